Background: an optimization exercise with open tools, aiming at small area, a short achievable clock period and few clock cycles. Do not read the settings as production practice. Function was checked by simulation only, so behaviour that the tests miss may differ from the original. Order is by start time. A run may have started before the one above it ended, and the first run may already hold edits. Some runs may be left out. An edit can pass the tests and still lose a function that they never use.

**design.v**
```verilog
`timescale 1ns / 1ps
package hrq_pkg;
    localparam int DEPTH = 16;
    localparam int IDX_W = $clog2(DEPTH);
    localparam int CNT_W = $clog2(DEPTH + 1);
    localparam int OP_W     = 2;
    localparam int ID_W     = 8;
    localparam int TIME_W   = 16;
    localparam int PRIO_W   = 21;
    localparam int COUNT_W  = 5;
    localparam int STATUS_W = 2;
    localparam int FRAC_W   = 8;
    localparam int PRIO_ONE = 1 << FRAC_W;
    localparam int NUM_W    = TIME_W + FRAC_W;
    localparam int DEN_W    = TIME_W + 4;
    localparam int ITER_W   = $clog2(NUM_W + 1);
    localparam logic [PRIO_W-1:0] PRIO_MAX = '1;
    localparam int IN_DATA_W  = 64;
    localparam int OUT_DATA_W = 16;
    localparam int EST_LSB    = ID_W;
    localparam int WAIT_LSB   = EST_LSB + TIME_W;
    localparam int PRIO_LSB   = WAIT_LSB + TIME_W;
    localparam logic [OP_W-1:0] OP_ENQUEUE = 2'd0;
    localparam logic [OP_W-1:0] OP_DEQUEUE = 2'd1;
    localparam logic [OP_W-1:0] OP_TICK    = 2'd2;
    localparam logic [OP_W-1:0] OP_PICK    = 2'd3;
    localparam logic [STATUS_W-1:0] ST_OK        = 2'd0;
    localparam logic [STATUS_W-1:0] ST_FULL      = 2'd1;
    localparam logic [STATUS_W-1:0] ST_NOT_FOUND = 2'd2;
    typedef struct packed {
        logic [ID_W-1:0]   job;
        logic [TIME_W-1:0] wait_time;
        logic [TIME_W-1:0] est_time;
        logic [PRIO_W-1:0] prio;
    } t_entry;
    typedef struct packed {
        logic             we;
        logic [IDX_W-1:0] waddr;
        t_entry           wdata;
        logic [IDX_W-1:0] raddr;
    } t_ram_cmd;
    typedef struct packed {
        logic              start;
        logic [TIME_W-1:0] wait_time;
        logic [TIME_W-1:0] est_time;
    } t_div_req;
    typedef struct packed {
        logic              busy;
        logic              done;
        logic [PRIO_W-1:0] prio;
    } t_div_rsp;
endpackage
`timescale 1ns / 1ps
module hrq_ram (
    input  logic              i_clk,
    input  hrq_pkg::t_ram_cmd i_cmd,
    output hrq_pkg::t_entry   o_rdata
);
    logic [hrq_pkg::ID_W+2*hrq_pkg::TIME_W+hrq_pkg::PRIO_W-1:0] r_mem [0:hrq_pkg::DEPTH-1];
    hrq_pkg::t_entry r_q;
    always_ff @(posedge i_clk) begin
        if (i_cmd.we) begin
            r_mem[i_cmd.waddr] <= i_cmd.wdata;
        end
        r_q <= r_mem[i_cmd.raddr];
    end
    assign o_rdata = r_q;
endmodule
`timescale 1ns / 1ps
module hrq_div (
    input  logic              i_clk,
    input  logic              i_rst_n,
    input  hrq_pkg::t_div_req i_req,
    output hrq_pkg::t_div_rsp o_rsp
);
    localparam logic [hrq_pkg::NUM_W-1:0] SAT_QUO =
        hrq_pkg::NUM_W'((1 << hrq_pkg::PRIO_W) - hrq_pkg::PRIO_ONE);
    logic                          r_busy, n_busy;
    logic                          r_done, n_done;
    logic [hrq_pkg::ITER_W-1:0]    r_cnt, n_cnt;
    logic [hrq_pkg::NUM_W-1:0]     r_num, n_num;
    logic [hrq_pkg::NUM_W-1:0]     r_quo, n_quo;
    logic [hrq_pkg::DEN_W-1:0]     r_rem, n_rem;
    logic [hrq_pkg::DEN_W-1:0]     r_den, n_den;
    logic                          r_zero, n_zero;
    logic [hrq_pkg::PRIO_W-1:0]    r_prio, n_prio;
    logic [hrq_pkg::DEN_W:0]       trial;
    logic [hrq_pkg::DEN_W-1:0]     est_ext;
    assign est_ext = hrq_pkg::DEN_W'(i_req.est_time);
    assign trial   = {r_rem, r_num[hrq_pkg::NUM_W-1]};
    always_comb begin
        n_busy = r_busy;
        n_done = 1'b0;
        n_cnt  = r_cnt;
        n_num  = r_num;
        n_quo  = r_quo;
        n_rem  = r_rem;
        n_den  = r_den;
        n_zero = r_zero;
        n_prio = r_prio;
        if (i_req.start) begin
            n_busy = 1'b1;
            n_cnt  = hrq_pkg::ITER_W'(hrq_pkg::NUM_W);
            n_num  = {i_req.wait_time, hrq_pkg::FRAC_W'(0)};
            n_quo  = '0;
            n_rem  = '0;
            n_den  = (est_ext << 3) + (est_ext << 1);
            n_zero = (i_req.est_time == '0);
        end else if (r_busy) begin
            if (r_cnt != '0) begin
                n_cnt = r_cnt - 1'b1;
                n_num = r_num << 1;
                if (trial >= {1'b0, r_den}) begin
                    n_rem = hrq_pkg::DEN_W'(trial - {1'b0, r_den});
                    n_quo = {r_quo[hrq_pkg::NUM_W-2:0], 1'b1};
                end else begin
                    n_rem = trial[hrq_pkg::DEN_W-1:0];
                    n_quo = {r_quo[hrq_pkg::NUM_W-2:0], 1'b0};
                end
            end else begin
                n_busy = 1'b0;
                n_done = 1'b1;
                if (r_zero || (r_quo >= SAT_QUO)) begin
                    n_prio = hrq_pkg::PRIO_MAX;
                end else begin
                    n_prio = r_quo[hrq_pkg::PRIO_W-1:0]
                           + hrq_pkg::PRIO_W'(hrq_pkg::PRIO_ONE);
                end
            end
        end
    end
    always_ff @(posedge i_clk) begin
        if (!i_rst_n) begin
            r_busy <= 1'b0;
            r_done <= 1'b0;
        end else begin
            r_busy <= n_busy;
            r_done <= n_done;
        end
        r_cnt  <= n_cnt;
        r_num  <= n_num;
        r_quo  <= n_quo;
        r_rem  <= n_rem;
        r_den  <= n_den;
        r_zero <= n_zero;
        r_prio <= n_prio;
    end
    assign o_rsp.busy = r_busy;
    assign o_rsp.done = r_done;
    assign o_rsp.prio = r_prio;
endmodule
`timescale 1ns / 1ps
module hrrn_ready_queue_core (
    input  logic                             i_clk,
    input  logic                             i_rst_n,
    input  logic                             i_s_axis_tvalid,
    output logic                             o_s_axis_tready,
    input  logic [hrq_pkg::IN_DATA_W-1:0]    i_s_axis_tdata,
    input  logic [hrq_pkg::OP_W-1:0]         i_s_axis_tuser,
    output logic                             o_m_axis_tvalid,
    input  logic                             i_m_axis_tready,
    output logic [hrq_pkg::OUT_DATA_W-1:0]   o_m_axis_tdata
);
    localparam logic [2:0] S_IDLE = 3'd0;
    localparam logic [2:0] S_SCAN = 3'd1;   
    localparam logic [2:0] S_TAIL = 3'd2;   
    localparam logic [2:0] S_DIV  = 3'd3;   
    localparam logic [2:0] S_PICK = 3'd4;   
    localparam logic [2:0] S_OUT  = 3'd5;   
    logic [2:0]                     r_state, n_state;
    logic [hrq_pkg::OP_W-1:0]       r_op, n_op;
    logic [hrq_pkg::ID_W-1:0]       r_id, n_id;
    hrq_pkg::t_entry                r_new, n_new;
    hrq_pkg::t_entry                r_carry, n_carry;
    logic [hrq_pkg::CNT_W-1:0]      r_count, n_count;
    logic [hrq_pkg::CNT_W-1:0]      r_rd_cnt, n_rd_cnt;
    logic                           r_rv, n_rv;
    logic [hrq_pkg::IDX_W-1:0]      r_ri, n_ri;
    logic                           r_found, n_found;
    logic [hrq_pkg::IDX_W-1:0]      r_hit, n_hit;
    logic [hrq_pkg::STATUS_W-1:0]   r_status, n_status;
    logic [hrq_pkg::PRIO_W-1:0]     r_best_prio, n_best_prio;
    logic [hrq_pkg::ID_W-1:0]       r_best_id, n_best_id;
    logic                           r_m_valid, n_m_valid;
    logic [hrq_pkg::OUT_DATA_W-1:0] r_m_data, n_m_data;
    hrq_pkg::t_ram_cmd ram_cmd;
    hrq_pkg::t_entry   q;
    hrq_pkg::t_div_req div_req;
    hrq_pkg::t_div_rsp div_rsp;
    logic s_accept;
    logic rd_go;
    logic scan_last;
    logic hit_now;
    logic pick_go;
    logic [hrq_pkg::TIME_W-1:0] q_wait_inc;
    hrq_ram u_ram (
        .i_clk   (i_clk),
        .i_cmd   (ram_cmd),
        .o_rdata (q)
    );
    hrq_div u_div (
        .i_clk   (i_clk),
        .i_rst_n (i_rst_n),
        .i_req   (div_req),
        .o_rsp   (div_rsp)
    );
    assign o_s_axis_tready = (r_state == S_IDLE);
    assign s_accept        = i_s_axis_tvalid && o_s_axis_tready;
    assign o_m_axis_tvalid = r_m_valid;
    assign o_m_axis_tdata  = r_m_data;
    assign rd_go     = ((r_state == S_SCAN) || (r_state == S_PICK)) && (r_rd_cnt < r_count);
    assign scan_last = r_rv && (hrq_pkg::CNT_W'(r_ri) == r_count - 1'b1);
    assign hit_now   = r_rv && !r_found && (q.job == r_id);
    assign q_wait_inc = (q.wait_time == '1) ? q.wait_time : q.wait_time + 1'b1;
    always_comb begin
        n_state     = r_state;
        n_op        = r_op;
        n_id        = r_id;
        n_new       = r_new;
        n_carry     = r_carry;
        n_count     = r_count;
        n_rd_cnt    = r_rd_cnt;
        n_rv        = rd_go;
        n_ri        = r_rd_cnt[hrq_pkg::IDX_W-1:0];
        n_found     = r_found;
        n_hit       = r_hit;
        n_status    = r_status;
        n_best_prio = r_best_prio;
        n_best_id   = r_best_id;
        n_m_valid   = r_m_valid && !i_m_axis_tready;
        n_m_data    = r_m_data;
        pick_go     = 1'b0;
        ram_cmd       = '0;
        ram_cmd.raddr = r_rd_cnt[hrq_pkg::IDX_W-1:0];
        div_req       = '0;
        if (rd_go) begin
            n_rd_cnt = r_rd_cnt + 1'b1;
        end
        unique case (r_state)
            S_IDLE: begin
                if (s_accept) begin
                    n_op              = i_s_axis_tuser;
                    n_id              = i_s_axis_tdata[hrq_pkg::ID_W-1:0];
                    n_new.job         = i_s_axis_tdata[hrq_pkg::ID_W-1:0];
                    n_new.est_time    = i_s_axis_tdata[hrq_pkg::EST_LSB +: hrq_pkg::TIME_W];
                    n_new.wait_time   = i_s_axis_tdata[hrq_pkg::WAIT_LSB +: hrq_pkg::TIME_W];
                    n_new.prio        = i_s_axis_tdata[hrq_pkg::PRIO_LSB +: hrq_pkg::PRIO_W];
                    n_found           = 1'b0;
                    n_status          = hrq_pkg::ST_OK;
                    n_rd_cnt          = '0;
                    n_rv              = 1'b0;
                    unique case (i_s_axis_tuser)
                        hrq_pkg::OP_ENQUEUE: begin
                            if (r_count == hrq_pkg::CNT_W'(hrq_pkg::DEPTH)) begin
                                n_status = hrq_pkg::ST_FULL;
                                pick_go  = 1'b1;
                            end else if (r_count == '0) begin
                                n_state = S_TAIL;    
                            end else begin
                                n_state = S_SCAN;
                            end
                        end
                        hrq_pkg::OP_DEQUEUE, hrq_pkg::OP_TICK: begin
                            if (r_count == '0) begin
                                n_status = hrq_pkg::ST_NOT_FOUND;
                                pick_go  = 1'b1;
                            end else begin
                                n_state = S_SCAN;
                            end
                        end
                        hrq_pkg::OP_PICK: begin
                            pick_go = 1'b1;
                        end
                    endcase
                end
            end
            S_SCAN: begin
                if (r_rv) begin
                    unique case (r_op)
                        hrq_pkg::OP_ENQUEUE: begin
                            if (!r_found) begin
                                if (r_new.prio > q.prio) begin
                                    ram_cmd.we    = 1'b1;
                                    ram_cmd.waddr = r_ri;
                                    ram_cmd.wdata = r_new;
                                    n_found       = 1'b1;
                                    n_carry       = q;
                                end
                            end else begin
                                ram_cmd.we    = 1'b1;
                                ram_cmd.waddr = r_ri;
                                ram_cmd.wdata = r_carry;
                                n_carry       = q;
                            end
                            if (scan_last) begin
                                n_state = S_TAIL;
                            end
                        end
                        hrq_pkg::OP_DEQUEUE: begin
                            if (hit_now) begin
                                n_found = 1'b1;
                            end else if (r_found) begin
                                ram_cmd.we    = 1'b1;
                                ram_cmd.waddr = r_ri - 1'b1;
                                ram_cmd.wdata = q;
                            end
                            if (scan_last) begin
                                if (r_found || hit_now) begin
                                    n_count = r_count - 1'b1;
                                end else begin
                                    n_status = hrq_pkg::ST_NOT_FOUND;
                                end
                                pick_go = 1'b1;
                            end
                        end
                        hrq_pkg::OP_TICK: begin
                            if (hit_now) begin
                                n_hit             = r_ri;
                                n_carry           = q;
                                n_carry.wait_time = q_wait_inc;
                                div_req.start     = 1'b1;
                                div_req.wait_time = q_wait_inc;
                                div_req.est_time  = q.est_time;
                                n_state           = S_DIV;
                            end else if (scan_last) begin
                                n_status = hrq_pkg::ST_NOT_FOUND;
                                pick_go  = 1'b1;
                            end
                        end
                        hrq_pkg::OP_PICK: begin
                            pick_go = 1'b1;
                        end
                    endcase
                end
            end
            S_TAIL: begin
                ram_cmd.we    = 1'b1;
                ram_cmd.waddr = r_count[hrq_pkg::IDX_W-1:0];
                ram_cmd.wdata = r_found ? r_carry : r_new;
                n_count       = r_count + 1'b1;
                pick_go       = 1'b1;
            end
            S_DIV: begin
                if (div_rsp.done) begin
                    ram_cmd.we         = 1'b1;
                    ram_cmd.waddr      = r_hit;
                    ram_cmd.wdata      = r_carry;
                    ram_cmd.wdata.prio = div_rsp.prio;
                    pick_go            = 1'b1;
                end
            end
            S_PICK: begin
                if (r_count == '0) begin
                    n_state = S_OUT;
                end else if (r_rv) begin
                    if ((r_ri == '0) || (q.prio > r_best_prio)) begin
                        n_best_prio = q.prio;
                        n_best_id   = q.job;
                    end
                    if (scan_last) begin
                        n_state = S_OUT;
                    end
                end
            end
            S_OUT: begin
                if (!r_m_valid || i_m_axis_tready) begin
                    n_m_valid = 1'b1;
                    n_m_data  = {r_status,
                                 hrq_pkg::COUNT_W'(r_count),
                                 (r_count != '0),
                                 r_best_id};
                    n_state   = S_IDLE;
                end
            end
            default: begin
                n_state = S_IDLE;
            end
        endcase
        if (pick_go) begin
            n_state     = S_PICK;
            n_rd_cnt    = '0;
            n_rv        = 1'b0;
            n_best_id   = '0;
            n_best_prio = '0;
        end
    end
    always_ff @(posedge i_clk) begin
        if (!i_rst_n) begin
            r_state   <= S_IDLE;
            r_count   <= '0;
            r_rd_cnt  <= '0;
            r_rv      <= 1'b0;
            r_found   <= 1'b0;
            r_m_valid <= 1'b0;
        end else begin
            r_state   <= n_state;
            r_count   <= n_count;
            r_rd_cnt  <= n_rd_cnt;
            r_rv      <= n_rv;
            r_found   <= n_found;
            r_m_valid <= n_m_valid;
        end
        r_op        <= n_op;
        r_id        <= n_id;
        r_new       <= n_new;
        r_carry     <= n_carry;
        r_ri        <= n_ri;
        r_hit       <= n_hit;
        r_status    <= n_status;
        r_best_prio <= n_best_prio;
        r_best_id   <= n_best_id;
        r_m_data    <= n_m_data;
    end
endmodule
```
**run.sh**
```bash
#!/bin/bash
# synth_recipe.tcl (not shown) runs the flow's synth.tcl, then flattens the netlist and writes it again
# the make line also repeats each setting of config.mk as NAME=value (left out here)
make -C /OpenROAD-flow-scripts/flow DESIGN_CONFIG=/design/flow/config.mk WORK_HOME=/design/flow/orfs CLKGATE_MAP_FILE= SYNTH_SCRIPT=/design/flow/synth_recipe.tcl finish
```
**config.mk**
```make
export PLATFORM = sky130hd
export DESIGN_NAME = hrrn_ready_queue_core
export DESIGN_NICKNAME = hrrn_ready_queue_core
export VERILOG_FILES = /design/flow/design.v
export SDC_FILE = /design/flow/constraint.sdc
export NUM_CORES = 4
export LEC_CHECK = 0
export CAP_MARGIN = 20
export CORE_MARGIN = 2
export CORE_UTILIZATION = 40
export SLEW_MARGIN = 20
```
**constraint.sdc**
```tcl
create_clock -name core_clock -period 5.0 [get_ports {i_clk}]
set_input_delay 1.0000 -clock core_clock [delete_from_list [all_inputs] [get_ports {i_clk}]]
set_output_delay 1.0000 -clock core_clock [all_outputs]
set_load 0.01 [all_outputs]
```
==> results of run 1 <==
-- worst paths after layout --
| check | startpoint | cells after the start | endpoint | slack [ns] |
|---|---|---|---|---|
| setup / recovery | u_ram.r_q[54]$_DFF_P_ | 17 | u_div.r_den[17]$_DFFE_PP_ | 0.73 |
| setup reg to reg | u_ram.r_q[54]$_DFF_P_ | 17 | u_div.r_den[17]$_DFFE_PP_ | 0.73 |
| hold / removal | r_best_id[1]$_SDFFE_PP0P_ | 0 | r_m_data[1]$_DFFE_PP_ | 0.43 |
| hold reg to reg | r_best_id[1]$_SDFFE_PP0P_ | 0 | r_m_data[1]$_DFFE_PP_ | 0.43 |
-- registers in the layout (all words and copies together), names as in the netlist, 2 cells and up --
register	cells
r_best_id	8
r_best_prio	21
r_carry	61
r_count	5
r_hit	4
r_m_data	16
r_new	60
r_op	2
r_rd_cnt	5
r_ri	4
r_state	3
r_status	2
u_div.r_cnt	5
u_div.r_den	19
u_div.r_num	16
u_div.r_prio	21
u_div.r_quo	24
u_div.r_rem	20
u_ram.r_mem	976
u_ram.r_q	61
-- cell type report --
class,count,area share
antenna,1,0.0000396
clock buffer,194,0.0611
clock inverter,62,0.0102
inverter,99,0.00589
multi-input combinational,1515,0.239
sequential,1340,0.612
tap,1781,0.0353
timing repair buffer,218,0.0362
-- metrics by stage --
step	setup TNS (ns)	setup slack (ns)
after floorplan	-194.56	-0.353
after global placement	0	0.832
after detailed placement	0	0.818
after CTS	0	0.789
after global routing	0	0.519
final	0	0.731
-- worst max-delay path, delay by kind of cell, from the launching register on --
kind                     cells  cell delay, ns
buffers and inverters        2            0.24
XOR/XNOR                     2            0.25
adder cells (fa/ha/maj)      2            0.63
AND/OR/NAND/NOR              5            1.31
AO/OA/AOI/OAI                6            1.05
flip-flops                   1            0.53
-- layer usage --
metal  track usage  vias up  routed length, microns
met3        0.0306      136                    8920
met5             0        -                      10
met4        0.0408        2                    1790
li1              -    12700                       -
met1         0.282    15100                   60000
met2         0.284      952                   59500
-- cells by family after synthesis --
group                    count (synthesis)  share of synthesized area
AO/OA/AOI/OAI                          412                     0.0478
XOR/XNOR                                84                     0.0135
adder cells (fa/ha/maj)                 97                     0.0226
buffers and inverters                  256                     0.0183
flip-flops                            1340                      0.709
multiplexers                           418                      0.147
AND/OR/NAND/NOR                        504                     0.0418
-- Yosys cell counts (all sizes together), types with 58 or more instances --
master	count	share of area
xnor2	58	0.0093
nand2	218	0.015
nor2	118	0.0081
edfxtp	1179	0.65
a21oi	82	0.0078
clkbuf	106	0.0073
inv	99	0.0068
mux2i	106	0.019
mux4	305	0.13
o21ai	166	0.016
ha	95	0.022
dfxtp	161	0.059
==> impl_metrics.csv, run 1 <==
group,metric,value,unit
run_status,status,"finished clean",
timing,clock.fmax,0.234,GHz
worst_setup_path,cp_common_cell,"a21oi_1",
floorplanning,chipWidth,373,microns
worst_setup_path,slowest_stage,"dfxtp_1",
placed_design,io_buffers,84,
cells_and_area,final_cells,5210,
timing,period_needed,4.27,ns
worst_setup_path,endpoint_kind,"register",
global_routing,overflow,0,
worst_setup_path,path_class,"reg2reg",
detailed_routing,first_pass_iters,6,
cts,cts_setup_buffers,0,
timing,rsz0062_at_grt,"no",
detailed_routing,wl,130000,microns
timing,slew_violations,0,
cts,cts_max_path_buffers,3,
floorplanning,die_y,373,microns
cts,cts_resized,0,
cells_and_area,seqCellArea,38600,sq um
cells_and_area,nets,3479,
detailed_routing,avgViaCountPerCell,5.55,
logic_synthesis,synth-seq-area-share,0.709,
worst_setup_path,slowest_delay,0.53,ns
cts,cts_hold_buf,0,
detailed_routing,vias,28900,
floorplanning,start_util,0.403,
cells_and_area,mostFrequentLayoutCell,"edfxtp_1",
timing,fin_worst_skew,0.0280,ns
cells_and_area,final_cell_mix,"edfxtp_1, mux4_2, nand2_1",
cells_and_area,multi_input_area,15100,sq um
timing,hold_slack,0.432,ns
timing,hold_viol_final,0,
cts,clock-sinks,1340,
cts,insertion_delay,0.77,ns
worst_setup_path,path_max_fanout,14,
timing,relSlewSlack,0.291,
timing,tightestPinTransition,1.06,ns
logic_synthesis,synth_ff_type,"edfxtp_1",
logic_synthesis,ys_seq_elements,1340,
detailed_routing,route.detailed.drc,0,
cts,h-tree-depth,4,
cells_and_area,fillers,11300,
global_routing,grt_use_total,0.187,
floorplanning,core,135000,sq um
timing,finalCritPeriodShare,0.854,
worst_setup_path,cp_cell_sequence,"xnor2_1 -> nand4_1 -> nor3_2 -> nand3_2 -> inv_2 -> and2_1 -> ha_1 -> inv_1 -> fa_1 -> nor2b_1 -> o21ai_0 -> a21boi_0 -> o211ai_1 -> a21oi_1 -> o31ai_1 -> a21oi_1 -> xor2_1",
cells_and_area,design_area,63100,sq um
floorplanning,ios,88,
logic_synthesis,postSynthCellCount,3111,
placed_design,hpwl,74700,microns
logic_synthesis,syn_nets,3278,
global_routing,grt_max_degree,81,
worst_setup_path,arrival,4.77,ns
cts,root_buffer,"clkbuf_16",
cts,path_clk_slew,0.06,ns
global_routing,grt_pass1_wl,192000,microns
logic_synthesis,synth_area,54500,sq um
logic_synthesis,synthArstFlopShare,0,
detailed_routing,postRouteAntennaNets,0,
worst_setup_path,worstSetupStartpointType,"register",
run,maxCapViolCount,0,
worst_setup_path,critPathRequiredTime,5.50,ns
global_routing,grt_pass1_vias,28700,
placed_design,place_congestion,0.818,
cells_and_area,area_growth,15.9,%
cells_and_area,final_util,0.467,
detailed_routing,drt_first_iter_violations,3040,
cts,cts_buffers,138,
worst_hold_path,hold_class,"reg2reg",
logic_synthesis,syn_avg_cell_area,17.5,sq um
global_routing,antenna_found_initial,13,
logic_synthesis,yosysUniqueCellTypes,70,
detailed_routing,wire_per_inst,25.0,microns
placed_design,dp_cells,4953,
floorplanning,die_area,139000,sq um
timing,setup_violations,0,
logic_synthesis,yosysWarnings,3,
cts,cts_tree,"done",
logic_synthesis,synth_edf_count,1179,
placed_design,placed_area,58600,sq um
cells_and_area,drive_gt1_frac,0.204,
floorplanning,row_count,135,
Testbench counts, summed over its fixed seeds: cycles 145,084.
Power of run 1 is not shown: the default activity estimate is doubtful for this run.
==> inputs of run 2 (changes only) <==
==> design.v (replaced) <==
`timescale 1ns / 1ps
package hrq_pkg;
    localparam int DEPTH = 16;
    localparam int IDX_W = 4;
    localparam int CNT_W = 5;
    localparam int OP_W     = 2;
    localparam int ID_W     = 8;
    localparam int TIME_W   = 16;
    localparam int PRIO_W   = 21;
    localparam int STATUS_W = 2;
    localparam int IN_DATA_W  = 64;
    localparam int OUT_DATA_W = 16;
    localparam int EST_LSB    = ID_W;
    localparam int WAIT_LSB   = EST_LSB + TIME_W;
    localparam int PRIO_LSB   = WAIT_LSB + TIME_W;
    localparam logic [OP_W-1:0] OP_ENQUEUE = 2'd0;
    localparam logic [OP_W-1:0] OP_DEQUEUE = 2'd1;
    localparam logic [OP_W-1:0] OP_TICK    = 2'd2;
    localparam logic [OP_W-1:0] OP_PICK    = 2'd3;
    localparam logic [STATUS_W-1:0] ST_OK        = 2'd0;
    localparam logic [STATUS_W-1:0] ST_FULL      = 2'd1;
    localparam logic [STATUS_W-1:0] ST_NOT_FOUND = 2'd2;
endpackage
`timescale 1ns / 1ps
`timescale 1ns / 1ps
module hrq_div #(
    parameter int K = 3
) (
    input  logic        i_clk,
    input  logic        i_rst_n,
    input  logic        i_load,    
    input  logic [15:0] i_wait,    
    input  logic [15:0] i_est,
    input  logic        i_hold,    
    output logic        o_busy,
    output logic        o_fin,     
    output logic [20:0] o_prio
);
    localparam int C = (21 + K - 1) / K;
    logic        r_busy;
    logic [2:0]  r_cnt;
    logic        r_zero;
    logic [19:0] r_d;
    logic [19:0] r_rem;
    logic [20:0] r_nq;
    logic [19:0] rem [0:K];
    logic [20:0] nq  [0:K];
    logic [21:0] trial;
    always_comb begin
        rem[0] = r_rem;
        nq[0]  = r_nq;
        for (int i = 0; i < K; i++) begin
            trial = {1'b0, rem[i], nq[i][20]} - {2'b00, r_d};
            if (!trial[21]) begin
                rem[i+1] = trial[19:0];
                nq[i+1]  = {nq[i][19:0], 1'b1};
            end else begin
                rem[i+1] = {rem[i][18:0], nq[i][20]};
                nq[i+1]  = {nq[i][19:0], 1'b0};
            end
        end
    end
    assign o_busy = r_busy;
    assign o_fin  = r_busy && (r_cnt == 3'd1);
    assign o_prio = r_zero ? 21'h1FFFFF : {nq[K][20:8] + 13'd1, nq[K][7:0]};
    always_ff @(posedge i_clk) begin
        if (!i_rst_n) begin
            r_busy <= 1'b0;
        end else if (i_load) begin
            r_busy <= 1'b1;
        end else if (o_fin && !i_hold) begin
            r_busy <= 1'b0;
        end
        if (i_load) begin
            r_cnt  <= (i_est == 16'd0) ? 3'd1 : 3'(C);
            r_zero <= (i_est == 16'd0);
            r_d    <= {1'b0, i_est, 3'b000} + {3'b000, i_est, 1'b0};
            r_rem  <= {17'd0, i_wait[15:13]};
            r_nq   <= {i_wait[12:0], 8'd0};
        end else if (r_busy && !(o_fin && i_hold)) begin
            r_cnt <= r_cnt - 3'd1;
            r_rem <= rem[K];
            r_nq  <= nq[K];
        end
    end
endmodule
`timescale 1ns / 1ps
module hrrn_ready_queue_core (
    input  logic                             i_clk,
    input  logic                             i_rst_n,
    input  logic                             i_s_axis_tvalid,
    output logic                             o_s_axis_tready,
    input  logic [hrq_pkg::IN_DATA_W-1:0]    i_s_axis_tdata,
    input  logic [hrq_pkg::OP_W-1:0]         i_s_axis_tuser,
    output logic                             o_m_axis_tvalid,
    input  logic                             i_m_axis_tready,
    output logic [hrq_pkg::OUT_DATA_W-1:0]   o_m_axis_tdata
);
    localparam int N = hrq_pkg::DEPTH;
    logic        x_v;
    logic [1:0]  x_op;
    logic [60:0] x_d;
    logic [7:0]  x_id;
    logic [15:0] x_est;
    logic [15:0] x_wait;
    logic [20:0] x_prio;
    assign x_id   = x_d[7:0];
    assign x_est  = x_d[23:8];
    assign x_wait = x_d[39:24];
    assign x_prio = x_d[60:40];
    logic [N-1:0]        t_val;
    logic [N-1:0][7:0]   t_job;
    logic [N-1:0][15:0]  t_est;
    logic [N-1:0][15:0]  t_wait;
    logic [N-1:0][20:0]  t_prio;
    logic [N-1:0][3:0]   t_rank;
    logic [4:0]          cnt;
    logic        r_v;
    logic [1:0]  r_st;
    logic        o_v;
    logic [15:0] o_d;
    logic          tk_prep;
    logic [N-1:0]  tk_slot;
    logic          dv_busy, dv_fin;
    logic [20:0]   dv_prio;
    logic [15:0]   rd_wait, rd_est, wp;
    logic out_free, res_free, x_adv;
    logic is_enq, is_deq, is_tick;
    logic full;
    assign is_enq  = (x_op == hrq_pkg::OP_ENQUEUE);
    assign is_deq  = (x_op == hrq_pkg::OP_DEQUEUE);
    assign is_tick = (x_op == hrq_pkg::OP_TICK);
    assign full    = cnt[4];
    logic [N-1:0] m, lt, sel, h, f;
    logic [N-1:0][4:0] v;
    logic anym;
    logic [4:0] minv;
    logic [3:0] pos;
    always_comb begin
        for (int s = 0; s < N; s++) begin
            m[s]   = t_val[s] && (t_job[s] == x_id);
            lt[s]  = t_val[s] && (x_prio > t_prio[s]);
            sel[s] = is_enq ? lt[s] : m[s];
            v[s]   = sel[s] ? {1'b0, t_rank[s]} : 5'd16;
        end
    end
    assign anym = |m;
    logic [7:0][4:0] mn1;
    logic [3:0][4:0] mn2;
    logic [1:0][4:0] mn3;
    always_comb begin
        for (int i = 0; i < 8; i++) mn1[i] = (v[2*i] < v[2*i+1]) ? v[2*i] : v[2*i+1];
        for (int i = 0; i < 4; i++) mn2[i] = (mn1[2*i] < mn1[2*i+1]) ? mn1[2*i] : mn1[2*i+1];
        for (int i = 0; i < 2; i++) mn3[i] = (mn2[2*i] < mn2[2*i+1]) ? mn2[2*i] : mn2[2*i+1];
        minv = (mn3[0] < mn3[1]) ? mn3[0] : mn3[1];
    end
    assign pos = minv[4] ? cnt[3:0] : minv[3:0];
    always_comb begin
        for (int s = 0; s < N; s++) begin
            h[s] = m[s] && (t_rank[s] == minv[3:0]);
            f[s] = !t_val[s];
            for (int j = 0; j < s; j++) if (!t_val[j]) f[s] = 1'b0;
        end
    end
    assign out_free = !o_v || i_m_axis_tready;
    assign res_free = !r_v || out_free;
    assign x_adv = x_v && res_free &&
                   (!is_tick || (!tk_prep && !dv_busy && !anym) || dv_fin);
    assign o_s_axis_tready = !x_v || x_adv;
    assign o_m_axis_tvalid = o_v;
    assign o_m_axis_tdata  = o_d;
    logic enq_do, deq_do, tk_look;
    assign enq_do  = x_adv && is_enq && !full;
    assign deq_do  = x_adv && is_deq && anym;
    assign tk_look = x_v && is_tick && !tk_prep && !dv_busy && anym;
    always_comb begin
        rd_wait = '0;
        rd_est  = '0;
        for (int s = 0; s < N; s++) begin
            rd_wait = rd_wait | (tk_slot[s] ? t_wait[s] : 16'd0);
            rd_est  = rd_est  | (tk_slot[s] ? t_est[s]  : 16'd0);
        end
    end
    assign wp = (rd_wait == 16'hFFFF) ? rd_wait : rd_wait + 16'd1;
    hrq_div #(.K(3)) u_div (
        .i_clk   (i_clk),
        .i_rst_n (i_rst_n),
        .i_load  (tk_prep),
        .i_wait  (wp),
        .i_est   (rd_est),
        .i_hold  (!res_free),
        .o_busy  (dv_busy),
        .o_fin   (dv_fin),
        .o_prio  (dv_prio)
    );
    logic tk_fin_do;
    assign tk_fin_do = x_adv && is_tick && dv_fin;
    logic [N-1:0][25:0] key;
    logic [7:0][25:0]   k1;
    logic [7:0][7:0]    j1;
    logic [3:0][25:0]   k2;
    logic [3:0][7:0]    j2;
    logic [1:0][25:0]   k3;
    logic [1:0][7:0]    j3;
    logic [7:0]         pick_id;
    always_comb begin
        for (int s = 0; s < N; s++)
            key[s] = t_val[s] ? {1'b1, t_prio[s], ~t_rank[s]} : 26'd0;
        for (int i = 0; i < 8; i++) begin
            k1[i] = (key[2*i] > key[2*i+1]) ? key[2*i]   : key[2*i+1];
            j1[i] = (key[2*i] > key[2*i+1]) ? t_job[2*i] : t_job[2*i+1];
        end
        for (int i = 0; i < 4; i++) begin
            k2[i] = (k1[2*i] > k1[2*i+1]) ? k1[2*i] : k1[2*i+1];
            j2[i] = (k1[2*i] > k1[2*i+1]) ? j1[2*i] : j1[2*i+1];
        end
        for (int i = 0; i < 2; i++) begin
            k3[i] = (k2[2*i] > k2[2*i+1]) ? k2[2*i] : k2[2*i+1];
            j3[i] = (k2[2*i] > k2[2*i+1]) ? j2[2*i] : j2[2*i+1];
        end
        pick_id = (k3[0] > k3[1]) ? j3[0] : j3[1];
    end
    always_ff @(posedge i_clk) begin
        if (!i_rst_n) begin
            x_v     <= 1'b0;
            r_v     <= 1'b0;
            o_v     <= 1'b0;
            t_val   <= '0;
            cnt     <= '0;
            tk_prep <= 1'b0;
        end else begin
            if (o_s_axis_tready) x_v <= i_s_axis_tvalid;
            if (res_free) r_v <= x_adv;
            if (out_free) o_v <= r_v;
            tk_prep <= tk_look;
            if (enq_do) begin
                cnt   <= cnt + 5'd1;
                t_val <= t_val | f;
            end else if (deq_do) begin
                cnt   <= cnt - 5'd1;
                t_val <= t_val & ~h;
            end
        end
        if (o_s_axis_tready) begin
            x_op <= i_s_axis_tuser;
            x_d  <= i_s_axis_tdata[60:0];
        end
        if (x_adv && res_free) begin
            if (is_enq)
                r_st <= full ? hrq_pkg::ST_FULL : hrq_pkg::ST_OK;
            else if (is_deq || is_tick)
                r_st <= anym || dv_fin ? hrq_pkg::ST_OK : hrq_pkg::ST_NOT_FOUND;
            else
                r_st <= hrq_pkg::ST_OK;
        end
        if (r_v && out_free)
            o_d <= {r_st, cnt, (cnt != 5'd0), (cnt != 5'd0) ? pick_id : 8'd0};
        if (tk_look) tk_slot <= h;
        for (int s = 0; s < N; s++) begin
            if (enq_do && f[s]) begin
                t_job[s]  <= x_id;
                t_est[s]  <= x_est;
                t_wait[s] <= x_wait;
                t_prio[s] <= x_prio;
                t_rank[s] <= pos;
            end else begin
                if (tk_prep && tk_slot[s]) t_wait[s] <= wp;
                if (tk_fin_do && tk_slot[s]) t_prio[s] <= dv_prio;
                if (enq_do && t_val[s] && (t_rank[s] >= pos))
                    t_rank[s] <= t_rank[s] + 4'd1;
                if (deq_do && t_val[s] && (t_rank[s] > minv[3:0]))
                    t_rank[s] <= t_rank[s] - 4'd1;
            end
        end
    end
endmodule
==> run 2 against run 1 <==
Compared with the run above: the layout now fails its checks (negative setup slack); synthesized area grew 57%; setup slack worse by 7.4 ns; first-iteration DRC count rose by 140%; register-to-register slack got worse by 7.4 ns; core utilization grew 7.8 points; synthesized cell count rose to 2.8 times the previous value; non-clock buffer count grew 2243; flip-flop and latch count down 113.
==> impl_metrics.csv, run 2 <==
group,metric,value,unit
run_status,status,"finished with violations",
run_status,violations,"negative setup slack",
worst_setup_path,slowest_delay,0.40,ns
timing,finalCritPeriodShare,2.34,
floorplanning,chipWidth,467,microns
timing,clock.fmax,0.0855,GHz
cts,cts_buffers,150,
cells_and_area,reg.largest.list,"t_prio x336, t_est x256, t_wait x256",
cts,root_buffer,"clkbuf_16",
detailed_routing,drt_first_iter_violations,7359,
placed_design,dp_cells,13500,
detailed_routing,postRouteAntennaNets,0,
logic_synthesis,synth_area,85800,sq um
floorplanning,core,214000,sq um
cells_and_area,largest_reg_flops,336,
cells_and_area,area_growth,35.9,%
detailed_routing,wire_per_inst,23.8,microns
global_routing,grt_max_degree,60,
logic_synthesis,ys_seq_elements,1227,
logic_synthesis,netlist_top_cells_area,"edfxtp_1, ha_1, mux2i_1",
cts,cts_hold_buf,0,
logic_synthesis,yosysUniqueCellTypes,90,
global_routing,overflow,0,
detailed_routing,vias,77200,
timing,tightestPinTransition,1.19,ns
cells_and_area,mostFrequentLayoutCell,"buf_4",
timing,setup_violations,1423,
floorplanning,row_count,170,
timing,period_needed,11.69,ns
placed_design,io_buffers,84,
cells_and_area,design_area,117000,sq um
logic_synthesis,synth_top_area_frac,0.412,
cts,cts_tree,"done",
global_routing,grt_pass1_wl,485000,microns
logic_synthesis,synthArstFlopShare,0,
cells_and_area,final_cells,13900,
floorplanning,die_y,467,microns
floorplanning,start_util,0.401,
logic_synthesis,syn_avg_cell_area,9.70,sq um
cells_and_area,final_cell_mix,"buf_4, edfxtp_1, ha_1",
worst_setup_path,critPathRequiredTime,5.58,ns
cells_and_area,regMostFlops,"t_prio",
floorplanning,ios,88,
worst_setup_path,slowest_stage,"edfxtp_1",
run,maxCapViolCount,0,
timing,fin_worst_skew,0.0575,ns
placed_design,hpwl,253000,microns
logic_synthesis,syn_nets,9962,
timing,hold_viol_final,0,
timing,rsz0062_at_grt,"yes",
floorplanning,die_area,218000,sq um
detailed_routing,avgViaCountPerCell,5.54,
worst_setup_path,endpoint_kind,"register",
logic_synthesis,postSynthCellCount,8847,
worst_setup_path,worstPathBufferInverterCount,5,
cells_and_area,drive_gt1_frac,0.290,
logic_synthesis,synth_common_cells,"edfxtp_1, ha_1, nand2_1, inv_1, a21oi_1",
worst_setup_path,path_max_fanout,8,
cells_and_area,nets,12100,
timing,slew_violations,0,
placed_design,place_congestion,0.961,
cts,clock-sinks,1227,
logic_synthesis,synth_edf_count,1176,
logic_synthesis,yosysMostFrequentCell,"edfxtp_1",
worst_setup_path,worstSetupStartpointType,"register",
logic_synthesis,synth_ff_type,"edfxtp_1",
logic_synthesis,synth_largest_area_cell,"edfxtp_1",
detailed_routing,route.detailed.drc,0,
timing,worst_slack,-6.69,ns
worst_setup_path,arrival,12.28,ns
worst_hold_path,hold_class,"reg2reg",
cts,cts_max_path_buffers,3,
timing,relSlewSlack,0.209,
worst_setup_path,crit_family,"compound AO/OA/AOI/OAI gates",
logic_synthesis,yosysWarnings,4,
worst_setup_path,cp_common_cell,"o21a_1",
global_routing,antenna_found_initial,9,
logic_synthesis,synth-seq-area-share,0.423,
worst_setup_path,path_class,"reg2reg",
global_routing,grt_use_total,0.297,
detailed_routing,wl,332000,microns
cts,insertion_delay,0.86,ns
placed_design,placed_area,109000,sq um
global_routing,grt_pass1_vias,75900,
cts,path_clk_slew,0.06,ns
detailed_routing,first_pass_iters,8,
cts,h-tree-depth,4,
-- run 2: cell count changes after synthesis, moves of 250 or more --
cell / change
ha_1: +929
a21oi_1: +668
mux4_2: -305
nor2_1: +556
clkbuf_1: +250
o21ai_0: +281
inv_1: +701
nand2_1: +749
mux2i_1: +297
-- run 2: worst paths after layout --
check / cells past startpoint / start / to / slack, ns
hold reg to reg: 2 / u_div.r_nq[0]$_SDFFE_PP0P_ / u_div.r_nq[3]$_SDFFE_PP0P_ / 0.48
setup / recovery: 72 / t_rank[17]$_DFFE_PP_ / o_d[0]$_SDFFCE_PN0P_ / -6.69
hold / removal: 2 / u_div.r_nq[0]$_SDFFE_PP0P_ / u_div.r_nq[3]$_SDFFE_PP0P_ / 0.48
setup reg to reg: 72 / t_rank[17]$_DFFE_PP_ / o_d[0]$_SDFFCE_PN0P_ / -6.69
-- run 2: area by class of cell --
class | instances | area [sq um]
tap | 2838 | 3550
timing repair buffer | 2461 | 20900
sequential | 1227 | 36300
fill | 18800 | 97300
clock buffer | 183 | 3950
antenna | 4 | 10.0
clock inverter | 93 | 1180
multi-input combinational | 6325 | 47700
inverter | 811 | 3050
-- run 2: kinds of logic (layout without fill, tap and decap cells) --
| family | count (synthesis) | count (layout) | share of synthesized area |
|---|---|---|---|
| multiplexers | 477 | 477 | 0.0568 |
| flip-flops | 1227 | 1227 | 0.423 |
| adder cells (fa/ha/maj) | 1046 | 1046 | 0.154 |
| buffers and inverters | 1295 | 3548 | 0.0578 |
| AO/OA/AOI/OAI | 2112 | 2112 | 0.154 |
| XOR/XNOR | 248 | 248 | 0.0253 |
| AND/OR/NAND/NOR | 2442 | 2442 | 0.129 |
| other | 0 | 4 | 0 |
-- run 2: what timing repair did --
item | 4_1_cts | 5_1_grt
gates cloned | 0 | 1
setup buffers | 64 | 64
setup endpoints to repair | 1449 | 1820
gates resized for setup | 216 | 208
pin swaps | 103 | 89
-- run 2: tightest hold or removal path: stages (launching register included) --
cell and delay (ns):
dfxtp_1 0.33, nand2_1 0.06, a21oi_1 0.05
-- run 2: layer usage --
layer	share of wire	routed length (microns)	track usage
met2	0.45	150000	0.474
met1	0.42	139000	0.397
met3	0.073	24300	0.0418
met5	0	0	0
met4	0.055	18200	0.140
-- run 2: metrics by stage --
step / util / hold slack, ns / setup WS (ns) / TNS (ns)
global placement: 0.507 / 0.465 / -7.11 / -1658.59
global route: 0.545 / 0.482 / -7.45 / -2071.15
CTS: 0.538 / 0.485 / -6.72 / -1601.52
finish: 0.545 / 0.484 / -6.69 / -1597.97
detailed placement: 0.507 / 0.474 / -7.23 / -1731.71
floorplan: - / 0.400 / -6.31 / -980.59
Testbench counts for the RTL of run 2, summed over its fixed seeds: cycles 8,216.
Power of run 2 is not shown: the default activity estimate is doubtful for this run.
==> inputs of run 3 (changes only) <==
==> design.v (replaced) <==
`timescale 1ns / 1ps
package hrq_pkg;
    localparam int DEPTH = 16;
    localparam int IDX_W = 4;
    localparam int CNT_W = 5;
    localparam int OP_W     = 2;
    localparam int ID_W     = 8;
    localparam int TIME_W   = 16;
    localparam int PRIO_W   = 21;
    localparam int STATUS_W = 2;
    localparam int IN_DATA_W  = 64;
    localparam int OUT_DATA_W = 16;
    localparam int EST_LSB    = ID_W;
    localparam int WAIT_LSB   = EST_LSB + TIME_W;
    localparam int PRIO_LSB   = WAIT_LSB + TIME_W;
    localparam logic [OP_W-1:0] OP_ENQUEUE = 2'd0;
    localparam logic [OP_W-1:0] OP_DEQUEUE = 2'd1;
    localparam logic [OP_W-1:0] OP_TICK    = 2'd2;
    localparam logic [OP_W-1:0] OP_PICK    = 2'd3;
    localparam logic [STATUS_W-1:0] ST_OK        = 2'd0;
    localparam logic [STATUS_W-1:0] ST_FULL      = 2'd1;
    localparam logic [STATUS_W-1:0] ST_NOT_FOUND = 2'd2;
endpackage
`timescale 1ns / 1ps
`timescale 1ns / 1ps
module hrq_div (
    input  logic        i_clk,
    input  logic        i_rst_n,
    input  logic        i_load,    
    input  logic [15:0] i_wait,    
    input  logic [19:0] i_d,       
    output logic        o_busy,
    output logic        o_done,
    output logic [20:0] o_prio
);
    function automatic logic geq24(input logic [23:0] a, input logic [23:0] b);
        logic [31:0] g, p;
        g = '0;
        p = '1;
        for (int i = 0; i < 24; i++) begin
            g[i] = a[i] & !b[i];
            p[i] = a[i] | !b[i];
        end
        g[0] = p[0];             
        for (int w = 1; w < 32; w = w * 2) begin
            for (int i = 0; i + w < 32; i = i + 2 * w) begin
                g[i] = g[i + w] | (p[i + w] & g[i]);
                p[i] = p[i + w] & p[i];
            end
        end
        geq24 = g[0];
    endfunction
    function automatic logic [20:0] sub23(input logic [22:0] a, input logic [22:0] b);
        logic [22:0] g, p, x;
        logic [22:0] c;
        for (int i = 0; i < 23; i++) begin
            g[i] = a[i] & !b[i];
            p[i] = a[i] | !b[i];
            x[i] = a[i] ^ !b[i];
        end
        g[0] = p[0];
        for (int l = 0; l < 5; l++) begin
            for (int i = 0; i < 23; i++) begin
                if ((i >> l) & 1) begin
                    g[i] = g[i] | (p[i] & g[((i >> l) << l) - 1]);
                    p[i] = p[i] & p[((i >> l) << l) - 1];
                end
            end
        end
        c[0] = 1'b1;
        for (int i = 1; i < 23; i++) c[i] = g[i - 1];
        sub23 = {g[22], 20'(x[19:0] ^ c[19:0])};
    endfunction
    function automatic logic [21:0] add22(input logic [21:0] a, input logic [21:0] b);
        logic [21:0] g, p, x;
        logic [21:0] c;
        for (int i = 0; i < 22; i++) begin
            g[i] = a[i] & b[i];
            p[i] = a[i] | b[i];
            x[i] = a[i] ^ b[i];
        end
        for (int l = 0; l < 5; l++) begin
            for (int i = 0; i < 22; i++) begin
                if ((i >> l) & 1) begin
                    g[i] = g[i] | (p[i] & g[((i >> l) << l) - 1]);
                    p[i] = p[i] & p[((i >> l) << l) - 1];
                end
            end
        end
        c[0] = 1'b0;
        for (int i = 1; i < 22; i++) c[i] = g[i - 1];
        add22 = x ^ c;
    endfunction
    logic        r_prep;     
    logic        r_busy;     
    logic [3:0]  r_cnt;
    logic [19:0] r_d;
    logic [21:0] r_d3;
    logic [19:0] r_rem;
    logic [21:0] r_nq;
    logic [15:0] r_w;
    logic [23:0] num;
    logic        est0;
    logic [6:0]  z;       
    logic [6:0]  st;
    logic [19:0] rem0;
    logic [21:0] nq0;
    logic [3:0]  cnt0;
    assign num  = {r_w, 8'd0};
    assign est0 = (r_d == 20'd0);
    function automatic int pj(input int j);
        pj = (j == 6) ? 22 : 4 * j;
    endfunction
    always_comb begin
        for (int j = 0; j < 6; j++)
            z[j] = !geq24(num >> pj(j), {4'd0, r_d});
        z[6] = 1'b1;
        rem0 = '0;
        nq0  = '0;
        cnt0 = '0;
        for (int j = 0; j <= 6; j++) begin
            st[j] = z[j] && ((j == 0) || !z[(j == 0) ? 0 : j - 1]);
            if (st[j]) begin
                rem0 = rem0 | 20'(num >> pj(j));
                nq0  = nq0 | 22'(num << (22 - pj(j)));
                cnt0 = cnt0 | 4'(pj(j) / 2);
            end
        end
    end
    logic [22:0] r4;
    logic [20:0] s1, s2, s3;
    logic [19:0] rem1;
    logic [1:0]  dig;
    logic [12:0] hi_inc;
    logic        cy;
    always_comb begin
        r4 = {1'b0, r_rem, r_nq[21:20]};
        s1 = sub23(r4, {3'd0, r_d});
        s2 = sub23(r4, {2'd0, r_d, 1'b0});
        s3 = sub23(r4, {1'b0, r_d3});
        if (s3[20]) begin
            dig = 2'd3; rem1 = s3[19:0];
        end else if (s2[20]) begin
            dig = 2'd2; rem1 = s2[19:0];
        end else if (s1[20]) begin
            dig = 2'd1; rem1 = s1[19:0];
        end else begin
            dig = 2'd0; rem1 = r4[19:0];
        end
        cy = 1'b1;
        for (int i = 0; i < 13; i++) begin
            hi_inc[i] = r_nq[6 + i] ^ cy;
            cy = cy & r_nq[6 + i];
        end
    end
    logic last;
    assign last   = r_busy && (r_cnt == 4'd1);
    assign o_busy = r_prep || r_busy;
    assign o_done = (r_prep && (est0 || st[0])) || last;
    assign o_prio = r_prep ? (est0 ? 21'h1FFFFF : 21'd256)
                           : {hi_inc, r_nq[5:0], dig};
    always_ff @(posedge i_clk) begin
        if (!i_rst_n) begin
            r_prep <= 1'b0;
            r_busy <= 1'b0;
        end else begin
            r_prep <= i_load;
            if (r_prep)
                r_busy <= !est0 && !st[0];
            else if (last)
                r_busy <= 1'b0;
        end
        if (i_load) begin
            r_w <= i_wait;
            r_d <= i_d;
        end
        if (r_prep) begin
            r_cnt <= cnt0;
            r_d3  <= add22({2'd0, r_d}, {1'b0, r_d, 1'b0});
            r_rem <= rem0;
            r_nq  <= nq0;
        end else if (r_busy) begin
            r_cnt <= r_cnt - 4'd1;
            r_rem <= rem1;
            r_nq  <= {r_nq[19:0], dig};
        end
    end
endmodule
`timescale 1ns / 1ps
module hrrn_ready_queue_core (
    input  logic                             i_clk,
    input  logic                             i_rst_n,
    input  logic                             i_s_axis_tvalid,
    output logic                             o_s_axis_tready,
    input  logic [hrq_pkg::IN_DATA_W-1:0]    i_s_axis_tdata,
    input  logic [hrq_pkg::OP_W-1:0]         i_s_axis_tuser,
    output logic                             o_m_axis_tvalid,
    input  logic                             i_m_axis_tready,
    output logic [hrq_pkg::OUT_DATA_W-1:0]   o_m_axis_tdata
);
    localparam int N = hrq_pkg::DEPTH;
    logic        x_v;
    logic [1:0]  x_op;
    logic [60:0] x_d;
    logic [7:0]  in_id;
    logic [15:0] in_est;
    logic [15:0] in_wait;
    logic [20:0] in_prio;
    logic [1:0]  in_op;
    logic [19:0] in_d;
    assign in_id   = x_d[7:0];
    assign in_est  = x_d[23:8];
    assign in_wait = x_d[39:24];
    assign in_prio = x_d[60:40];
    assign in_op   = x_op;
    assign in_d    = add20({1'b0, in_est, 3'b000}, {3'b000, in_est, 1'b0});
    function automatic logic [19:0] add20(input logic [19:0] a, input logic [19:0] b);
        logic [19:0] g, p, x;
        logic [19:0] c;
        for (int i = 0; i < 20; i++) begin
            g[i] = a[i] & b[i];
            p[i] = a[i] | b[i];
            x[i] = a[i] ^ b[i];
        end
        for (int l = 0; l < 5; l++) begin
            for (int i = 0; i < 20; i++) begin
                if ((i >> l) & 1) begin
                    g[i] = g[i] | (p[i] & g[((i >> l) << l) - 1]);
                    p[i] = p[i] & p[((i >> l) << l) - 1];
                end
            end
        end
        c[0] = 1'b0;
        for (int i = 1; i < 20; i++) c[i] = g[i - 1];
        add20 = x ^ c;
    endfunction
    function automatic logic [1:0] cmp21(input logic [20:0] a, input logic [20:0] b);
        logic [31:0] g, p;
        g = '0;
        p = '1;
        for (int i = 0; i < 21; i++) begin
            g[i] = a[i] & !b[i];
            p[i] = a[i] | !b[i];
        end
        for (int w = 1; w < 32; w = w * 2) begin
            for (int i = 0; i + w < 32; i = i + 2 * w) begin
                g[i] = g[i + w] | (p[i + w] & g[i]);
                p[i] = p[i + w] & p[i];
            end
        end
        cmp21 = {g[0], g[0] | p[0]};
    endfunction
    logic [N-1:0]        t_val;
    logic [N-1:0][7:0]   t_job;
    logic [N-1:0][19:0]  t_d;      
    logic [N-1:0][15:0]  t_wait;
    logic [N-1:0][20:0]  t_prio;
    logic [N-1:0][N-1:0] r_bef;    
    logic [N-1:0][N-1:0] r_beat;   
    logic [4:0]          cnt;
    logic        o_v;
    logic [1:0]  o_st;
    logic          tk_p, tk_g;
    logic [N-1:0]  tk_slot;
    logic          dv_busy, dv_done;
    logic [20:0]   dv_prio;
    logic [N-1:0][N-1:0] bef, beat;
    always_comb begin
        for (int a = 0; a < N; a++) begin
            for (int b = 0; b < N; b++) begin
                if (a < b) begin
                    bef[a][b]  = r_bef[a][b];
                    beat[a][b] = r_beat[a][b];
                end else if (a > b) begin
                    bef[a][b]  = !r_bef[b][a];
                    beat[a][b] = !r_beat[b][a];
                end else begin
                    bef[a][b]  = 1'b0;
                    beat[a][b] = 1'b0;
                end
            end
        end
    end
    logic tk_busy, out_free, acc, go, full;
    logic is_enq, is_deq, is_tick;
    assign tk_busy  = tk_p || dv_busy || tk_g;
    assign out_free = !o_v || i_m_axis_tready;
    assign go      = x_v && !tk_busy && out_free;    
    assign o_s_axis_tready = !x_v || (go && !(is_tick && anym)) || tk_g;
    assign acc     = go;
    assign full    = cnt[4];
    assign is_enq  = (in_op == hrq_pkg::OP_ENQUEUE);
    assign is_deq  = (in_op == hrq_pkg::OP_DEQUEUE);
    assign is_tick = (in_op == hrq_pkg::OP_TICK);
    logic [20:0]  cmp_p;
    logic [N-1:0] gt, ge, m, lt, sel, z, after, first, f, newbeat, wsl;
    logic anym;
    assign cmp_p = in_prio;    
    always_comb begin
        for (int s = 0; s < N; s++) begin
            {gt[s], ge[s]} = cmp21(cmp_p, t_prio[s]);
            m[s]  = t_val[s] && (t_job[s] == in_id);
            lt[s] = t_val[s] && gt[s];
            sel[s] = tk_g ? tk_slot[s] : (is_enq ? lt[s] : m[s]);
        end
        for (int t = 0; t < N; t++) begin
            z[t] = 1'b0;
            for (int u = 0; u < N; u++)
                if (u != t && sel[u] && bef[u][t]) z[t] = 1'b1;
            after[t]   = lt[t] || z[t];
            first[t]   = m[t] && !z[t];
            newbeat[t] = (tk_g ? z[t] : after[t]) ? ge[t] : gt[t];
        end
        for (int s = 0; s < N; s++) begin
            f[s] = !t_val[s];
            for (int j = 0; j < s; j++) if (!t_val[j]) f[s] = 1'b0;
        end
        wsl = tk_g ? tk_slot : f;
    end
    assign anym = |m;
    logic enq_do, deq_do, tk_look;
    assign enq_do  = acc && is_enq && !full;
    assign deq_do  = acc && is_deq && anym;
    assign tk_look = acc && is_tick && anym;
    logic [N-1:0] win;
    logic [7:0]   pick_id;
    always_comb begin
        pick_id = '0;
        for (int s = 0; s < N; s++) begin
            win[s] = t_val[s];
            for (int t = 0; t < N; t++)
                if (t != s && t_val[t] && !beat[s][t]) win[s] = 1'b0;
            pick_id = pick_id | (win[s] ? t_job[s] : 8'd0);
        end
    end
    assign o_m_axis_tvalid = o_v;
    assign o_m_axis_tdata  = {o_st, cnt, (cnt != 5'd0), pick_id};
    logic [15:0] rd_wait, wp;
    logic [19:0] rd_d;
    always_comb begin
        rd_wait = '0;
        rd_d    = '0;
        for (int s = 0; s < N; s++) begin
            rd_wait = rd_wait | (tk_slot[s] ? t_wait[s] : 16'd0);
            rd_d    = rd_d    | (tk_slot[s] ? t_d[s]    : 20'd0);
        end
    end
    always_comb begin
        logic cy;
        cy = 1'b1;
        for (int i = 0; i < 16; i++) begin
            wp[i] = rd_wait[i] ^ cy;
            cy = cy & rd_wait[i];
        end
        if (cy) wp = 16'hFFFF;
    end
    logic [15:0] wr_wait;
    assign wr_wait = tk_p ? wp : in_wait;
    hrq_div u_div (
        .i_clk   (i_clk),
        .i_rst_n (i_rst_n),
        .i_load  (tk_p),
        .i_wait  (wp),
        .i_d     (rd_d),
        .o_busy  (dv_busy),
        .o_done  (dv_done),
        .o_prio  (dv_prio)
    );
    always_ff @(posedge i_clk) begin
        if (!i_rst_n) begin
            x_v   <= 1'b0;
            o_v   <= 1'b0;
            t_val <= '0;
            cnt   <= '0;
            tk_p  <= 1'b0;
            tk_g  <= 1'b0;
        end else begin
            if (o_s_axis_tready) x_v <= i_s_axis_tvalid;
            tk_p <= tk_look;
            tk_g <= dv_done;
            if (acc)
                o_v <= !tk_look;
            else if (tk_g)
                o_v <= 1'b1;
            else if (i_m_axis_tready)
                o_v <= 1'b0;
            if (enq_do) begin
                cnt   <= cnt + 5'd1;
                t_val <= t_val | f;
            end else if (deq_do) begin
                cnt   <= cnt - 5'd1;
                t_val <= t_val & ~first;
            end
        end
        if (o_s_axis_tready) begin
            x_op <= i_s_axis_tuser;
            x_d  <= i_s_axis_tdata[60:0];
        end else if (dv_done) begin
            x_d[60:40] <= dv_prio;
        end
        if (acc) begin
            if (is_enq)
                o_st <= full ? hrq_pkg::ST_FULL : hrq_pkg::ST_OK;
            else if ((is_deq || is_tick) && !anym)
                o_st <= hrq_pkg::ST_NOT_FOUND;
            else
                o_st <= hrq_pkg::ST_OK;
        end
        if (tk_look) tk_slot <= first;
        for (int s = 0; s < N; s++) begin
            if (enq_do && f[s]) begin
                t_job[s]  <= in_id;
                t_d[s]    <= in_d;
            end
            if ((enq_do && f[s]) || (tk_p && tk_slot[s])) t_wait[s] <= wr_wait;
            if ((enq_do && f[s]) || (tk_g && tk_slot[s])) t_prio[s] <= cmp_p;
        end
        for (int a = 0; a < N; a++) begin
            for (int b = a + 1; b < N; b++) begin
                if (enq_do && (f[a] || f[b]))
                    r_bef[a][b] <= f[a] ? after[b] : !after[a];
                if ((enq_do || tk_g) && (wsl[a] || wsl[b]))
                    r_beat[a][b] <= wsl[a] ? newbeat[b] : !newbeat[a];
            end
        end
    end
endmodule
==> run 3 against run 2 <==
Compared with the run above: the layout still fails its checks (negative setup slack); setup slack gained 6.7 ns; global-route usage up 2.3 points; clock skew about the same; design area decreased by 24%; final cell count fell by 34%; critical endpoint is now o_m_axis_tdata[0]; highest routed layer is now met5.
==> impl_metrics.csv, run 3 <==
group,metric,value,unit
logic_synthesis,syn_nets,6285,
placed_design,place_congestion,1.06,
timing,hold_slack,0.521,ns
cells_and_area,final_cell_mix,"edfxtp_1, buf_4, a21oi_1",
floorplanning,core,183000,sq um
run,maxCapViolCount,0,
logic_synthesis,synth_xor_xnor_area_share,0.0241,
cts,cts_hold_buf,0,
cells_and_area,reg.largest.list,"t_prio x336, t_d x304, t_wait x256",
logic_synthesis,yosysWarnings,2,
cells_and_area,fillers,16300,
cells_and_area,largest_reg_flops,336,
timing,worst_slack,-0.00443,ns
floorplanning,chipWidth,432,microns
cts,cts_max_path_buffers,3,
timing,hold_viol_final,0,
logic_synthesis,synth_largest_area_cell,"edfxtp_1",
floorplanning,ios,88,
logic_synthesis,synthSimpleGateAreaFrac,0.102,
timing,clock.fmax,0.200,GHz
timing,fin_worst_skew,0.0579,ns
logic_synthesis,postSynthCellCount,5991,
run_status,status,"finished with violations",
detailed_routing,wire_per_inst,33.4,microns
cts,insertion_delay,0.87,ns
logic_synthesis,synth-seq-area-share,0.600,
cts,root_buffer,"clkbuf_16",
detailed_routing,wl,307000,microns
worst_setup_path,path_class,"reg2out",
cells_and_area,final_util,0.485,
logic_synthesis,syn_avg_cell_area,12.2,sq um
detailed_routing,vias,58900,
worst_hold_path,hold_class,"reg2reg",
detailed_routing,first_pass_iters,10,
placed_design,hpwl,214000,microns
cts,cts_buffers,163,
global_routing,overflow,0,
floorplanning,start_util,0.401,
cells_and_area,drive_gt1_frac,0.179,
logic_synthesis,yosysUniqueCellTypes,115,
global_routing,antenna_found_initial,11,
logic_synthesis,synth_top_area_frac,0.593,
worst_setup_path,worstSetupStartpointType,"register",
cells_and_area,mostFrequentLayoutCell,"edfxtp_1",
logic_synthesis,synth_edf_count,1447,
logic_synthesis,synthAdderAreaFrac,0.0486,
run_status,violations,"negative setup slack",
logic_synthesis,synth_ff_type,"edfxtp_1",
cells_and_area,seqCellArea,44000,sq um
logic_synthesis,synth_compound_area_frac,0.178,
logic_synthesis,synth_comb_area_leader,"compound AO/OA/AOI/OAI gates",
global_routing,grt_pass1_wl,426000,microns
worst_setup_path,critPathRequiredTime,4.00,ns
timing,finalCritPeriodShare,1.00,
timing,tightestPinTransition,1.23,ns
logic_synthesis,synthMuxAreaShare,0.0114,
cts,clock-sinks,1474,
timing,period_needed,5.00,ns
worst_setup_path,reg2reg_slack,0.03,ns
floorplanning,row_count,157,
detailed_routing,avgViaCountPerCell,6.42,
logic_synthesis,synthArstFlopShare,0,
global_routing,grt_pass1_vias,55800,
timing,slew_violations,0,
cells_and_area,area_growth,20.8,%
detailed_routing,postRouteAntennaNets,0,
cells_and_area,nets,6943,
logic_synthesis,synth_common_cells,"edfxtp_1, a21oi_1, nand2_1, inv_1, nor2_1",
logic_synthesis,netlist_top_cells_area,"edfxtp_1, ha_1, a21oi_1",
timing,relSlewSlack,0.172,
logic_synthesis,synth_area,73300,sq um
worst_setup_path,endpoint_kind,"primary output",
placed_design,io_buffers,84,
cts,cts_tree,"done",
logic_synthesis,ys_seq_elements,1474,
cells_and_area,regMostFlops,"t_prio",
cells_and_area,multi_input_area,27400,sq um
detailed_routing,route.detailed.drc,0,
logic_synthesis,yosysMostFrequentCell,"edfxtp_1",
cts,h-tree-depth,4,
global_routing,grt_max_degree,121,
cts,path_clk_slew,0.06,ns
detailed_routing,drt_first_iter_violations,8630,
worst_setup_path,arrival,4.00,ns
floorplanning,die_y,432,microns
timing,setup_violations,1,
floorplanning,die_area,187000,sq um
worst_setup_path,path_max_fanout,9,
global_routing,grt_use_total,0.320,
-- run 3: critical path, stage by stage, from the launching register on --
cell             delay (ns)
dfxtp_1                0.57
clkinvlp_4             0.37
buf_4                  0.24
o221ai_1               0.30
nor4_4                 0.10
buf_4                  0.22
a221oi_1               0.25
and3_1                 0.23
nand4_1                0.25
clkdlybuf4s50_1        0.59
-- run 3: area by class of cell --
class	instances	share of cell area
Inverter	303	0.0131
Tap cell	2385	0.0337
Clock inverter	87	0.0112
Multi-Input combinational cell	3866	0.309
Clock buffer	205	0.0490
Sequential cell	1474	0.497
Timing Repair Buffer	841	0.0868
Antenna cell	9	0.000254
-- run 3: metrics by stage --
step / setup TNS (ns) / setup WS [ns] / cells / instance area, sq um
after CTS: -0.0101 / -0.00220 / 9146 / 88200
after detailed placement: -44.66 / -0.226 / 8834 / 82500
after global placement: -47.55 / -0.236 / 8834 / 82400
final: -0.00443 / -0.00443 / 9170 / 88600
after global routing: -0.0799 / -0.00958 / 9162 / 88500
after floorplan: 0 / 0.0357 / 5991 / 73400
-- run 3: layer usage --
layer	vias to the layer above	track usage	share of wire
li1	24700	-	-
met1	29600	0.435	0.40
met2	3852	0.484	0.44
met3	780	0.0719	0.11
met4	6	0.156	0.055
met5	-	0	0.00015
-- run 3: path summary, 6_finish.rpt --
check,start,endpoint,cells after the start
hold / removal,u_div.r_nq[1]$_SDFFCE_PP0P_,u_div.r_nq[3]$_SDFFCE_PP0P_,2
setup / recovery,t_val[9]$_SDFFE_PN0P_,o_m_axis_tdata[0],9
setup reg to reg,x_d[52]$_DFFE_PP_,bef[190]$_DFFE_PP_,18
hold reg to reg,u_div.r_nq[1]$_SDFFCE_PP0P_,u_div.r_nq[3]$_SDFFCE_PP0P_,2
-- run 3: kinds of logic (layout without fill, tap and decap cells) --
group,Yosys count,in the layout
buffers and inverters,663,1436
and+or+nand+nor,1462,1462
DFF,1474,1474
other,0,9
adders and majority gates,285,285
muxes,81,93
AOI/OAI and AO/OA,1824,1824
xor gates and xnor gates,202,202
-- run 3: timing repair --
item,in CTS,in global routing
resized for setup,58,27
pin swaps,4,5
endpoints found under the setup margin,277,312
setup buffers,10,11
gates cloned,10,3
Testbench counts for the RTL of run 3, summed over its fixed seeds: cycles 8,224.
Power of run 3 is not shown: the default activity estimate is doubtful for this run.
==> inputs of run 4 (changes only) <==
--- a/design.v
+++ b/design.v
@@ -30,6 +30,8 @@
     input  logic [15:0] i_wait,    
     input  logic [19:0] i_d,       
     output logic        o_busy,
+    output logic        o_prep,    
+    output logic [15:0] o_wait,    
     output logic        o_done,
     output logic [20:0] o_prio
 );
@@ -156,6 +158,8 @@
     logic last;
     assign last   = r_busy && (r_cnt == 4'd1);
     assign o_busy = r_prep || r_busy;
+    assign o_prep = r_prep;
+    assign o_wait = r_w;
     assign o_done = (r_prep && (est0 || st[0])) || last;
     assign o_prio = r_prep ? (est0 ? 21'h1FFFFF : 21'd256)
                            : {hi_inc, r_nq[5:0], dig};
@@ -256,44 +260,47 @@
     logic [N-1:0][15:0]  t_wait;
     logic [N-1:0][20:0]  t_prio;
     logic [N-1:0][N-1:0] r_bef;    
-    logic [N-1:0][N-1:0] r_beat;   
+    logic [N-1:0]        best;     
+    logic                rc;       
     logic [4:0]          cnt;
-    logic        o_v;
+    logic        o_v, q1_v, pend;
+    logic [15:0] o_d, q1_d;
     logic [1:0]  o_st;
-    logic          tk_p, tk_g;
+    logic        rc_f;     
+    logic          tk_g;
     logic [N-1:0]  tk_slot;
     logic          dv_busy, dv_done;
     logic [20:0]   dv_prio;
-    logic [N-1:0][N-1:0] bef, beat;
+    logic [N-1:0][N-1:0] bef;
     always_comb begin
         for (int a = 0; a < N; a++) begin
             for (int b = 0; b < N; b++) begin
                 if (a < b) begin
                     bef[a][b]  = r_bef[a][b];
-                    beat[a][b] = r_beat[a][b];
                 end else if (a > b) begin
                     bef[a][b]  = !r_bef[b][a];
-                    beat[a][b] = !r_beat[b][a];
                 end else begin
                     bef[a][b]  = 1'b0;
-                    beat[a][b] = 1'b0;
                 end
             end
         end
     end
-    logic tk_busy, out_free, acc, go, full;
+    logic tk_busy, acc, go, full, xdone;
+    logic rc_deq, rc_tk, any_g;
     logic is_enq, is_deq, is_tick;
-    assign tk_busy  = tk_p || dv_busy || tk_g;
-    assign out_free = !o_v || i_m_axis_tready;
-    assign go      = x_v && !tk_busy && out_free;    
-    assign o_s_axis_tready = !x_v || (go && !(is_tick && anym)) || tk_g;
+    assign tk_busy  = dv_busy || tk_g;
+    assign go      = x_v && !tk_busy && !rc && !rc_f && !(pend && o_v && q1_v);
+    assign xdone   = (go && !(is_tick && anym) && !rc_deq) || (tk_g && !rc_tk) || rc_f;
+    assign o_s_axis_tready = !x_v || (go && !(is_tick && anym) && !rc_deq) ||
+                             (tk_g && !(|(tk_slot & best))) || rc_f;
     assign acc     = go;
     assign full    = cnt[4];
     assign is_enq  = (in_op == hrq_pkg::OP_ENQUEUE);
     assign is_deq  = (in_op == hrq_pkg::OP_DEQUEUE);
     assign is_tick = (in_op == hrq_pkg::OP_TICK);
     logic [20:0]  cmp_p;
-    logic [N-1:0] gt, ge, m, lt, sel, z, after, first, f, newbeat, wsl;
+    logic [N-1:0] gt, ge, m, lt, sel, z, ze, after, first, f, newbeat, greater;
+    logic nb_best, s_wins;
     logic anym;
     assign cmp_p = in_prio;    
     always_comb begin
@@ -301,68 +308,101 @@
             {gt[s], ge[s]} = cmp21(cmp_p, t_prio[s]);
             m[s]  = t_val[s] && (t_job[s] == in_id);
             lt[s] = t_val[s] && gt[s];
-            sel[s] = tk_g ? tk_slot[s] : (is_enq ? lt[s] : m[s]);
+            greater[s] = t_val[s] && !ge[s];
+            sel[s] = (tk_g || rc_f) ? tk_slot[s] : m[s];
         end
         for (int t = 0; t < N; t++) begin
-            z[t] = 1'b0;
-            for (int u = 0; u < N; u++)
+            z[t]  = 1'b0;
+            ze[t] = 1'b0;
+            for (int u = 0; u < N; u++) begin
                 if (u != t && sel[u] && bef[u][t]) z[t] = 1'b1;
-            after[t]   = lt[t] || z[t];
-            first[t]   = m[t] && !z[t];
+                if (u != t && lt[u] && bef[u][t]) ze[t] = 1'b1;
+            end
+            after[t]   = lt[t] || ze[t];
+            first[t]   = sel[t] && !z[t];
             newbeat[t] = (tk_g ? z[t] : after[t]) ? ge[t] : gt[t];
         end
         for (int s = 0; s < N; s++) begin
             f[s] = !t_val[s];
             for (int j = 0; j < s; j++) if (!t_val[j]) f[s] = 1'b0;
         end
-        wsl = tk_g ? tk_slot : f;
     end
-    assign anym = |m;
+    assign anym  = |m;
+    assign any_g = |greater;
+    logic bhead;
+    always_comb begin
+        bhead = 1'b1;
+        for (int u = 0; u < N; u++)
+            if (t_val[u] && !best[u] && |(best & bef[u])) bhead = 1'b0;
+    end
+    assign nb_best = |(best & gt) || (|(best & ge) && !bhead);
+    always_comb begin
+        s_wins = 1'b1;
+        for (int t = 0; t < N; t++)
+            if (t_val[t] && !tk_slot[t] && !newbeat[t]) s_wins = 1'b0;
+    end
+    assign rc_deq = go && is_deq && |(m & best) && (cnt != 5'd1);
+    assign rc_tk  = tk_g && |(tk_slot & best) && !s_wins;
+    logic [N-1:0] cset, csel;
+    logic [20:0]  rd_prio;
+    always_comb begin
+        cset = rc ? greater : (t_val & ~best);
+        rd_prio = '0;
+        for (int s = 0; s < N; s++) begin
+            csel[s] = cset[s];
+            for (int j = 0; j < s; j++) if (cset[j]) csel[s] = 1'b0;
+            rd_prio = rd_prio | (csel[s] ? t_prio[s] : 21'd0);
+        end
+    end
     logic enq_do, deq_do, tk_look;
     assign enq_do  = acc && is_enq && !full;
     assign deq_do  = acc && is_deq && anym;
     assign tk_look = acc && is_tick && anym;
-    logic [N-1:0] win;
     logic [7:0]   pick_id;
     always_comb begin
         pick_id = '0;
-        for (int s = 0; s < N; s++) begin
-            win[s] = t_val[s];
-            for (int t = 0; t < N; t++)
-                if (t != s && t_val[t] && !beat[s][t]) win[s] = 1'b0;
-            pick_id = pick_id | (win[s] ? t_job[s] : 8'd0);
-        end
+        for (int s = 0; s < N; s++)
+            pick_id = pick_id | (best[s] ? t_job[s] : 8'd0);
     end
+    logic [15:0] res;
+    logic        pop, cap;
+    assign res  = {o_st, cnt, (cnt != 5'd0), (cnt != 5'd0) ? pick_id : 8'd0};
+    assign pop  = o_v && i_m_axis_tready;
+    assign cap  = pend && !(o_v && q1_v && !pop);
     assign o_m_axis_tvalid = o_v;
-    assign o_m_axis_tdata  = {o_st, cnt, (cnt != 5'd0), pick_id};
-    logic [15:0] rd_wait, wp;
+    assign o_m_axis_tdata  = o_d;
+    logic [15:0] rd_wait, wp, wsrc, dv_w;
+    logic        dv_prep;
     logic [19:0] rd_d;
     always_comb begin
         rd_wait = '0;
         rd_d    = '0;
         for (int s = 0; s < N; s++) begin
-            rd_wait = rd_wait | (tk_slot[s] ? t_wait[s] : 16'd0);
-            rd_d    = rd_d    | (tk_slot[s] ? t_d[s]    : 20'd0);
+            rd_wait = rd_wait | (first[s] ? t_wait[s] : 16'd0);
+            rd_d    = rd_d    | (first[s] ? t_d[s]    : 20'd0);
         end
     end
     always_comb begin
         logic cy;
         cy = 1'b1;
         for (int i = 0; i < 16; i++) begin
-            wp[i] = rd_wait[i] ^ cy;
-            cy = cy & rd_wait[i];
+            wp[i] = wsrc[i] ^ cy;
+            cy = cy & wsrc[i];
         end
         if (cy) wp = 16'hFFFF;
     end
     logic [15:0] wr_wait;
-    assign wr_wait = tk_p ? wp : in_wait;
+    assign wsrc    = dv_prep ? dv_w : in_wait;
+    assign wr_wait = wp;
     hrq_div u_div (
         .i_clk   (i_clk),
         .i_rst_n (i_rst_n),
-        .i_load  (tk_p),
-        .i_wait  (wp),
+        .i_load  (tk_look),
+        .i_wait  (rd_wait),
         .i_d     (rd_d),
         .o_busy  (dv_busy),
+        .o_prep  (dv_prep),
+        .o_wait  (dv_w),
         .o_done  (dv_done),
         .o_prio  (dv_prio)
     );
@@ -372,18 +412,26 @@
             o_v   <= 1'b0;
             t_val <= '0;
             cnt   <= '0;
-            tk_p  <= 1'b0;
             tk_g  <= 1'b0;
+            rc    <= 1'b0;
+            rc_f  <= 1'b0;
+            pend  <= 1'b0;
+            q1_v  <= 1'b0;
         end else begin
             if (o_s_axis_tready) x_v <= i_s_axis_tvalid;
-            tk_p <= tk_look;
+            else if (xdone)      x_v <= 1'b0;
             tk_g <= dv_done;
-            if (acc)
-                o_v <= !tk_look;
-            else if (tk_g)
-                o_v <= 1'b1;
-            else if (i_m_axis_tready)
-                o_v <= 1'b0;
+            pend <= xdone || (pend && !cap);
+            if (pop) begin
+                o_v  <= q1_v || cap;
+                q1_v <= q1_v && cap;
+            end else if (!o_v) begin
+                o_v  <= cap;
+            end else if (!q1_v) begin
+                q1_v <= cap;
+            end
+            rc   <= rc_deq || rc_tk || (rc && any_g);
+            rc_f <= rc && !any_g;
             if (enq_do) begin
                 cnt   <= cnt + 5'd1;
                 t_val <= t_val | f;
@@ -397,6 +445,22 @@
             x_d  <= i_s_axis_tdata[60:0];
         end else if (dv_done) begin
             x_d[60:40] <= dv_prio;
+        end else if (is_deq || tk_g || rc) begin
+            x_d[60:40] <= rd_prio;
+        end
+        if (enq_do && (cnt == 5'd0 || nb_best))
+            best <= f;
+        else if (tk_g && s_wins)
+            best <= tk_slot;
+        else if (rc_f)
+            best <= first;
+        if (pop) begin
+            o_d  <= q1_v ? q1_d : res;
+            q1_d <= res;
+        end else if (!o_v) begin
+            o_d  <= res;
+        end else if (!q1_v) begin
+            q1_d <= res;
         end
         if (acc) begin
             if (is_enq)
@@ -407,20 +471,19 @@
                 o_st <= hrq_pkg::ST_OK;
         end
         if (tk_look) tk_slot <= first;
+        else if (rc && !any_g) tk_slot <= t_val & ge & ~gt;    
         for (int s = 0; s < N; s++) begin
             if (enq_do && f[s]) begin
                 t_job[s]  <= in_id;
                 t_d[s]    <= in_d;
             end
-            if ((enq_do && f[s]) || (tk_p && tk_slot[s])) t_wait[s] <= wr_wait;
+            if ((enq_do && f[s]) || (dv_prep && tk_slot[s])) t_wait[s] <= wr_wait;
             if ((enq_do && f[s]) || (tk_g && tk_slot[s])) t_prio[s] <= cmp_p;
         end
         for (int a = 0; a < N; a++) begin
             for (int b = a + 1; b < N; b++) begin
                 if (enq_do && (f[a] || f[b]))
                     r_bef[a][b] <= f[a] ? after[b] : !after[a];
-                if ((enq_do || tk_g) && (wsl[a] || wsl[b]))
-                    r_beat[a][b] <= wsl[a] ? newbeat[b] : !newbeat[a];
             end
         end
     end
--- a/config.mk
+++ b/config.mk
@@ -8,4 +8,5 @@
 export CAP_MARGIN = 20
 export CORE_MARGIN = 2
 export CORE_UTILIZATION = 40
+export SETUP_SLACK_MARGIN = 0.5
 export SLEW_MARGIN = 20
==> run 4 against run 3 <==
Compared with the run above: now clean on timing, DRC and antenna; critical path depth increased by 2; final cell count rose by 4.5%; critical path type unchanged; maximum frequency rose by 6.6%; clock skew shrank 0.0021 ns; synthesized area grew 1.6%; largest cell class unchanged; critical endpoint is now o_s_axis_tready; flip-flop and latch count fell by 69; synthesized cell count grew 7.3%; via count up 8.9%.
==> impl_metrics.csv, run 4 <==
group,metric,value,unit
run_status,status,"finished clean",
logic_synthesis,ys_seq_elements,1405,
timing,rsz0062_at_grt,"yes",
detailed_routing,postRouteAntennaNets,0,
worst_setup_path,path_class,"reg2out",
placed_design,hpwl,252000,microns
worst_setup_path,worstSetupStartpointType,"register",
cts,cts_hold_buf,0,
floorplanning,chipWidth,436,microns
timing,relSlewSlack,0.101,
floorplanning,die_area,190000,sq um
timing,hold_viol_final,0,
logic_synthesis,yosysMostFrequentCell,"edfxtp_1",
timing,period_needed,4.69,ns
timing,finalCritPeriodShare,0.939,
worst_hold_path,hold-path-cell-count,0,
logic_synthesis,yosysWarnings,2,
detailed_routing,avgViaCountPerCell,6.69,
cts,cts_buffers,155,
cts,cts_tree,"done",
global_routing,grt_use_total,0.366,
placed_design,dp_cells,9215,
logic_synthesis,synth_common_cells,"edfxtp_1, nand2_1, clkbuf_1, inv_1, nor2_1",
cells_and_area,nets,7262,
placed_design,io_buffers,84,
floorplanning,core,185000,sq um
floorplanning,row_count,158,
timing,tns,0,ns
logic_synthesis,synth_ff_type,"edfxtp_1",
detailed_routing,route.detailed.drc,0,
run,maxCapViolCount,0,
timing,tightestPinTransition,1.34,ns
logic_synthesis,postSynthCellCount,6427,
logic_synthesis,synth_largest_area_cell,"edfxtp_1",
global_routing,grt_max_degree,52,
cells_and_area,mostFrequentLayoutCell,"edfxtp_1",
cells_and_area,final_cells,9585,
worst_hold_path,hold_class,"reg2reg",
cts,path_clk_slew,0.06,ns
detailed_routing,vias,64100,
detailed_routing,wire_per_inst,37.3,microns
logic_synthesis,synth_area,74500,sq um
global_routing,top_usage_layer,"met2",
floorplanning,ios,88,
cells_and_area,drive_gt1_frac,0.189,
timing,fin_worst_skew,0.0559,ns
logic_synthesis,synth_top_area_frac,0.554,
logic_synthesis,synth-seq-area-share,0.562,
worst_setup_path,path_max_fanout,32,
cells_and_area,design_area,90100,sq um
placed_design,place_congestion,1.12,
global_routing,grt_pass1_wl,489000,microns
timing,hold_slack,0.519,ns
global_routing,antenna_found_initial,19,
logic_synthesis,syn_avg_cell_area,11.6,sq um
cts,h-tree-depth,4,
cells_and_area,reg.largest.list,"t_prio x336, t_d x304, t_wait x256",
floorplanning,die_y,436,microns
cells_and_area,fillers,16600,
global_routing,grt_use_met2,0.541,
global_routing,grt_use_met3,0.104,
worst_setup_path,reg2reg_depth,17,
cts,root_buffer,"clkbuf_16",
logic_synthesis,syn_nets,6725,
global_routing,met1_usage,0.486,
detailed_routing,first_pass_iters,10,
worst_setup_path,endpoint_kind,"primary output",
detailed_routing,drt_first_iter_violations,10500,
cts,cts_max_path_buffers,3,
logic_synthesis,synthArstFlopShare,0,
cts,insertion_delay,0.86,ns
cells_and_area,largest_reg_flops,336,
global_routing,grt_pass1_vias,60400,
logic_synthesis,yosysUniqueCellTypes,108,
timing,clock.fmax,0.213,GHz
timing,setup_violations,0,
floorplanning,start_util,0.402,
global_routing,overflow,0,
detailed_routing,wl,358000,microns
cells_and_area,regMostFlops,"t_prio",
logic_synthesis,synth_edf_count,1375,
worst_setup_path,critPathRequiredTime,4.00,ns
placed_design,placed_area,83200,sq um
cts,clock-sinks,1405,
logic_synthesis,netlist_top_cells_area,"edfxtp_1, ha_1, a22oi_1",
cells_and_area,area_growth,21.0,%
cells_and_area,final_cell_mix,"edfxtp_1, buf_4, nand2_1",
worst_setup_path,arrival,3.69,ns
timing,slew_violations,0,
-- run 4: cell types whose count changed in the layout (fill, tap and decap cells not counted), sizes merged, moves of 54 or more --
cell / before / now
a22oi: 132 / 293
a21oi: 459 / 304
a22o: 160 / 100
nand2: 399 / 510
nor2: 256 / 315
edfxtp: 1447 / 1375
a222oi: 47 / 111
inv: 292 / 346
o22ai: 120 / 209
-- run 4: cell type report --
class / count / area, sq um / area share
Sequential cell: 1405 / 41900 / 0.465
Multi-Input combinational cell: 4191 / 30700 / 0.340
Timing Repair Buffer: 854 / 7950 / 0.0882
Clock buffer: 175 / 3980 / 0.0441
Tap cell: 2480 / 3100 / 0.0344
Inverter: 357 / 1380 / 0.0153
Clock inverter: 105 / 1110 / 0.0124
Antenna cell: 18 / 45.0 / 0.000500
-- run 4: logic make-up after synthesis --
family / share of synthesized area
buffers and inverters: 0.0445
AOI/OAI and AO/OA: 0.200
muxes: 0.00984
and+or+nand+nor: 0.108
DFF: 0.562
adders and majority gates: 0.0511
xor gates and xnor gates: 0.0237
-- run 4: path summary, 6_finish.rpt --
check | slack (ns) | end | from
max | 0.31 | o_s_axis_tready | x_d[5]$_DFFE_PP_
max reg2reg | 0.41 | best[15]$_DFFE_PP_ | x_d[5]$_DFFE_PP_
min | 0.52 | t_prio[305]$_DFFE_PP_ | x_d[51]$_DFFE_PP_
min reg2reg | 0.52 | t_prio[305]$_DFFE_PP_ | x_d[51]$_DFFE_PP_
-- run 4: routing by layer --
layer | share of wire | wire, microns
met5 | 0.00035 | 126
met4 | 0.064 | 22800
met3 | 0.11 | 40400
met2 | 0.43 | 155000
met1 | 0.39 | 140000
-- run 4: timing repair --
item                                   in CTS  in global routing
pin swaps                                  13                 32
setup endpoints to repair                 445                491
endpoints found under the hold margin       0                  0
gates resized for setup                    84                167
gates cloned                                2                  1
setup buffers                              28                 41
-- run 4: worst max-delay path, cell delays in order (launching register included) --
cell and delay (ns):
edfxtp_1 0.41, buf_12 0.20, xnor2_1 0.35, nand3_1 0.25, nor3_1 0.35, a22o_1 0.19, or3_1 0.14, o211ai_1 0.09
buf_4 0.21, a311oi_4 0.35, inv_4 0.14, buf_6 0.15
-- run 4: stage by stage --
stage	setup slack [ns]	util
floorplan	0.545	-
global placement	0.135	0.449
detailed placement	0.120	0.449
CTS	0.315	0.480
global route	0.211	0.486
finish	0.306	0.487
Testbench counts for the RTL of run 4, summed over its fixed seeds: cycles 8,086.
Power of run 4 is not shown: the default activity estimate is doubtful for this run.
==> inputs of run 5 (changes only) <==
--- a/config.mk
+++ b/config.mk
@@ -8,5 +8,5 @@
 export CAP_MARGIN = 20
 export CORE_MARGIN = 2
 export CORE_UTILIZATION = 40
-export SETUP_SLACK_MARGIN = 0.5
+export SETUP_SLACK_MARGIN = 0.3
 export SLEW_MARGIN = 20
==> run 5 against run 4 <==
Compared with the run above: via count shrank 0.32%; wire length down 2.5%; critical path type unchanged; setup slack worse by 0.047 ns; non-clock buffer count fell by 55; final cell count down 0.53%; design area is 1.1% lower; die area did not move; largest cell class unchanged; flip-flop and latch count did not move.
==> impl_metrics.csv, run 5 <==
group,metric,value,unit
detailed_routing,wl,349000,microns
detailed_routing,avgViaCountPerCell,6.70,
floorplanning,start_util,0.402,
logic_synthesis,synth_top_area_frac,0.554,
worst_hold_path,hold_class,"reg2reg",
logic_synthesis,synth_common_cells,"edfxtp_1, nand2_1, clkbuf_1, inv_1, nor2_1",
logic_synthesis,yosysUniqueCellTypes,108,
timing,finalCritPeriodShare,0.948,
cts,cts_hold_buf,0,
logic_synthesis,synth_edf_count,1375,
cells_and_area,area_growth,19.6,%
timing,clock.fmax,0.211,GHz
cells_and_area,final_cell_mix,"edfxtp_1, buf_4, nand2_1",
placed_design,dp_cells,9205,
detailed_routing,wire_per_inst,36.6,microns
worst_setup_path,reg2reg_depth,15,
cells_and_area,largest_reg_flops,336,
timing,period_needed,4.74,ns
worst_setup_path,path_class,"reg2out",
timing,hold_viol_final,0,
worst_setup_path,arrival,3.74,ns
logic_synthesis,synth_area,74500,sq um
cts,clock-sinks,1405,
logic_synthesis,synth_largest_area_cell,"edfxtp_1",
cells_and_area,nets,7209,
global_routing,grt_pass1_vias,60300,
cts,insertion_delay,0.86,ns
detailed_routing,postRouteAntennaNets,0,
worst_setup_path,critPathCapture,"o_s_axis_tready",
placed_design,place_congestion,1.15,
worst_setup_path,reg2reg_slack,0.29,ns
detailed_routing,route.detailed.drc,0,
logic_synthesis,yosysWarnings,2,
detailed_routing,vias,63900,
logic_synthesis,netlist_top_cells_area,"edfxtp_1, ha_1, a22oi_1",
detailed_routing,drt_first_iter_violations,10000,
detailed_routing,first_pass_iters,11,
worst_setup_path,startpoint,"best[12]$_DFFE_PP_",
timing,setup_violations,0,
timing,fin_worst_skew,0.0846,ns
worst_setup_path,worstSetupStartpointType,"register",
floorplanning,die_y,436,microns
cells_and_area,regMostFlops,"t_prio",
cells_and_area,mostFrequentLayoutCell,"edfxtp_1",
logic_synthesis,synthArstFlopShare,0,
logic_synthesis,postSynthCellCount,6427,
logic_synthesis,synth-seq-area-share,0.562,
floorplanning,row_count,158,
worst_setup_path,r2r-end,"bef[3]$_DFFE_PP_",
cells_and_area,drive_gt1_frac,0.169,
timing,slew_violations,0,
global_routing,grt_pass1_wl,480000,microns
logic_synthesis,syn_nets,6725,
floorplanning,chipWidth,436,microns
worst_setup_path,r2r_start,"x_d[44]$_DFFE_PP_",
timing,relSlewSlack,0.182,
floorplanning,core,185000,sq um
cells_and_area,fillers,16700,
timing,rsz0062_at_grt,"yes",
logic_synthesis,yosysMostFrequentCell,"edfxtp_1",
floorplanning,die_area,190000,sq um
cts,path_clk_slew,0.06,ns
global_routing,grt_max_degree,57,
run,maxCapViolCount,0,
cts,cts_max_path_buffers,3,
cts,h-tree-depth,4,
placed_design,io_buffers,84,
logic_synthesis,syn_avg_cell_area,11.6,sq um
run_status,status,"finished clean",
cts,cts_tree,"done",
cells_and_area,reg.largest.list,"t_prio x336, t_d x304, t_wait x256",
cells_and_area,final_cells,9534,
global_routing,overflow,0,
placed_design,hpwl,244000,microns
logic_synthesis,synth_ff_type,"edfxtp_1",
worst_setup_path,endpoint_kind,"primary output",
global_routing,antenna_found_initial,20,
cts,root_buffer,"clkbuf_16",
timing,tns,0,ns
timing,tightestPinTransition,1.22,ns
global_routing,grt_use_total,0.357,
floorplanning,ios,88,
worst_setup_path,path_max_fanout,7,
logic_synthesis,ys_seq_elements,1405,
cts,cts_buffers,156,
worst_setup_path,critPathRequiredTime,4.00,ns
==> run 5: cell families (layout without fill, tap and decap cells) <==
family / Yosys count / count (layout) / synth area share
AO/OA/AOI/OAI: 2001 / 2001 / 0.200
AND/OR/NAND/NOR: 1610 / 1612 / 0.108
flip-flops: 1405 / 1405 / 0.562
buffers and inverters: 832 / 1439 / 0.0445
adder cells (fa/ha/maj): 310 / 310 / 0.0511
XOR/XNOR: 202 / 202 / 0.0237
multiplexers: 67 / 67 / 0.00984
other: 0 / 18 / 0
==> run 5: cell type report <==
cell class	instances	area (sq um)	area share
Tap cell	2480	3100	0.0348
Clock inverter	83	946	0.0106
Timing Repair Buffer	799	7520	0.0844
Antenna cell	18	45.0	0.000505
Multi-Input combinational cell	4192	30200	0.338
Clock buffer	200	4110	0.0461
Sequential cell	1405	41900	0.470
Inverter	357	1350	0.0151
==> run 5: metrics by stage <==
| stage | setup WS (ns) | cell area (sq um) | utilization | hold WS, ns |
|---|---|---|---|---|
| after global routing | 0.188 | 89100 | 0.481 | 0.562 |
| after CTS | 0.139 | 88500 | 0.478 | 0.541 |
| after detailed placement | 0.150 | 83200 | 0.449 | 0.524 |
| after global placement | 0.0460 | 83200 | 0.449 | 0.519 |
| final | 0.259 | 89100 | 0.481 | 0.535 |
| after floorplan | 0.321 | 74500 | - | 0.460 |
==> run 5: critical path, stage by stage (launching register included) <==
cell	delay (ns)
edfxtp_1	0.82
inv_1	0.48
nor4_4	0.37
a21oi_1	0.06
nand4_1	0.14
o211ai_1	0.10
buf_4	0.20
a311oi_4	0.38
inv_4	0.13
buf_6	0.16
==> run 5: per-layer routing <==
metal / up-vias / GRT usage / routed length [microns]
met4: 18 / 0.196 / 23000
li1: 26200 / - / -
met1: 31900 / 0.472 / 135000
met2: 4625 / 0.528 / 150000
met3: 1084 / 0.0985 / 40700
met5: - / 0 / 117
==> run 5: worst min-delay path by stage <==
| stage | to | slack [ns] | cells past startpoint | from |
|---|---|---|---|---|
| 2_1_floorplan | o_v$_SDFF_PN0_ | 0.46 | 2 | pend$_SDFF_PN0_ |
| 3_3_place_gp | u_div.r_w[4]$_DFFE_PP_ | 0.52 | 1 | t_wait[36]$_DFFE_PP_ |
| 3_5_place_dp | u_div.r_w[4]$_DFFE_PP_ | 0.52 | 1 | t_wait[36]$_DFFE_PP_ |
| 4_1_cts | q1_d[1]$_DFFE_PP_ | 0.54 | 2 | q1_d[1]$_DFFE_PP_ |
| 5_1_grt | u_div.r_w[3]$_DFFE_PP_ | 0.56 | 1 | t_wait[35]$_DFFE_PP_ |
| 6_report | q1_d[1]$_DFFE_PP_ | 0.53 | 2 | q1_d[1]$_DFFE_PP_ |
==> run 5: what timing repair did <==
action | CTS | global route
resized for setup | 24 | 91
endpoints found under the setup margin | 93 | 397
setup buffers | 7 | 15
gates cloned | 0 | 4
pin swaps | 4 | 28
Power of run 5 is not shown: the default activity estimate is doubtful for this run.
==> inputs of run 6 (changes only) <==
--- a/config.mk
+++ b/config.mk
@@ -5,8 +5,8 @@
 export SDC_FILE = /design/flow/constraint.sdc
 export NUM_CORES = 4
 export LEC_CHECK = 0
-export CAP_MARGIN = 20
+export CAP_MARGIN = 5
 export CORE_MARGIN = 2
 export CORE_UTILIZATION = 40
-export SETUP_SLACK_MARGIN = 0.3
-export SLEW_MARGIN = 20
+export SETUP_SLACK_MARGIN = 0.5
+export SLEW_MARGIN = 5
==> run 6 against run 5 <==
Compared with the run above: setup slack better by 0.096 ns; critical endpoint unchanged; hold slack worse by 0.016 ns; final cell count increased by 0.94%; still clean; global-route usage rose by 0.95 points; synthesized area is the same; sequential share of layout area shrank 1.1 points; synthesized cell count did not move; clock-buffer cell count down 21.
==> impl_metrics.csv, run 6 <==
group,metric,value,unit
logic_synthesis,yosysMostFrequentCell,"edfxtp_1",
global_routing,overflow,0,
cts,root_buffer,"clkbuf_16",
detailed_routing,postRouteAntennaNets,0,
cts,clock-sinks,1405,
cts,h-tree-depth,4,
run,maxCapViolCount,0,
cells_and_area,largest_reg_flops,336,
floorplanning,start_util,0.402,
logic_synthesis,yosysUniqueCellTypes,108,
worst_setup_path,r2r_start,"x_d[5]$_DFFE_PP_",
timing,fin_worst_skew,0.0699,ns
detailed_routing,first_pass_iters,10,
worst_setup_path,worstSetupStartpointType,"register",
cells_and_area,area_growth,22.4,%
detailed_routing,wl,362000,microns
timing,tightestPinTransition,1.27,ns
logic_synthesis,synth_xor_xnor_area_share,0.0237,
cts,cts_max_path_buffers,3,
worst_setup_path,slowest_stage,"edfxtp_1",
floorplanning,die_y,436,microns
floorplanning,ios,88,
timing,period_needed,4.64,ns
cells_and_area,nets,7305,
logic_synthesis,synth_edf_count,1375,
logic_synthesis,synth_area,74500,sq um
worst_setup_path,critPathRequiredTime,4.00,ns
timing,hold_viol_final,0,
worst_setup_path,slowest_delay,0.41,ns
worst_setup_path,startpoint,"x_d[1]$_DFFE_PP_",
cts,cts_hold_buf,0,
logic_synthesis,synth_compound_area_frac,0.200,
logic_synthesis,synthArstFlopShare,0,
detailed_routing,wire_per_inst,37.6,microns
timing,clock.fmax,0.215,GHz
logic_synthesis,synthSimpleGateAreaFrac,0.108,
global_routing,grt_max_degree,52,
cts,cts_tree,"done",
timing,setup_violations,0,
cells_and_area,seqCellArea,41900,sq um
worst_setup_path,reg2reg_depth,19,
timing,finalCritPeriodShare,0.929,
worst_setup_path,path_max_fanout,8,
logic_synthesis,synth_top_area_frac,0.554,
worst_setup_path,reg2reg_slack,0.40,ns
cells_and_area,mostFrequentLayoutCell,"edfxtp_1",
placed_design,io_buffers,84,
worst_setup_path,cp_cell_sequence,"buf_12 -> xnor2_1 -> nand4_1 -> buf_4 -> nor3_4 -> a22oi_1 -> nand4_1 -> o211ai_1 -> buf_4 -> a311oi_4 -> inv_4 -> buf_6",
timing,tns,0,ns
worst_setup_path,endpoint_kind,"primary output",
logic_synthesis,syn_nets,6725,
run_status,status,"finished clean",
worst_hold_path,hold_class,"reg2reg",
floorplanning,row_count,158,
detailed_routing,vias,64400,
worst_setup_path,r2r-end,"u_div.r_d[13]$_DFFE_PP_",
floorplanning,core,185000,sq um
logic_synthesis,synth-seq-area-share,0.562,
global_routing,grt_use_total,0.366,
worst_setup_path,path_class,"reg2out",
worst_hold_path,hold-path-cell-count,0,
logic_synthesis,postSynthCellCount,6427,
detailed_routing,avgViaCountPerCell,6.69,
logic_synthesis,synthMuxAreaShare,0.00984,
logic_synthesis,ys_seq_elements,1405,
logic_synthesis,syn_avg_cell_area,11.6,sq um
detailed_routing,drt_first_iter_violations,10300,
worst_hold_path,holdPathEnd,"t_prio[305]$_DFFE_PP_",
floorplanning,die_area,190000,sq um
cells_and_area,drive_gt1_frac,0.199,
floorplanning,chipWidth,436,microns
placed_design,hpwl,252000,microns
worst_setup_path,arrival,3.64,ns
global_routing,grt_pass1_wl,489000,microns
cts,insertion_delay,0.86,ns
logic_synthesis,synthAdderAreaFrac,0.0511,
global_routing,grt_pass1_vias,60400,
cells_and_area,reg.largest.list,"t_prio x336, t_d x304, t_wait x256",
worst_hold_path,hp-start,"x_d[51]$_DFFE_PP_",
timing,slew_violations,0,
logic_synthesis,synth_common_cells,"edfxtp_1, nand2_1, clkbuf_1, inv_1, nor2_1",
logic_synthesis,synth_ff_type,"edfxtp_1",
cells_and_area,final_cell_mix,"edfxtp_1, buf_4, nand2_1",
cells_and_area,fillers,16500,
timing,relSlewSlack,0.145,
cts,path_clk_slew,0.06,ns
logic_synthesis,yosysWarnings,2,
cells_and_area,multi_input_area,31000,sq um
logic_synthesis,netlist_top_cells_area,"edfxtp_1, ha_1, a22oi_1",
placed_design,place_congestion,1.12,
logic_synthesis,synth_largest_area_cell,"edfxtp_1",
cts,cts_buffers,153,
logic_synthesis,synth_comb_area_leader,"compound AO/OA/AOI/OAI gates",
timing,rsz0062_at_grt,"yes",
detailed_routing,route.detailed.drc,0,
global_routing,antenna_found_initial,21,
cells_and_area,regMostFlops,"t_prio",
==> run 6: area by class of cell <==
class | instances | area share
sequential | 1405 | 0.459
inverter | 357 | 0.0151
clock buffer | 179 | 0.0434
clock inverter | 102 | 0.0131
multi-input combinational | 4193 | 0.340
timing repair buffer | 897 | 0.0943
tap | 2480 | 0.0340
antenna | 11 | 0.000302
==> run 6: what timing repair did <==
item                       in CTS  in global routing
hold endpoints to repair        0                  0
pin swaps                      29                 70
cloned                          3                  9
setup buffers                  44                 60
setup endpoints to repair     470                493
gates resized for setup       128                202
==> run 6: metal layers <==
layer,wire length [microns],track usage
met3,40900,0.101
met2,155000,0.545
met1,141000,0.484
met5,263,0.00504
met4,24200,0.196
==> run 6: how the worst max path moves through the flow <==
stage          slack, ns  depth (start not counted)              endpoint
4_1_cts             0.39                         11       o_s_axis_tready
2_1_floorplan       0.55                         15     x_d[57]$_DFFE_PP_
5_1_grt             0.30                         11       o_s_axis_tready
6_report            0.36                         12       o_s_axis_tready
3_3_place_gp        0.14                         15  tk_slot[4]$_DFFE_PP_
3_5_place_dp        0.08                         13     x_d[58]$_DFFE_PP_
==> run 6: cell families (layout without fill, tap and decap cells) <==
| family | after synthesis | count (layout) |
|---|---|---|
| compound gates | 2001 | 2001 |
| flops | 1405 | 1405 |
| other cells | 0 | 11 |
| simple gates | 1610 | 1613 |
| fa+ha+maj | 310 | 310 |
| mux | 67 | 67 |
| buf+inv | 832 | 1535 |
| xor+xnor | 202 | 202 |
==> run 6: through the flow <==
stage / area (sq um) / instances / utilization / hold slack [ns] / setup WS [ns]
floorplan: 74600 / 6427 / - / 0.460 / 0.545
global placement: 83200 / 9215 / 0.449 / 0.490 / 0.135
detailed placement: 83200 / 9215 / 0.449 / 0.499 / 0.0848
CTS: 89400 / 9543 / 0.483 / 0.518 / 0.391
global route: 91100 / 9613 / 0.492 / 0.534 / 0.298
finish: 91200 / 9624 / 0.492 / 0.518 / 0.355
==> run 6: worst max-delay path: cells and delay by family, from the launching register on <==
kind / cells / cell delay (ns)
buffers and inverters: 5 / 0.86
flip-flops: 1 / 0.41
XOR/XNOR: 1 / 0.34
AO/OA/AOI/OAI: 3 / 0.58
AND/OR/NAND/NOR: 3 / 0.57
Power of run 6 is not shown: the default activity estimate is doubtful for this run.
==> inputs of run 7 (changes only) <==
--- a/config.mk
+++ b/config.mk
@@ -5,8 +5,9 @@
 export SDC_FILE = /design/flow/constraint.sdc
 export NUM_CORES = 4
 export LEC_CHECK = 0
-export CAP_MARGIN = 5
+export CAP_MARGIN = 20
 export CORE_MARGIN = 2
 export CORE_UTILIZATION = 40
 export SETUP_SLACK_MARGIN = 0.5
-export SLEW_MARGIN = 5
+export SLEW_MARGIN = 20
+export TNS_END_PERCENT = 5
==> run 7 against run 6 <==
Compared with the run above: still clean; synthesized cell count is the same; die area is the same; first-iteration DRC count shrank 1.6%; critical path type unchanged; largest cell class unchanged; non-clock buffer count shrank 59.
==> impl_metrics.csv, run 7 <==
group,metric,value,unit
run_status,status,"finished clean",
logic_synthesis,yosysUniqueCellTypes,108,
logic_synthesis,synth_area,74500,sq um
floorplanning,ios,88,
worst_setup_path,path_max_fanout,32,
run,maxCapViolCount,0,
detailed_routing,postRouteAntennaNets,0,
cts,h-tree-depth,4,
logic_synthesis,synth_top_area_frac,0.554,
cts,path_clk_slew,0.06,ns
cts,insertion_delay,0.86,ns
logic_synthesis,yosysWarnings,2,
logic_synthesis,synth_largest_area_cell,"edfxtp_1",
timing,period_needed,4.74,ns
cells_and_area,mostFrequentLayoutCell,"edfxtp_1",
cells_and_area,final_cell_mix,"edfxtp_1, buf_4, nand2_1",
worst_setup_path,path_class,"reg2out",
timing,rsz0062_at_grt,"yes",
logic_synthesis,postSynthCellCount,6427,
cells_and_area,drive_gt1_frac,0.180,
global_routing,grt_use_total,0.366,
cts,clock-sinks,1405,
global_routing,antenna_found_initial,21,
global_routing,overflow,0,
cells_and_area,nets,7246,
logic_synthesis,synth_edf_count,1375,
detailed_routing,drt_first_iter_violations,10200,
cts,cts_tree,"done",
worst_setup_path,worstSetupStartpointType,"register",
logic_synthesis,yosysMostFrequentCell,"edfxtp_1",
detailed_routing,route.detailed.drc,0,
cells_and_area,reg.largest.list,"t_prio x336, t_d x304, t_wait x256",
floorplanning,core,185000,sq um
floorplanning,start_util,0.402,
global_routing,grt_pass1_wl,489000,microns
worst_setup_path,arrival,3.74,ns
timing,tns,0,ns
worst_setup_path,reg2reg_slack,0.27,ns
logic_synthesis,synth_common_cells,"edfxtp_1, nand2_1, clkbuf_1, inv_1, nor2_1",
global_routing,grt_max_degree,52,
detailed_routing,vias,63900,
logic_synthesis,synth-seq-area-share,0.562,
cts,cts_max_path_buffers,3,
timing,setup_violations,0,
timing,slew_violations,0,
logic_synthesis,netlist_top_cells_area,"edfxtp_1, ha_1, a22oi_1",
worst_hold_path,hold_class,"reg2reg",
cts,cts_hold_buf,0,
worst_setup_path,critPathRequiredTime,4.00,ns
placed_design,io_buffers,84,
detailed_routing,first_pass_iters,9,
floorplanning,row_count,158,
cells_and_area,fillers,16600,
floorplanning,die_y,436,microns
floorplanning,chipWidth,436,microns
placed_design,hpwl,252000,microns
detailed_routing,avgViaCountPerCell,6.68,
logic_synthesis,synthArstFlopShare,0,
detailed_routing,wl,358000,microns
logic_synthesis,syn_avg_cell_area,11.6,sq um
logic_synthesis,ys_seq_elements,1405,
logic_synthesis,synth_ff_type,"edfxtp_1",
global_routing,grt_pass1_vias,60300,
worst_setup_path,endpoint_kind,"primary output",
timing,finalCritPeriodShare,0.948,
timing,clock.fmax,0.211,GHz
detailed_routing,wire_per_inst,37.4,microns
timing,fin_worst_skew,0.0547,ns
cells_and_area,largest_reg_flops,336,
timing,tightestPinTransition,1.29,ns
logic_synthesis,syn_nets,6725,
cts,root_buffer,"clkbuf_16",
cts,cts_buffers,155,
floorplanning,die_area,190000,sq um
cells_and_area,area_growth,20.2,%
timing,hold_viol_final,0,
timing,relSlewSlack,0.137,
placed_design,place_congestion,1.12,
cells_and_area,regMostFlops,"t_prio",
==> run 7: cell counts after synthesis <==
Identical to the previous run, type by type.
==> run 7: what timing repair did <==
action                     in CTS  in global routing
gates resized for setup        54                101
hold endpoints to repair        0                  0
gates cloned                    2                  1
pin swaps                      12                 14
setup buffers                  23                 30
setup endpoints to repair     445                506
==> run 7: per-stage QoR <==
stage | std cells | hold slack (ns) | setup WS (ns) | area (sq um) | util
finish | 9567 | 0.518 | 0.260 | 89600 | 0.484
global route | 9551 | 0.538 | 0.217 | 89500 | 0.483
CTS | 9520 | 0.519 | 0.312 | 88800 | 0.479
detailed placement | 9215 | 0.491 | 0.120 | 83200 | 0.449
global placement | 9215 | 0.490 | 0.135 | 83200 | 0.449
floorplan | 6427 | 0.460 | 0.545 | 74600 | -
==> run 7: final cells by class <==
| class | instances | area (sq um) | area share |
|---|---|---|---|
| Timing Repair Buffer | 838 | 7770 | 0.0868 |
| Clock inverter | 105 | 1110 | 0.0124 |
| Antenna cell | 16 | 40.0 | 0.000447 |
| Multi-Input combinational cell | 4191 | 30300 | 0.338 |
| Clock buffer | 175 | 3980 | 0.0444 |
| Tap cell | 2480 | 3100 | 0.0346 |
| Sequential cell | 1405 | 41900 | 0.468 |
| Inverter | 357 | 1370 | 0.0153 |
==> run 7: layer usage <==
| metal | track usage | vias up | wire length, microns |
|---|---|---|---|
| met1 | 0.485 | 32000 | 140000 |
| met4 | 0.194 | 20 | 22200 |
| met5 | 0 | - | 197 |
| met2 | 0.542 | 4615 | 155000 |
| li1 | - | 26300 | - |
| met3 | 0.102 | 987 | 40500 |
==> run 7: path summary, 6_finish.rpt <==
kind                                               to  cells past startpoint               from
worst max-delay path                  o_s_axis_tready                     11   x_d[5]$_DFFE_PP_
worst min-delay path            t_prio[305]$_DFFE_PP_                      0  x_d[51]$_DFFE_PP_
worst max register to register     best[15]$_DFFE_PP_                     16   x_d[5]$_DFFE_PP_
worst min register to register  t_prio[305]$_DFFE_PP_                      0  x_d[51]$_DFFE_PP_
==> run 7: cell families after synthesis <==
family | share of synthesized area
xor gates and xnor gates | 0.0237
DFF | 0.562
adders and majority gates | 0.0511
and+or+nand+nor | 0.108
buffers and inverters | 0.0445
AOI/OAI and AO/OA | 0.200
muxes | 0.00984
==> run 7: worst max-delay path, cell delays in order, from the launching register on <==
cell and delay (ns):
edfxtp_1 0.41, buf_12 0.19, xnor2_1 0.36, nand3_1 0.26, nor3_1 0.36, a22o_1 0.19
or3_1 0.14, o211ai_1 0.09, buf_4 0.21, a311oi_4 0.35, inv_4 0.14, buf_6 0.15
Power of run 7 is not shown: the default activity estimate is doubtful for this run.
==> inputs of run 8 (changes only) <==
--- a/config.mk
+++ b/config.mk
@@ -8,6 +8,6 @@
 export CAP_MARGIN = 20
 export CORE_MARGIN = 2
 export CORE_UTILIZATION = 40
-export SETUP_SLACK_MARGIN = 0.5
+export SETUP_SLACK_MARGIN = 0.8
 export SLEW_MARGIN = 20
 export TNS_END_PERCENT = 5
==> run 8 against run 7 <==
Compared with the run above: global-route usage up 2.4 points; via count increased by 3.3%; non-clock buffer count up 245; design area rose by 4.9%; flip-flop and latch count is the same; critical endpoint unchanged; first-iteration DRC count rose by 4.0%; clock-buffer cell count is 10 higher; wire length increased by 7.2%; register-to-register slack better by 0.15 ns.
==> impl_metrics.csv, run 8 <==
group,metric,value,unit
worst_setup_path,slowest_delay,0.43,ns
cts,root_buffer,"clkbuf_16",
placed_design,hpwl,270000,microns
logic_synthesis,synth_edf_count,1375,
detailed_routing,drt_first_iter_violations,10600,
cts,clock-sinks,1405,
logic_synthesis,netlist_top_cells_area,"edfxtp_1, ha_1, a22oi_1",
cells_and_area,fillers,16400,
floorplanning,core,185000,sq um
floorplanning,chipWidth,436,microns
worst_setup_path,worstSetupStartpointType,"register",
worst_setup_path,critPathRequiredTime,4.00,ns
placed_design,place_congestion,1.12,
worst_setup_path,reg2reg_depth,8,
logic_synthesis,yosysUniqueCellTypes,108,
worst_hold_path,hold-path-cell-count,1,
cells_and_area,final_util,0.507,
worst_setup_path,crit_family,"buffers and inverters",
logic_synthesis,syn_avg_cell_area,11.6,sq um
logic_synthesis,synth_ff_type,"edfxtp_1",
detailed_routing,first_pass_iters,10,
cells_and_area,seqCellArea,41900,sq um
timing,setup_violations,0,
logic_synthesis,synth_common_cells,"edfxtp_1, nand2_1, clkbuf_1, inv_1, nor2_1",
cts,cts_hold_buf,0,
timing,slew_violations,0,
cells_and_area,nets,7491,
cts,h-tree-depth,4,
logic_synthesis,synth_largest_area_cell,"edfxtp_1",
detailed_routing,postRouteAntennaNets,0,
logic_synthesis,synth_area,74500,sq um
global_routing,antenna_found_initial,19,
cells_and_area,final_cells,9812,
logic_synthesis,synthArstFlopShare,0,
floorplanning,die_area,190000,sq um
global_routing,grt_max_degree,54,
run,maxCapViolCount,0,
cts,insertion_delay,0.86,ns
detailed_routing,wire_per_inst,39.1,microns
cells_and_area,drive_gt1_frac,0.234,
timing,tightestPinTransition,1.22,ns
logic_synthesis,synth_top_area_frac,0.554,
floorplanning,start_util,0.402,
cells_and_area,area_growth,26.1,%
timing,clock.fmax,0.218,GHz
placed_design,dp_cells,9306,
cells_and_area,multi_input_area,31900,sq um
cells_and_area,mostFrequentLayoutCell,"edfxtp_1",
timing,period_needed,4.58,ns
cts,path_clk_slew,0.06,ns
cts,cts_tree,"done",
global_routing,grt_pass1_wl,515000,microns
worst_setup_path,path_class,"reg2out",
worst_setup_path,path_depth,12,
global_routing,grt_pass1_vias,62400,
floorplanning,die_y,436,microns
global_routing,overflow,0,
timing,fin_worst_skew,0.0623,ns
worst_setup_path,slowest_stage,"edfxtp_1",
logic_synthesis,syn_nets,6725,
worst_setup_path,path_max_fanout,11,
placed_design,io_buffers,84,
logic_synthesis,ys_seq_elements,1405,
timing,hold_viol_final,0,
floorplanning,row_count,158,
detailed_routing,vias,66000,
worst_setup_path,worstPathBufferInverterCount,5,
cts,cts_max_path_buffers,3,
logic_synthesis,yosysMostFrequentCell,"edfxtp_1",
cells_and_area,final_cell_mix,"edfxtp_1, buf_4, nand2_1",
timing,relSlewSlack,0.188,
detailed_routing,route.detailed.drc,0,
floorplanning,ios,88,
cts,cts_buffers,156,
logic_synthesis,synth-seq-area-share,0.562,
worst_setup_path,endpoint_kind,"primary output",
global_routing,grt_use_total,0.389,
detailed_routing,wl,383000,microns
worst_hold_path,hold_class,"reg2reg",
timing,finalCritPeriodShare,0.917,
cells_and_area,reg.largest.list,"t_prio x336, t_d x304, t_wait x256",
cells_and_area,regMostFlops,"t_prio",
worst_setup_path,arrival,3.58,ns
run_status,status,"finished clean",
logic_synthesis,postSynthCellCount,6427,
worst_setup_path,cp_cell_sequence,"buf_12 -> buf_8 -> xnor2_1 -> nand3_1 -> nor3_1 -> a22o_1 -> or3_4 -> o211ai_1 -> buf_4 -> a311oi_4 -> inv_4 -> buf_6",
detailed_routing,avgViaCountPerCell,6.73,
cells_and_area,largest_reg_flops,336,
logic_synthesis,yosysWarnings,2,
timing,rsz0062_at_grt,"yes",
## run 8: cell types whose count changed in the layout (fill, tap and decap cells not counted), sizes merged
cell / change
bufbuf: +2
clkinvlp: -3
diode: -3
clkinv: -5
buf: +236
clkdlybuf4s15: -1
bufinv: +4
inv: -2
clkbuf: +18
nand3: -1
## run 8: timing repair
item / 4_1_cts / 5_1_grt
gates cloned: 6 / 9
gates resized for setup: 245 / 285
setup buffers: 96 / 98
endpoints found under the setup margin: 555 / 937
pin swaps: 69 / 73
## run 8: worst register-to-register path: cells and delay by family, from the launching register on
family | cells | cell delay, ns
DFF | 1 | 0.48
buffers and inverters | 3 | 1.01
and+or+nand+nor | 5 | 2.73
## run 8: path summary, 6_finish.rpt
kind                              from                endpoint  slack (ns)
setup reg to reg       pend$_SDFF_PN0_      t_d[173]$_DFFE_PP_        0.42
setup / recovery      x_d[2]$_DFFE_PP_         o_s_axis_tready        0.42
hold / removal    t_wait[36]$_DFFE_PP_  u_div.r_w[4]$_DFFE_PP_        0.54
hold reg to reg   t_wait[36]$_DFFE_PP_  u_div.r_w[4]$_DFFE_PP_        0.54
## run 8: kinds of logic (layout without fill, tap and decap cells)
kind of cell | Yosys count | count (layout) | synth area share
fa+ha+maj | 310 | 310 | 0.0511
mux | 67 | 67 | 0.00984
flops | 1405 | 1405 | 0.562
buf+inv | 832 | 1724 | 0.0445
xor+xnor | 202 | 202 | 0.0237
compound gates | 2001 | 2001 | 0.200
other cells | 0 | 13 | 0
simple gates | 1610 | 1610 | 0.108
## run 8: per-stage QoR
step	hold WS, ns	worst slack [ns]	cell area (sq um)	TNS (ns)
3_5_place_dp	0.519	-0.131	84100	-0.187
2_1_floorplan	0.460	0.545	74700	0
5_1_grt	0.557	0.358	93900	0
4_1_cts	0.538	0.420	91400	0
3_3_place_gp	0.517	-0.286	84100	-10.38
6_report	0.537	0.417	93900	0
## run 8: final cells by class
| class | instances | area share |
|---|---|---|
| sequential | 1405 | 0.446 |
| inverter | 357 | 0.0147 |
| tap | 2480 | 0.0330 |
| antenna | 13 | 0.000346 |
| multi-input combinational | 4190 | 0.340 |
| timing repair buffer | 1083 | 0.111 |
| clock inverter | 99 | 0.0117 |
| clock buffer | 185 | 0.0435 |
## run 8: layer usage
| metal | global-route usage | share of wire | vias up |
|---|---|---|---|
| met5 | 0.00454 | 0.00090 | - |
| met4 | 0.219 | 0.067 | 12 |
| met3 | 0.119 | 0.12 | 1157 |
| met2 | 0.577 | 0.43 | 4904 |
| met1 | 0.505 | 0.38 | 33200 |
| li1 | - | - | 26800 |
Power of run 8 is not shown: the default activity estimate is doubtful for this run.

[port drivers added, routing unchanged]
The flow's constraints put no driver on any port. The routed layouts listed below were extracted and timed again, unchanged, in two steps.
Step 1 (the two cells are an assumption about what drives the block):
set clk [get_ports {i_clk}]
set_driving_cell -lib_cell sky130_fd_sc_hd__clkbuf_16 $clk
set_driving_cell -lib_cell sky130_fd_sc_hd__buf_2 [delete_from_list [all_inputs] $clk]
Step 2, shift: input delay + t, output delay - t, t = (earliest + latest rising clock arrival at the registers) / 2. This alone moves slack from input paths to output paths.
Three values: no drivers, after step 1, after step 2; two values: the first two.
| run | t, ns | setup slack, ns | hold slack, ns | worst setup path after step 2 |
|---|---|---|---|---|
| run 1 | 0.828 | 0.731 / 0.731 / 0.731 | 0.432 / 0.432 / 0.432 | register to register |
| run 2 | 0.921 | -6.695 / -6.695 / -6.695 | 0.484 / 0.484 / 0.484 | register to register |
| run 3 | 0.933 | -0.004 / -0.097 / 0.032 | 0.521 / 0.521 / 0.521 | register to register |
| run 4 | 0.927 | 0.306 / 0.215 / 0.413 | 0.519 / 0.519 / 0.519 | register to register |
| run 5 | 0.904 | 0.259 / 0.166 / 0.295 | 0.535 / 0.535 / 0.535 | register to register |
| run 6 | 0.919 | 0.355 / 0.257 / 0.401 | 0.518 / 0.518 / 0.518 | register to register |
| run 7 | 0.923 | 0.260 / 0.169 / 0.270 | 0.518 / 0.518 / 0.518 | register to register |
| run 8 | 0.914 | 0.417 / 0.326 / 0.418 | 0.537 / 0.537 / 0.537 | register to register |
